From an optimization exercise on the open Yosys and OpenROAD flow, aimed at small area, a short achievable clock period and few clock cycles per item; shortcuts taken in it are not production practice. In this exercise RTL edits were held to simulation tests only and were not proved equivalent to the original. The runs stand in the order in which they began. Some may have run side by side, so a run need not build on the results above it, and the first need not be the original design. The series may have gaps, and a smaller design here may also do less where the tests do not look. The clock port is modelled as an ideal driver; clocking choices that lean on that would not hold on a real chip.

**run.sh**
```bash
#!/bin/bash
# synth_recipe.tcl (not shown) runs the flow's synth.tcl, then flattens the netlist and writes it again
# the make line also repeats each setting of config.mk as NAME=value (left out here)
make -C /OpenROAD-flow-scripts/flow DESIGN_CONFIG=/design/flow/config.mk WORK_HOME=/design/flow/orfs CLKGATE_MAP_FILE= SYNTH_SCRIPT=/design/flow/synth_recipe.tcl finish
```
**design.v**
```verilog
`timescale 1ns/1ps
`default_nettype none
package idct_pkg;
	typedef logic [17:0] sram_addr_t;
	typedef logic signed [15:0] coef_t;
	typedef logic signed [31:0] acc_t;
	typedef logic [7:0] pixel_t;
	typedef logic [4:0] buf_addr_t;
	typedef logic signed [11:0] cos_t;
	typedef struct packed {
		pixel_t even;
		pixel_t odd;
	} pixel_pair_t;
	typedef struct packed {
		coef_t even;
		coef_t odd;
	} coef_pair_t;
	typedef struct packed {
		buf_addr_t addr;
		coef_pair_t data;
		logic we;
	} ram_port_t;
	typedef enum logic [2:0] {idle, fetch, pass_t, pass_s, write, done} phase_t;
	function automatic cos_t idct_coeff(input logic [2:0] k, input logic [2:0] n);
		case ({k, n})
			6'd0: idct_coeff = 12'sd1448;
			6'd1: idct_coeff = 12'sd1448;
			6'd2: idct_coeff = 12'sd1448;
			6'd3: idct_coeff = 12'sd1448;
			6'd4: idct_coeff = 12'sd1448;
			6'd5: idct_coeff = 12'sd1448;
			6'd6: idct_coeff = 12'sd1448;
			6'd7: idct_coeff = 12'sd1448;
			6'd8: idct_coeff = 12'sd2009;
			6'd9: idct_coeff = 12'sd1703;
			6'd10: idct_coeff = 12'sd1138;
			6'd11: idct_coeff = 12'sd400;
			6'd12: idct_coeff = -12'sd400;
			6'd13: idct_coeff = -12'sd1138;
			6'd14: idct_coeff = -12'sd1703;
			6'd15: idct_coeff = -12'sd2009;
			6'd16: idct_coeff = 12'sd1892;
			6'd17: idct_coeff = 12'sd784;
			6'd18: idct_coeff = -12'sd784;
			6'd19: idct_coeff = -12'sd1892;
			6'd20: idct_coeff = -12'sd1892;
			6'd21: idct_coeff = -12'sd784;
			6'd22: idct_coeff = 12'sd784;
			6'd23: idct_coeff = 12'sd1892;
			6'd24: idct_coeff = 12'sd1703;
			6'd25: idct_coeff = -12'sd400;
			6'd26: idct_coeff = -12'sd2009;
			6'd27: idct_coeff = -12'sd1138;
			6'd28: idct_coeff = 12'sd1138;
			6'd29: idct_coeff = 12'sd2009;
			6'd30: idct_coeff = 12'sd400;
			6'd31: idct_coeff = -12'sd1703;
			6'd32: idct_coeff = 12'sd1448;
			6'd33: idct_coeff = -12'sd1448;
			6'd34: idct_coeff = -12'sd1448;
			6'd35: idct_coeff = 12'sd1448;
			6'd36: idct_coeff = 12'sd1448;
			6'd37: idct_coeff = -12'sd1448;
			6'd38: idct_coeff = -12'sd1448;
			6'd39: idct_coeff = 12'sd1448;
			6'd40: idct_coeff = 12'sd1138;
			6'd41: idct_coeff = -12'sd2009;
			6'd42: idct_coeff = 12'sd400;
			6'd43: idct_coeff = 12'sd1703;
			6'd44: idct_coeff = -12'sd1703;
			6'd45: idct_coeff = -12'sd400;
			6'd46: idct_coeff = 12'sd2009;
			6'd47: idct_coeff = -12'sd1138;
			6'd48: idct_coeff = 12'sd784;
			6'd49: idct_coeff = -12'sd1892;
			6'd50: idct_coeff = 12'sd1892;
			6'd51: idct_coeff = -12'sd784;
			6'd52: idct_coeff = -12'sd784;
			6'd53: idct_coeff = 12'sd1892;
			6'd54: idct_coeff = -12'sd1892;
			6'd55: idct_coeff = 12'sd784;
			6'd56: idct_coeff = 12'sd400;
			6'd57: idct_coeff = -12'sd1138;
			6'd58: idct_coeff = 12'sd1703;
			6'd59: idct_coeff = -12'sd2009;
			6'd60: idct_coeff = 12'sd2009;
			6'd61: idct_coeff = -12'sd1703;
			6'd62: idct_coeff = 12'sd1138;
			6'd63: idct_coeff = -12'sd400;
			default: idct_coeff = 12'sd0;
		endcase
	endfunction
endpackage
`default_nettype wire
`timescale 1ns/1ps
`default_nettype none
module dp_ram (
	input logic CLOCK_50_I,
	input idct_pkg::ram_port_t a,
	input idct_pkg::ram_port_t b,
	output idct_pkg::coef_pair_t q_a,
	output idct_pkg::coef_pair_t q_b
);
	logic [31:0] mem [0:31];
	always_ff @(posedge CLOCK_50_I) begin
		if (a.we) begin
			mem[a.addr] <= a.data;
		end
		if (b.we) begin
			mem[b.addr] <= b.data;
		end
		q_a <= mem[a.addr];
		q_b <= mem[b.addr];
	end
endmodule
`default_nettype wire
`timescale 1ns/1ps
`default_nettype none
module block_transfer (
	input logic CLOCK_50_I,
	input logic Resetn,
	input logic go_fetch,
	input logic go_write,
	input logic [2-1:0] block_x,
	input logic [1-1:0] block_y,
	input logic [15:0] sram_read_data,
	output idct_pkg::sram_addr_t sram_address,
	output logic [15:0] sram_write_data,
	output logic write_en_n,
	output idct_pkg::ram_port_t buf_port,
	input idct_pkg::coef_pair_t buf_q,
	output logic fetch_done,
	output logic write_done
);
	localparam int LAT = 2;
	logic [15:0] rd_word;
	idct_pkg::sram_addr_t src_base, dst_addr;
	logic f_active;
	logic [5:0] f_cnt;
	logic f_v [0:LAT-1];
	logic [5:0] f_idx [0:LAT-1];
	idct_pkg::coef_t even_hold;
	logic bw_we;
	idct_pkg::buf_addr_t bw_addr;
	idct_pkg::coef_pair_t bw_data;
	logic w_active, w_v;
	logic [4:0] w_cnt, w_idx;
	function automatic idct_pkg::pixel_t clip(input idct_pkg::coef_t v);
		if (v < 0) clip = 8'd0;
		else if (v > 255) clip = 8'd255;
		else clip = v[7:0];
	endfunction
	assign rd_word = sram_read_data;
	assign src_base = idct_pkg::sram_addr_t'(0)
		+ idct_pkg::sram_addr_t'({block_y, 3'd0}) * idct_pkg::sram_addr_t'((4 * 8))
		+ idct_pkg::sram_addr_t'({block_x, 3'd0});
	assign dst_addr = idct_pkg::sram_addr_t'(1024)
		+ idct_pkg::sram_addr_t'({block_y, w_idx[4:2]}) * idct_pkg::sram_addr_t'((4 * 4))
		+ idct_pkg::sram_addr_t'({block_x, w_idx[1:0]});
	assign buf_port = {(w_active ? w_cnt : bw_addr), bw_data, bw_we};
	always_ff @(posedge CLOCK_50_I or negedge Resetn) begin
		if (!Resetn) begin
			f_active <= 1'b0;
			f_cnt <= '0;
			for (int i = 0; i < LAT; i++) f_v[i] <= 1'b0;
			bw_we <= 1'b0;
			fetch_done <= 1'b0;
			w_active <= 1'b0;
			w_cnt <= '0;
			w_v <= 1'b0;
			write_en_n <= 1'b1;
			write_done <= 1'b0;
		end else begin
			if (go_fetch) begin
				f_active <= 1'b1;
				f_cnt <= '0;
			end else if (f_active) begin
				f_cnt <= f_cnt + 6'd1;
				if (f_cnt == 6'd63) f_active <= 1'b0;
			end
			f_v[0] <= f_active;
			for (int i = 1; i < LAT; i++) begin
				f_v[i] <= f_v[i-1];
			end
			bw_we <= f_v[LAT-1] && f_idx[LAT-1][0];
			fetch_done <= f_v[LAT-1] && (f_idx[LAT-1] == 6'd63);
			if (go_write) begin
				w_active <= 1'b1;
				w_cnt <= '0;
			end else if (w_active) begin
				w_cnt <= w_cnt + 5'd1;
				if (w_cnt == 5'd31) w_active <= 1'b0;
			end
			w_v <= w_active;
			write_en_n <= !w_v;
			write_done <= w_v && (w_idx == 5'd31);
		end
	end
	always_ff @(posedge CLOCK_50_I) begin
		f_idx[0] <= f_cnt;
		for (int i = 1; i < LAT; i++) begin
			f_idx[i] <= f_idx[i-1];
		end
		if (f_v[LAT-1]) begin
			if (!f_idx[LAT-1][0]) begin
				even_hold <= idct_pkg::coef_t'(rd_word);
			end else begin
				bw_addr <= f_idx[LAT-1][5:1];
				bw_data <= {even_hold, idct_pkg::coef_t'(rd_word)};
			end
		end
		if (go_fetch) begin
			sram_address <= src_base;
		end else if (f_active) begin
			if (f_cnt[2:0] == 3'd7) begin
				sram_address <= sram_address + idct_pkg::sram_addr_t'((4 * 8) - 7);
			end else begin
				sram_address <= sram_address + 18'd1;
			end
		end else if (w_v) begin
			sram_address <= dst_addr;
		end
		w_idx <= w_cnt;
		if (w_v) begin
			sram_write_data <= {clip(buf_q.even), clip(buf_q.odd)};
		end
	end
endmodule
`default_nettype wire
`timescale 1ns/1ps
`default_nettype none
module idct_stage #(
	parameter int SHIFT = 8
) (
	input logic CLOCK_50_I,
	input logic Resetn,
	input logic go,
	output idct_pkg::ram_port_t rd_port,
	output idct_pkg::ram_port_t wr_port,
	input idct_pkg::coef_pair_t rd_q,
	output logic done
);
	logic active;
	logic [7:0] cnt;
	logic s1_v;
	logic [7:0] s1_cnt;
	logic [1:0] s1_m;
	logic [2:0] s1_n;
	logic s1_odd;
	logic [1:0] s1_j;
	idct_pkg::acc_t acc;
	idct_pkg::acc_t prod_even;
	idct_pkg::acc_t prod_odd;
	idct_pkg::acc_t sum;
	idct_pkg::acc_t scaled;
	idct_pkg::coef_t even_hold;
	logic wr_we;
	idct_pkg::buf_addr_t wr_addr;
	idct_pkg::coef_pair_t wr_data;
	assign rd_port = {cnt[7:6], cnt[2:0], 32'd0, 1'b0};
	assign wr_port = {wr_addr, wr_data, wr_we};
	assign {s1_m, s1_n, s1_odd, s1_j} = s1_cnt;
	assign prod_even = idct_pkg::acc_t'(rd_q.even) * idct_pkg::acc_t'(idct_pkg::idct_coeff({s1_j, 1'b0}, s1_n));
	assign prod_odd = idct_pkg::acc_t'(rd_q.odd) * idct_pkg::acc_t'(idct_pkg::idct_coeff({s1_j, 1'b1}, s1_n));
	assign sum = ((s1_j == 2'd0) ? idct_pkg::acc_t'(0) : acc) + prod_even + prod_odd;
	assign scaled = sum >>> SHIFT;
	always_ff @(posedge CLOCK_50_I or negedge Resetn) begin
		if (!Resetn) begin
			active <= 1'b0;
			cnt <= '0;
			s1_v <= 1'b0;
			wr_we <= 1'b0;
			done <= 1'b0;
		end else begin
			if (go) begin
				active <= 1'b1;
				cnt <= '0;
			end else if (active) begin
				cnt <= cnt + 8'd1;
				if (cnt == 8'hff) active <= 1'b0;
			end
			s1_v <= active;
			wr_we <= s1_v && s1_odd && (s1_j == 2'd3);
			done <= s1_v && (s1_cnt == 8'hff);
		end
	end
	always_ff @(posedge CLOCK_50_I) begin
		s1_cnt <= cnt;
		acc <= sum;
		if (s1_j == 2'd3) begin
			if (!s1_odd) begin
				even_hold <= idct_pkg::coef_t'(scaled);
			end else begin
				wr_addr <= {s1_n, s1_m};
				wr_data <= {even_hold, idct_pkg::coef_t'(scaled)};
			end
		end
	end
endmodule
`default_nettype wire
`timescale 1ns/1ps
`default_nettype none
module idct_ctrl (
	input logic CLOCK_50_I,
	input logic Resetn,
	input logic start,
	input logic fetch_done,
	input logic write_done,
	input logic t_done,
	input logic s_done,
	output logic go_fetch,
	output logic go_write,
	output logic go_t,
	output logic go_s,
	output logic [2-1:0] block_x,
	output logic [1-1:0] block_y,
	input idct_pkg::ram_port_t xfer_port,
	input idct_pkg::ram_port_t t_rd_port,
	input idct_pkg::ram_port_t s_wr_port,
	output idct_pkg::ram_port_t a_port_a,
	output idct_pkg::ram_port_t a_port_b,
	output logic finish
);
	idct_pkg::phase_t phase;
	logic last_x;
	logic last_y;
	assign last_x = (block_x == 2'(4 - 1));
	assign last_y = (block_y == 1'(2 - 1));
	assign finish = (phase == idct_pkg::done);
	always_comb begin
		a_port_a = t_rd_port;
		a_port_b = s_wr_port;
		case (phase)
			idct_pkg::fetch: begin
				a_port_a = xfer_port;
				a_port_a.we = 1'b0;
				a_port_b = xfer_port;
			end
			idct_pkg::write: a_port_a = xfer_port;
			default: ;
		endcase
	end
	always_ff @(posedge CLOCK_50_I or negedge Resetn) begin
		if (!Resetn) begin
			phase <= idct_pkg::idle;
			block_x <= '0;
			block_y <= '0;
			go_fetch <= 1'b0;
			go_write <= 1'b0;
			go_t <= 1'b0;
			go_s <= 1'b0;
		end else begin
			go_fetch <= 1'b0;
			go_write <= 1'b0;
			go_t <= 1'b0;
			go_s <= 1'b0;
			case (phase)
				idct_pkg::idle: if (start) begin
					phase <= idct_pkg::fetch;
					go_fetch <= 1'b1;
					block_x <= '0;
					block_y <= '0;
				end
				idct_pkg::fetch: if (fetch_done) begin
					phase <= idct_pkg::pass_t;
					go_t <= 1'b1;
				end
				idct_pkg::pass_t: if (t_done) begin
					phase <= idct_pkg::pass_s;
					go_s <= 1'b1;
				end
				idct_pkg::pass_s: if (s_done) begin
					phase <= idct_pkg::write;
					go_write <= 1'b1;
				end
				idct_pkg::write: if (write_done) begin
					if (last_x && last_y) begin
						phase <= idct_pkg::done;
					end else begin
						phase <= idct_pkg::fetch;
						go_fetch <= 1'b1;
						if (last_x) begin
							block_x <= '0;
							block_y <= block_y + 1'(1);
						end else begin
							block_x <= block_x + 2'(1);
						end
					end
				end
				idct_pkg::done: phase <= idct_pkg::idle;
				default: phase <= idct_pkg::idle;
			endcase
		end
	end
endmodule
`default_nettype wire
`timescale 1ns/1ps
`default_nettype none
module idct_top (
	input logic CLOCK_50_I,
	input logic Resetn,
	input logic start,
	input logic [15:0] sram_read_data,
	output logic [15:0] sram_write_data,
	output idct_pkg::sram_addr_t sram_address,
	output logic write_en_n,
	output logic finish
);
	logic go_fetch, go_write, go_t, go_s;
	logic fetch_done, write_done, t_done, s_done;
	logic [2-1:0] block_x;
	logic [1-1:0] block_y;
	idct_pkg::ram_port_t xfer_port, t_rd_port, s_wr_port;
	idct_pkg::ram_port_t a_port_a, a_port_b;
	idct_pkg::ram_port_t t_wr_port, s_rd_port;
	idct_pkg::coef_pair_t a_q_a, b_q_b;
	idct_ctrl ctrl (.*);
	block_transfer xfer (
		.*,
		.sram_write_data(sram_write_data),
		.buf_port(xfer_port),
		.buf_q(a_q_a)
	);
	dp_ram buf_a (
		.CLOCK_50_I,
		.a(a_port_a),
		.b(a_port_b),
		.q_a(a_q_a),
		.q_b()
	);
	dp_ram buf_b (
		.CLOCK_50_I,
		.a(t_wr_port),
		.b(s_rd_port),
		.q_a(),
		.q_b(b_q_b)
	);
	idct_stage #(.SHIFT(8)) stage_t (
		.CLOCK_50_I, .Resetn,
		.go(go_t), .done(t_done),
		.rd_port(t_rd_port), .rd_q(a_q_a),
		.wr_port(t_wr_port)
	);
	idct_stage #(.SHIFT(16)) stage_s (
		.CLOCK_50_I, .Resetn,
		.go(go_s), .done(s_done),
		.rd_port(s_rd_port), .rd_q(b_q_b),
		.wr_port(s_wr_port)
	);
endmodule
`default_nettype wire
```
**config.mk**
```make
export PLATFORM = sky130hd
export DESIGN_NAME = idct_top
export DESIGN_NICKNAME = idct_top
export VERILOG_FILES = /design/flow/design.v
export SDC_FILE = /design/flow/constraint.sdc
export NUM_CORES = 4
export LEC_CHECK = 0
export CAP_MARGIN = 20
export CORE_MARGIN = 2
export CORE_UTILIZATION = 40
export SLEW_MARGIN = 20
```
**constraint.sdc**
```tcl
create_clock -name core_clock -period 12.0 [get_ports {CLOCK_50_I}]
set_input_delay 2.4000 -clock core_clock [delete_from_list [all_inputs] [get_ports {CLOCK_50_I}]]
set_output_delay 2.4000 -clock core_clock [all_outputs]
set_load 0.01 [all_outputs]
```
==> results of run 1 <==
## per-layer routing
metal / part of all wire [%] / GRT usage (%) / up-vias / wire length, um
li1: - / - / 34200 / -
met1: 40 / 30.1 / 41200 / 147000
met2: 48 / 36.6 / 3764 / 178000
met3: 8.7 / 3.62 / 691 / 32200
met4: 3.9 / 8.73 / 2 / 14400
met5: 0.0019 / 0 / - / 7
## cells by family after synthesis
logic type | share of synthesized area [%]
AO/OA/AOI/OAI | 6.51
XOR/XNOR | 1.40
adder cells (fa/ha/maj) | 12.7
buffers and inverters | 4.46
flip-flops | 55.4
multiplexers | 11.7
AND/OR/NAND/NOR | 7.87
## state kept, by name, indices dropped and copies added (netlist names), 18 cells and up
signal             count
buf_a.mem           1024
buf_b.mem           1024
buf_a.q_a             32
buf_b.q_b             32
stage_s.acc           32
stage_s.wr_data       32
stage_t.wr_data       32
xfer.bw_data          32
stage_t.acc           24
xfer.sram_address     18
## worst paths after layout
path	startpoint	end	slack (ps)	cells past startpoint
setup reg to reg	stage_s.s1_cnt[1]	stage_s.wr_data[15]	1570	31
hold / removal	xfer.f_idx[0][5]	xfer.f_idx[1][5]	320	0
setup / recovery	stage_s.s1_cnt[1]	stage_s.wr_data[15]	1570	31
hold reg to reg	xfer.f_idx[0][5]	xfer.f_idx[1][5]	320	0
max in group asynchronous	Resetn	stage_s.cnt[6]	9640	2
min in group asynchronous	Resetn	xfer.f_v[0]	1690	2
## worst max-delay path, delay by kind of cell (launching register included)
kind	cells	cell delay, ps
xor+xnor	4	1050
fa+ha+maj	8	3700
buf+inv	4	570
simple gates	4	550
flops	1	840
compound gates	11	3480
## metrics by stage
stage               setup WS, ps  hold WS, ps  std cells  instance area (um^2)  util, %
floorplan                   2950          310       9656                130000        -
global placement            1740          312      13500                135000     42.0
detailed placement          1630          312      13500                135000     42.0
CTS                         1640          326      14000                144000     44.6
global route                 597          332      14000                144000     44.7
finish                      1570          325      14000                144000     44.7
## cell type report
type / instances / area, um^2 / area share [%]
flip-flops and latches: 2448 / 71700 / 49.9
diodes: 31 / 77.6 / 0.0540
multi-input cells: 5725 / 53000 / 36.9
inverters: 767 / 2880 / 2.00
repair buffers: 266 / 2230 / 1.55
well taps: 4305 / 5390 / 3.75
clock inverters: 120 / 1120 / 0.777
clock buffers: 350 / 7280 / 5.07
## layout by cell type (no fill, tap or decap), types with 49 or more instances in the layout
cell	instances
a22oi_1	135
buf_4	203
clkbuf_16	276
nand2_1	1382
mux2i_1	145
o21ai_0	952
and2_1	243
nand4_1	49
ha_1	295
nor2b_1	56
xnor2_1	134
clkdlybuf4s50_1	53
and3_1	50
fa_1	639
mux4_2	577
a21oi_1	147
xor2_1	65
edfxtp_1	2241
nor2_1	213
inv_1	766
clkbuf_1	64
dfxtp_1	152
==> impl_results.md, run 1 <==
- Clock-pin slew on the worst setup and hold paths: 60 ps
- Max Fclk: 95.9 MHz
- Residual DRC count: 0
- Core Area: 0.322 mm^2
- Synth cell types: 81
- Cts hold-fix bufs: 0
- RSZ-0062 raised after global routing: false
- Post-CTS Setup Inserts: 0
- Crit-path slowest cell: dfxtp_1
- Drt total wl: 371 mm
- Vias in the first global route: 80.8k
- Grt ovf: 0
- Slew Limit Fails: 0
- Synth top area share: 51.9%
- Most numerous cell in the Yosys netlist: edfxtp_1
- GRT Total Usage: 22.4%
- Tightest Pin Transition: 1160 ps
- Clock Path Buffers: 4
- First-pass GRT wire length: 547 mm
- Top_reg_cell synth: edfxtp_1
- Final min period: 10430 ps
- Ys async rst share: 2.21%
- Critical path data required time: 12600 ps
- Status: timing/DRC/antenna clean
- Hpwl dp: 222 mm
- Kind of critical path: reg -> reg
- Final ANT Viol Nets: 0
- Die H: 573 um
- # rows: 208
- Crit. End Element: flop
- Clock Latency Late Sink: 900 ps
- Sequential fraction of the synthesis area: 55.4%
- Initial core utilization: 40.3%
- Die Width: 573 um
- Synth Instances: 9656
- Hold Crit Class: reg -> reg
- EDFF count, synth: 2241
- Yosys reg bits: 2448
- CTS resizes: 0
- Routability cong.: 0.842
- Die area: 0.328 mm^2
- Worst path most repeated cell: fa_1
- Fin. Hold Viols: 0
- Final setup fails: 0
- 1st-pass router iterations: 8
- Root buf cell: clkbuf_16
- Yosys Warn Count: 7
- Via count: 79.8k
- Slew headroom: 22.7%
- Mean Syn Cell Area: 13.4 um^2
- Pin count of the biggest net entering global routing: 133
- Crit path DAT: 11030 ps
- IO Pins: 55
- Vias per inst: 5.69
- Synth cell count leaders: edfxtp_1 (2241), nand2_1 (1411), o21ai_0 (982)
- Area grow syn2layout: 11.0%
- CP max stage delay: 840 ps
- Largest cells by area after synthesis: edfxtp_1 (52%), mux4_2 (10%), fa_1 (9.9%)
- DR iter-0 viols: 8869
- Clock Sinks: 2448
- Crit Path Max Fanout: 26
- Max Cap Violations: 0
- Nets: 10.4k
- DR WL/cell: 26.5 um
- Initial antenna violation count: 20
- Setup crit start kind: flop
- Top cell type by total area after synthesis: edfxtp_1
- Mapped Area: 0.130 mm^2
- Layout cell share with drive strength beyond 1: 14.6%
- Filler cells: 28.6k
- Fin crit share: 86.9%
- H-tree level count: 5
- CTS tree: built
- PortBufs: 54
- Final Skew: 78.0 ps
- Final setup TNS: 0 ps
- TritonCTS Buffers: 269
Testbench counts, summed over its fixed seeds: cycles 159,040, images 32.
Power of run 1 is not shown: default switching activity piles up to over one toggle a cycle in this logic, so the estimate is an artifact.
==> inputs of run 2 (changes only) <==
==> design.v (replaced) <==
`timescale 1ns/1ps
`default_nettype none
package idct_pkg;
	typedef logic [17:0] sram_addr_t;
	typedef logic signed [15:0] coef_t;
	typedef logic signed [31:0] acc_t;
	typedef logic [7:0] pixel_t;
	typedef logic [4:0] buf_addr_t;
	typedef logic signed [11:0] cos_t;
	typedef struct packed {
		pixel_t even;
		pixel_t odd;
	} pixel_pair_t;
	typedef struct packed {
		coef_t even;
		coef_t odd;
	} coef_pair_t;
	typedef struct packed {
		buf_addr_t addr;
		coef_pair_t data;
		logic we;
	} ram_port_t;
	typedef enum logic [2:0] {idle, fetch, pass_t, pass_s, write, done} phase_t;
	function automatic cos_t idct_coeff(input logic [2:0] k, input logic [2:0] n);
		case ({k, n})
			6'd0: idct_coeff = 12'sd1448;
			6'd1: idct_coeff = 12'sd1448;
			6'd2: idct_coeff = 12'sd1448;
			6'd3: idct_coeff = 12'sd1448;
			6'd4: idct_coeff = 12'sd1448;
			6'd5: idct_coeff = 12'sd1448;
			6'd6: idct_coeff = 12'sd1448;
			6'd7: idct_coeff = 12'sd1448;
			6'd8: idct_coeff = 12'sd2009;
			6'd9: idct_coeff = 12'sd1703;
			6'd10: idct_coeff = 12'sd1138;
			6'd11: idct_coeff = 12'sd400;
			6'd12: idct_coeff = -12'sd400;
			6'd13: idct_coeff = -12'sd1138;
			6'd14: idct_coeff = -12'sd1703;
			6'd15: idct_coeff = -12'sd2009;
			6'd16: idct_coeff = 12'sd1892;
			6'd17: idct_coeff = 12'sd784;
			6'd18: idct_coeff = -12'sd784;
			6'd19: idct_coeff = -12'sd1892;
			6'd20: idct_coeff = -12'sd1892;
			6'd21: idct_coeff = -12'sd784;
			6'd22: idct_coeff = 12'sd784;
			6'd23: idct_coeff = 12'sd1892;
			6'd24: idct_coeff = 12'sd1703;
			6'd25: idct_coeff = -12'sd400;
			6'd26: idct_coeff = -12'sd2009;
			6'd27: idct_coeff = -12'sd1138;
			6'd28: idct_coeff = 12'sd1138;
			6'd29: idct_coeff = 12'sd2009;
			6'd30: idct_coeff = 12'sd400;
			6'd31: idct_coeff = -12'sd1703;
			6'd32: idct_coeff = 12'sd1448;
			6'd33: idct_coeff = -12'sd1448;
			6'd34: idct_coeff = -12'sd1448;
			6'd35: idct_coeff = 12'sd1448;
			6'd36: idct_coeff = 12'sd1448;
			6'd37: idct_coeff = -12'sd1448;
			6'd38: idct_coeff = -12'sd1448;
			6'd39: idct_coeff = 12'sd1448;
			6'd40: idct_coeff = 12'sd1138;
			6'd41: idct_coeff = -12'sd2009;
			6'd42: idct_coeff = 12'sd400;
			6'd43: idct_coeff = 12'sd1703;
			6'd44: idct_coeff = -12'sd1703;
			6'd45: idct_coeff = -12'sd400;
			6'd46: idct_coeff = 12'sd2009;
			6'd47: idct_coeff = -12'sd1138;
			6'd48: idct_coeff = 12'sd784;
			6'd49: idct_coeff = -12'sd1892;
			6'd50: idct_coeff = 12'sd1892;
			6'd51: idct_coeff = -12'sd784;
			6'd52: idct_coeff = -12'sd784;
			6'd53: idct_coeff = 12'sd1892;
			6'd54: idct_coeff = -12'sd1892;
			6'd55: idct_coeff = 12'sd784;
			6'd56: idct_coeff = 12'sd400;
			6'd57: idct_coeff = -12'sd1138;
			6'd58: idct_coeff = 12'sd1703;
			6'd59: idct_coeff = -12'sd2009;
			6'd60: idct_coeff = 12'sd2009;
			6'd61: idct_coeff = -12'sd1703;
			6'd62: idct_coeff = 12'sd1138;
			6'd63: idct_coeff = -12'sd400;
			default: idct_coeff = 12'sd0;
		endcase
	endfunction
endpackage
`default_nettype wire
`timescale 1ns/1ps
`default_nettype none
module idct_top (
	input logic CLOCK_50_I,
	input logic Resetn,
	input logic start,
	input logic [15:0] sram_read_data,
	output logic [15:0] sram_write_data,
	output idct_pkg::sram_addr_t sram_address,
	output logic write_en_n,
	output logic finish
);
	logic run;
	logic [2:0] blk;
	logic [7:0] j;
	logic [7:0] jc;
	logic f0_v, f0_col;
	logic [2:0] f0_r, f0_k;
	assign jc = j - 8'd66;
	always_comb begin
		f0_v = 1'b0;
		f0_col = 1'b0;
		f0_r = j[5:3];
		f0_k = j[2:0];
		if (run) begin
			if (j < 8'd64) begin
				f0_v = 1'b1;
			end else if (j >= 8'd66 && j <= 8'd129) begin
				f0_v = 1'b1;
				f0_col = 1'b1;
				f0_r = jc[5:3];
				f0_k = jc[2:0];
			end
		end
	end
	logic f1_v, f2_v, f3_v, f4_v, f5_v;
	logic f1_col, f2_col, f3_col, f4_col, f5_col;
	logic [2:0] f1_r, f2_r, f3_r, f4_r, f5_r;
	logic [2:0] f1_k, f2_k, f3_k, f4_k, f5_k;
	logic [2:0] f1_b, f2_b, f3_b, f4_b, f5_b;
	always_ff @(posedge CLOCK_50_I or negedge Resetn) begin
		if (!Resetn) begin
			f1_v <= 1'b0;
			f2_v <= 1'b0;
			f3_v <= 1'b0;
			f4_v <= 1'b0;
			f5_v <= 1'b0;
		end else begin
			f1_v <= f0_v;
			f2_v <= f1_v;
			f3_v <= f2_v;
			f4_v <= f3_v;
			f5_v <= f4_v;
		end
	end
	always_ff @(posedge CLOCK_50_I) begin
		{f1_col, f1_r, f1_k, f1_b} <= {f0_col, f0_r, f0_k, blk};
		{f2_col, f2_r, f2_k, f2_b} <= {f1_col, f1_r, f1_k, f1_b};
		{f3_col, f3_r, f3_k, f3_b} <= {f2_col, f2_r, f2_k, f2_b};
		{f4_col, f4_r, f4_k, f4_b} <= {f3_col, f3_r, f3_k, f3_b};
		{f5_col, f5_r, f5_k, f5_b} <= {f4_col, f4_r, f4_k, f4_b};
	end
	logic [7:0][127:0] tarr;
	logic signed [15:0] v;
	logic [127:0] t_new;
	logic t_wr;
	always_ff @(posedge CLOCK_50_I) begin
		if (f3_v) begin
			if (f3_col) begin
				v <= tarr[7][f3_r*16 +: 16];
			end else begin
				v <= sram_read_data;
			end
		end
		if (f3_v && f3_col) begin
			tarr <= {tarr[6:0], tarr[7]};
		end else if (t_wr) begin
			tarr <= {tarr[6:0], t_new};
		end
	end
	logic signed [27:0] x, x5, x7, x9, x13, x25, x39, x45, x49, x181, x473, x569;
	logic signed [27:0] m1448, m2009, m1892, m1703, m1138, m784, m400;
	assign x = 28'(v);
	assign x5 = (x <<< 2) + x;
	assign x7 = (x <<< 3) - x;
	assign x9 = (x <<< 3) + x;
	assign x13 = (x <<< 3) + x5;
	assign x25 = (x5 <<< 2) + x5;
	assign x39 = (x5 <<< 3) - x;
	assign x45 = (x5 <<< 3) + x5;
	assign x49 = (x7 <<< 3) - x7;
	assign x181 = (x45 <<< 2) + x;
	assign x473 = (x <<< 9) - x39;
	assign x569 = (x9 <<< 6) - x7;
	assign m1448 = x181 <<< 3;
	assign m2009 = (x <<< 11) - x39;
	assign m1892 = x473 <<< 2;
	assign m1703 = (x13 <<< 7) + x39;
	assign m1138 = x569 <<< 1;
	assign m784 = x49 <<< 4;
	assign m400 = x25 <<< 4;
	logic signed [27:0] p [0:3];
	logic [3:0] sa;
	logic signed [27:0] q [0:3];
	logic [3:0] qa;
	always_comb begin
		case (f4_k)
			3'd0: begin q[0] = m1448; q[1] = m1448; q[2] = m1448; q[3] = m1448; qa = 4'b0000; end
			3'd1: begin q[0] = m2009; q[1] = m1703; q[2] = m1138; q[3] = m400;  qa = 4'b0000; end
			3'd2: begin q[0] = m1892; q[1] = m784;  q[2] = m784;  q[3] = m1892; qa = 4'b1100; end
			3'd3: begin q[0] = m1703; q[1] = m400;  q[2] = m2009; q[3] = m1138; qa = 4'b1110; end
			3'd4: begin q[0] = m1448; q[1] = m1448; q[2] = m1448; q[3] = m1448; qa = 4'b0110; end
			3'd5: begin q[0] = m1138; q[1] = m2009; q[2] = m400;  q[3] = m1703; qa = 4'b0010; end
			3'd6: begin q[0] = m784;  q[1] = m1892; q[2] = m1892; q[3] = m784;  qa = 4'b1010; end
			default: begin q[0] = m400; q[1] = m1138; q[2] = m1703; q[3] = m2009; qa = 4'b1010; end
		endcase
	end
	always_ff @(posedge CLOCK_50_I) begin
		for (int n = 0; n < 4; n++) p[n] <= q[n];
		sa <= qa;
	end
	logic signed [29:0] acc_a [0:3];
	logic signed [29:0] acc_b [0:3];
	logic signed [29:0] nxt_a [0:3];
	logic signed [29:0] nxt_b [0:3];
	logic first;
	assign first = (f5_k == 3'd0);
	logic [3:0] sb;
	logic signed [29:0] pe [0:3];
	logic signed [29:0] base_a [0:3];
	logic signed [29:0] base_b [0:3];
	always_comb begin
		for (int n = 0; n < 4; n++) begin
			sb[n] = sa[n] ^ f5_k[0];
			pe[n] = 30'(p[n]);
			base_a[n] = first ? 30'sd0 : acc_a[n];
			base_b[n] = first ? 30'sd0 : acc_b[n];
			nxt_a[n] = base_a[n] + (pe[n] ^ {30{sa[n]}}) + 30'(sa[n]);
			nxt_b[n] = base_b[n] + (pe[n] ^ {30{sb[n]}}) + 30'(sb[n]);
		end
	end
	always_ff @(posedge CLOCK_50_I) begin
		if (f5_v) begin
			for (int n = 0; n < 4; n++) begin
				acc_a[n] <= nxt_a[n];
				acc_b[n] <= nxt_b[n];
			end
		end
	end
	assign t_wr = f5_v && !f5_col && (f5_k == 3'd7);
	assign t_new = {nxt_b[0][23:8], nxt_b[1][23:8], nxt_b[2][23:8], nxt_b[3][23:8],
		nxt_a[3][23:8], nxt_a[2][23:8], nxt_a[1][23:8], nxt_a[0][23:8]};
	function automatic logic [7:0] clip(input logic signed [29:0] s);
		if (s[29]) clip = 8'd0;
		else if (|s[28:24]) clip = 8'd255;
		else clip = s[23:16];
	endfunction
	logic [7:0][7:0] pb_hi, pb_lo;
	logic [7:0][7:0] pix;
	logic pix_ld;
	always_comb begin
		for (int n = 0; n < 4; n++) begin
			pix[n] = clip(nxt_a[n]);
			pix[7 - n] = clip(nxt_b[n]);
		end
	end
	assign pix_ld = f5_v && f5_col && (f5_k == 3'd7);
	always_ff @(posedge CLOCK_50_I) begin
		if (pix_ld) begin
			if (!f5_r[0]) pb_hi <= pix;
			else pb_lo <= pix;
		end
	end
	logic wpend;
	logic [2:0] widx;
	logic [2:0] wblk;
	logic [1:0] wpair;
	logic wr_go;
	logic last_wr;
	assign wr_go = run && wpend && (j >= 8'd64);
	assign last_wr = (wblk == 3'd7) && (wpair == 2'd3) && (widx == 3'd7);
	always_ff @(posedge CLOCK_50_I or negedge Resetn) begin
		if (!Resetn) begin
			run <= 1'b0;
			blk <= '0;
			j <= '0;
			wpend <= 1'b0;
			widx <= '0;
			write_en_n <= 1'b1;
			finish <= 1'b0;
		end else begin
			finish <= 1'b0;
			write_en_n <= 1'b1;
			if (!run) begin
				if (start) begin
					run <= 1'b1;
					blk <= '0;
					j <= '0;
					wpend <= 1'b0;
				end
			end else begin
				if (j == 8'd129 && blk != 3'd7) begin
					j <= '0;
					blk <= blk + 3'd1;
				end else begin
					j <= j + 8'd1;
				end
				if (wr_go) begin
					write_en_n <= 1'b0;
					widx <= widx + 3'd1;
					if (widx == 3'd7) wpend <= 1'b0;
					if (last_wr) begin
						finish <= 1'b1;
						run <= 1'b0;
					end
				end
				if (pix_ld && f5_r[0]) begin
					wpend <= 1'b1;
					widx <= '0;
				end
			end
		end
	end
	always_ff @(posedge CLOCK_50_I) begin
		if (pix_ld && f5_r[0]) begin
			wblk <= f5_b;
			wpair <= f5_r[2:1];
		end
		if (wr_go) begin
			sram_address <= 18'(1024) + 18'({wblk[2], widx, wblk[1:0], wpair});
			sram_write_data <= {pb_hi[widx], pb_lo[widx]};
		end else begin
			sram_address <= 18'({blk[2], j[5:3], blk[1:0], j[2:0]});
		end
	end
endmodule
`default_nettype wire
==> impl_results.md, run 2 <==
- Status: timing/DRC/antenna clean
- Core Area: 0.202 mm^2 (-37%)
- Crit-path slowest cell: a311oi_1
- Final min period: 8650 ps (-1780 ps)
- Final Skew: 62.8 ps (-15.2 ps)
- Delay-heaviest family, CP: compound AO/OA/AOI/OAI gates
- Buffer and inverter count on the worst path: 3 (-1)
- Yosys reg bits: 1627 (-34%)
- IO Pins: 55 (unchanged)
- Yosys Warn Count: 10 (+3)
- Die area: 0.207 mm^2 (-37%)
- Largest family of logic cells by synthesized area: compound AO/OA/AOI/OAI gates
- DR iter-0 viols: 5458 (-38%)
- Clock Sinks: 1627 (-34%)
- Max Cap Violations: 0 (unchanged)
- Residual DRC count: 0 (unchanged)
- Initial antenna violation count: 8 (-60%)
- RSZ-0062 raised after global routing: false
- Synth top area share: 52.6% (+0.68 points)
- Sequential fraction of the synthesis area: 57.6% (+2.3 points)
- Via count: 54.0k (-32%)
- Commonest non-fill, non-tap cells in the layout: edfxtp_1 (1429), nand2_1 (558), a21oi_1 (473)
- Post-CTS Setup Inserts: 0 (unchanged)
- EDFF count, synth: 1429 (-36%)
- Cts hold-fix bufs: 0 (unchanged)
- H-tree level count: 4 (-1)
- CTS tree: built
- Crit path DAT: 9380 ps (-1650 ps)
- Synth cell count leaders: edfxtp_1 (1429), nand2_1 (561), a21oi_1 (473)
- DR WL/cell: 23.4 um (-12%)
- Max reg flops: 1024
- Synth Instances: 6689 (-31%)
- Mapped Area: 0.0815 mm^2 (-37%)
- Hold Crit Class: reg -> reg
- 1st-pass router iterations: 6 (-2)
- Drt total wl: 224 mm (-40%)
- Final ANT Viol Nets: 0 (unchanged)
- Most numerous cell in the Yosys netlist: edfxtp_1
- Crit Path Max Fanout: 28 (+7.7%)
- Layout cell share with drive strength beyond 1: 7.50% (-7.1 points)
- Clock Latency Late Sink: 820 ps (-80 ps)
- Worst path most repeated cell: o21ai_0
- Simple-Gate Fraction of Synth Area: 10.0% (+2.1 points)
- Filler cells: 18.3k (-36%)
- Fin crit share: 72.1% (-15 points)
- Critical path data required time: 12730 ps (+130 ps)
- PortBufs: 46 (-15%)
- Vias per inst: 5.65 (-0.83%)
- Final setup TNS: 0 ps (unchanged)
- Largest reg by FF count: tarr
- CTS resizes: 0 (unchanged)
- Largest cells by area after synthesis: edfxtp_1 (53%), ha_1 (6.8%), dfxtp_1 (4.3%)
- Nets: 7237 (-31%)
- XOR/XNOR Fraction of Synth Area: 6.61% (+5.2 points)
- Synth cell types: 117 (+44%)
- Adder-Cell Fraction of Synth Area: 7.16% (-5.6 points)
- Setup crit start kind: flop
- Mean Syn Cell Area: 12.2 um^2 (-9.1%)
- Max Fclk: 116 MHz (+21%)
- First-pass GRT wire length: 329 mm (-40%)
- Crit. End Element: flop
- Top_reg_cell synth: edfxtp_1
- Vias in the first global route: 51.3k (-37%)
- Fin. Hold Viols: 0 (unchanged)
- Root buf cell: clkbuf_16
- Pin count of the biggest net entering global routing: 213 (+60%)
- CP max stage delay: 940 ps (+100 ps)
- GRT Total Usage: 20.9% (-1.6 points)
- Slew headroom: 18.8% (-3.8 points)
- Clock Path Buffers: 3 (-1)
- Final setup fails: 0 (unchanged)
- Hpwl dp: 164 mm (-26%)
- Grt ovf: 0 (unchanged)
- Compound-Gate Fraction of Synth Area: 13.6% (+7.1 points)
- # rows: 165 (-21%)
- Routability cong.: 0.928 (+10%)
- Commonest non-fill, non-tap cell in the layout: edfxtp_1
- Top cell type by total area after synthesis: edfxtp_1
- Mux contribution to synthesized area: 2.58% (-9.1 points)
- Clock-pin slew on the worst setup and hold paths: 70 ps (about the same)
- Tightest Pin Transition: 1210 ps (+53.1 ps)
- TritonCTS Buffers: 159 (-41%)
- Die Width: 455 um (-21%)
- Ys async rst share: 1.41% (-0.79 points)
- Kind of critical path: reg -> reg
- Regs by FF count: tarr x1024, acc_a x120, acc_b x120
- Initial core utilization: 40.3% (about the same)
- Area grow syn2layout: 10.9% (about the same)
- Die H: 455 um (-21%)
- Slew Limit Fails: 0 (unchanged)
run 2: changes by cell type after synthesis, sizes merged, moves of 237 or more:
| cell | delta |
|---|---|
| xnor2 | +237 |
| edfxtp | -812 |
| a21oi | +322 |
| o21ai | -684 |
| mux4 | -513 |
| fa | -626 |
| clkbuf | -320 |
| inv | -496 |
| nand2 | -850 |
run 2: path summary, 6_finish.rpt:
path                         endpoint  cells past startpoint  slack (ps)     from
max                          p[3][27]                     33        3350     v[0]
max reg2reg                  p[3][27]                     33        3350     v[0]
max in group asynchronous  write_en_n                      2        9760   Resetn
min reg2reg                   f5_r[0]                      0         300  f4_r[0]
min                           f5_r[0]                      0         300  f4_r[0]
min in group asynchronous      finish                      2        1960   Resetn
run 2: cell families (layout without fill, tap and decap cells):
family,count (synthesis),count (layout)
other,1,9
flip-flops,1627,1627
AO/OA/AOI/OAI,1679,1679
multiplexers,127,127
AND/OR/NAND/NOR,1687,1687
XOR/XNOR,612,612
buffers and inverters,497,692
adder cells (fa/ha/maj),459,459
run 2: layout make-up:
type	count	area, um^2	area share (%)
sequential	1627	47000	52.0
timing repair buffer	129	1140	1.26
inverter	272	1020	1.13
clock buffer	217	4390	4.86
antenna	1	2.50	0.00277
multi-input combinational	4572	32700	36.2
tap	2672	3340	3.70
clock inverter	74	806	0.891
run 2: per-layer routing:
metal / global-route usage, % / vias up / share of wire (%)
met2: 31.9 / 1954 / 44
met3: 2.63 / 328 / 6.3
met4: 6.34 / 0 / 2.8
li1: - / 25000 / -
met1: 30.9 / 26700 / 46
met5: 0 / - / 0
run 2: metrics by stage:
stage | setup WS (ps) | util [%] | std cells | cell area (um^2) | hold WS [ps]
6_report | 3350 | 44.7 | 9564 | 90500 | 303
5_1_grt | 2820 | 44.7 | 9564 | 90500 | 318
4_1_cts | 3530 | 44.7 | 9562 | 90400 | 298
3_5_place_dp | 3560 | 42.1 | 9271 | 85200 | 312
3_3_place_gp | 3600 | 42.1 | 9268 | 85200 | 310
2_1_floorplan | 1570 | - | 6696 | 81600 | 310
Testbench counts for the RTL of run 2, summed over its fixed seeds: cycles 33,760, images 32.
Power of run 2 is left out for the same reason.
==> inputs of run 3 (changes only) <==
--- a/design.v
+++ b/design.v
@@ -107,51 +107,47 @@
 	logic run;
 	logic [2:0] blk;
-	logic [7:0] j;
-	logic [7:0] jc;
+	logic [1:0] ph;
+	logic [2:0] rr;
+	logic [3:0] kk;
+	logic [5:0] cc;
+	localparam logic [1:0] PH_R = 2'd0, PH_G = 2'd1, PH_C = 2'd2, PH_T = 2'd3;
 	logic f0_v, f0_col;
 	logic [2:0] f0_r, f0_k;
-	assign jc = j - 8'd66;
+	logic port_free;
 	always_comb begin
 		f0_v = 1'b0;
 		f0_col = 1'b0;
-		f0_r = j[5:3];
-		f0_k = j[2:0];
+		f0_r = rr;
+		f0_k = kk[2:0];
 		if (run) begin
-			if (j < 8'd64) begin
-				f0_v = 1'b1;
-			end else if (j >= 8'd66 && j <= 8'd129) begin
+			if (ph == PH_R) begin
+				f0_v = !kk[3];
+			end else if (ph == PH_C) begin
 				f0_v = 1'b1;
 				f0_col = 1'b1;
-				f0_r = jc[5:3];
-				f0_k = jc[2:0];
+				f0_r = cc[5:3];
+				f0_k = cc[2:0];
 			end
 		end
 	end
-	logic f1_v, f2_v, f3_v, f4_v, f5_v;
-	logic f1_col, f2_col, f3_col, f4_col, f5_col;
-	logic [2:0] f1_r, f2_r, f3_r, f4_r, f5_r;
-	logic [2:0] f1_k, f2_k, f3_k, f4_k, f5_k;
-	logic [2:0] f1_b, f2_b, f3_b, f4_b, f5_b;
+	assign port_free = (ph != PH_R) || kk[3];
+	logic fv [1:7];
+	logic fcol [1:7];
+	logic [2:0] fr [1:7];
+	logic [2:0] fk [1:7];
+	logic [2:0] fb [1:7];
 	always_ff @(posedge CLOCK_50_I or negedge Resetn) begin
 		if (!Resetn) begin
-			f1_v <= 1'b0;
-			f2_v <= 1'b0;
-			f3_v <= 1'b0;
-			f4_v <= 1'b0;
-			f5_v <= 1'b0;
+			for (int i = 1; i <= 7; i++) fv[i] <= 1'b0;
 		end else begin
-			f1_v <= f0_v;
-			f2_v <= f1_v;
-			f3_v <= f2_v;
-			f4_v <= f3_v;
-			f5_v <= f4_v;
+			fv[1] <= f0_v;
+			for (int i = 2; i <= 7; i++) fv[i] <= fv[i-1];
 		end
 	end
 	always_ff @(posedge CLOCK_50_I) begin
-		{f1_col, f1_r, f1_k, f1_b} <= {f0_col, f0_r, f0_k, blk};
-		{f2_col, f2_r, f2_k, f2_b} <= {f1_col, f1_r, f1_k, f1_b};
-		{f3_col, f3_r, f3_k, f3_b} <= {f2_col, f2_r, f2_k, f2_b};
-		{f4_col, f4_r, f4_k, f4_b} <= {f3_col, f3_r, f3_k, f3_b};
-		{f5_col, f5_r, f5_k, f5_b} <= {f4_col, f4_r, f4_k, f4_b};
+		{fcol[1], fr[1], fk[1], fb[1]} <= {f0_col, f0_r, f0_k, blk};
+		for (int i = 2; i <= 7; i++) begin
+			{fcol[i], fr[i], fk[i], fb[i]} <= {fcol[i-1], fr[i-1], fk[i-1], fb[i-1]};
+		end
 	end
 	logic [7:0][127:0] tarr;
@@ -160,38 +156,26 @@
 	logic t_wr;
 	always_ff @(posedge CLOCK_50_I) begin
-		if (f3_v) begin
-			if (f3_col) begin
-				v <= tarr[7][f3_r*16 +: 16];
-			end else begin
-				v <= sram_read_data;
-			end
-		end
-		if (f3_v && f3_col) begin
-			tarr <= {tarr[6:0], tarr[7]};
-		end else if (t_wr) begin
-			tarr <= {tarr[6:0], t_new};
+		if (fcol[3]) begin
+			v <= tarr[7][fr[3]*16 +: 16];
+		end else begin
+			v <= sram_read_data;
 		end
+		tarr <= {tarr[6:0], (t_wr ? t_new : tarr[7])};
 	end
-	logic signed [27:0] x, x5, x7, x9, x13, x25, x39, x45, x49, x181, x473, x569;
+	logic signed [27:0] x1, x3, x5, x7;
 	logic signed [27:0] m1448, m2009, m1892, m1703, m1138, m784, m400;
-	assign x = 28'(v);
-	assign x5 = (x <<< 2) + x;
-	assign x7 = (x <<< 3) - x;
-	assign x9 = (x <<< 3) + x;
-	assign x13 = (x <<< 3) + x5;
-	assign x25 = (x5 <<< 2) + x5;
-	assign x39 = (x5 <<< 3) - x;
-	assign x45 = (x5 <<< 3) + x5;
-	assign x49 = (x7 <<< 3) - x7;
-	assign x181 = (x45 <<< 2) + x;
-	assign x473 = (x <<< 9) - x39;
-	assign x569 = (x9 <<< 6) - x7;
-	assign m1448 = x181 <<< 3;
-	assign m2009 = (x <<< 11) - x39;
-	assign m1892 = x473 <<< 2;
-	assign m1703 = (x13 <<< 7) + x39;
-	assign m1138 = x569 <<< 1;
-	assign m784 = x49 <<< 4;
-	assign m400 = x25 <<< 4;
+	always_ff @(posedge CLOCK_50_I) begin
+		x1 <= 28'(v);
+		x3 <= (28'(v) <<< 1) + 28'(v);
+		x5 <= (28'(v) <<< 2) + 28'(v);
+		x7 <= (28'(v) <<< 3) - 28'(v);
+	end
+	assign m1448 = (x1 <<< 10) + (x3 <<< 7) + (x5 <<< 3);
+	assign m2009 = (x1 <<< 11) - (x5 <<< 3) + x1;
+	assign m1892 = (x1 <<< 11) - (x1 <<< 7) - (x7 <<< 2);
+	assign m1703 = (x3 <<< 9) + (x5 <<< 5) + x7;
+	assign m1138 = (x1 <<< 10) + (x1 <<< 7) - (x7 <<< 1);
+	assign m784 = (x3 <<< 8) + (x1 <<< 4);
+	assign m400 = (x3 <<< 7) + (x1 <<< 4);
 	logic signed [27:0] p [0:3];
 	logic [3:0] sa;
@@ -199,5 +183,5 @@
 	logic [3:0] qa;
 	always_comb begin
-		case (f4_k)
+		case (fk[5])
 			3'd0: begin q[0] = m1448; q[1] = m1448; q[2] = m1448; q[3] = m1448; qa = 4'b0000; end
 			3'd1: begin q[0] = m2009; q[1] = m1703; q[2] = m1138; q[3] = m400;  qa = 4'b0000; end
@@ -219,28 +203,30 @@
 	logic signed [29:0] nxt_b [0:3];
 	logic first;
-	assign first = (f5_k == 3'd0);
+	assign first = (fk[6] == 3'd0);
 	logic [3:0] sb;
 	logic signed [29:0] pe [0:3];
 	logic signed [29:0] base_a [0:3];
 	logic signed [29:0] base_b [0:3];
+	logic [30:0] sum_a [0:3];
+	logic [30:0] sum_b [0:3];
 	always_comb begin
 		for (int n = 0; n < 4; n++) begin
-			sb[n] = sa[n] ^ f5_k[0];
+			sb[n] = sa[n] ^ fk[6][0];
 			pe[n] = 30'(p[n]);
 			base_a[n] = first ? 30'sd0 : acc_a[n];
 			base_b[n] = first ? 30'sd0 : acc_b[n];
-			nxt_a[n] = base_a[n] + (pe[n] ^ {30{sa[n]}}) + 30'(sa[n]);
-			nxt_b[n] = base_b[n] + (pe[n] ^ {30{sb[n]}}) + 30'(sb[n]);
+			sum_a[n] = {base_a[n], 1'b1} + {pe[n] ^ {30{sa[n]}}, sa[n]};
+			sum_b[n] = {base_b[n], 1'b1} + {pe[n] ^ {30{sb[n]}}, sb[n]};
+			nxt_a[n] = sum_a[n][30:1];
+			nxt_b[n] = sum_b[n][30:1];
 		end
 	end
 	always_ff @(posedge CLOCK_50_I) begin
-		if (f5_v) begin
-			for (int n = 0; n < 4; n++) begin
-				acc_a[n] <= nxt_a[n];
-				acc_b[n] <= nxt_b[n];
-			end
+		for (int n = 0; n < 4; n++) begin
+			acc_a[n] <= nxt_a[n];
+			acc_b[n] <= nxt_b[n];
 		end
 	end
-	assign t_wr = f5_v && !f5_col && (f5_k == 3'd7);
+	assign t_wr = fv[6] && !fcol[6] && (fk[6] == 3'd7);
 	assign t_new = {nxt_b[0][23:8], nxt_b[1][23:8], nxt_b[2][23:8], nxt_b[3][23:8],
 		nxt_a[3][23:8], nxt_a[2][23:8], nxt_a[1][23:8], nxt_a[0][23:8]};
@@ -255,12 +241,12 @@
 	always_comb begin
 		for (int n = 0; n < 4; n++) begin
-			pix[n] = clip(nxt_a[n]);
-			pix[7 - n] = clip(nxt_b[n]);
+			pix[n] = clip(acc_a[n]);
+			pix[7 - n] = clip(acc_b[n]);
 		end
 	end
-	assign pix_ld = f5_v && f5_col && (f5_k == 3'd7);
+	assign pix_ld = fv[7] && fcol[7] && (fk[7] == 3'd7);
 	always_ff @(posedge CLOCK_50_I) begin
 		if (pix_ld) begin
-			if (!f5_r[0]) pb_hi <= pix;
+			if (!fr[7][0]) pb_hi <= pix;
 			else pb_lo <= pix;
 		end
@@ -272,5 +258,5 @@
 	logic wr_go;
 	logic last_wr;
-	assign wr_go = run && wpend && (j >= 8'd64);
+	assign wr_go = run && wpend && port_free;
 	assign last_wr = (wblk == 3'd7) && (wpair == 2'd3) && (widx == 3'd7);
 	always_ff @(posedge CLOCK_50_I or negedge Resetn) begin
@@ -278,5 +264,8 @@
 			run <= 1'b0;
 			blk <= '0;
-			j <= '0;
+			ph <= PH_R;
+			rr <= '0;
+			kk <= '0;
+			cc <= '0;
 			wpend <= 1'b0;
 			widx <= '0;
@@ -290,14 +279,36 @@
 					run <= 1'b1;
 					blk <= '0;
-					j <= '0;
+					ph <= PH_R;
+					rr <= '0;
+					kk <= '0;
+					cc <= '0;
 					wpend <= 1'b0;
 				end
 			end else begin
-				if (j == 8'd129 && blk != 3'd7) begin
-					j <= '0;
-					blk <= blk + 3'd1;
-				end else begin
-					j <= j + 8'd1;
-				end
+				case (ph)
+					PH_R: begin
+						kk <= kk[3] ? 4'd0 : kk + 4'd1;
+						if (kk[3]) begin
+							rr <= rr + 3'd1;
+							if (rr == 3'd7) ph <= PH_G;
+						end
+					end
+					PH_G: begin
+						kk <= kk[0] ? 4'd0 : kk + 4'd1;
+						if (kk[0]) ph <= PH_C;
+					end
+					PH_C: begin
+						cc <= cc + 6'd1;
+						if (cc == 6'd63) begin
+							if (blk == 3'd7) begin
+								ph <= PH_T;
+							end else begin
+								ph <= PH_R;
+								blk <= blk + 3'd1;
+							end
+						end
+					end
+					default: ;
+				endcase
 				if (wr_go) begin
 					write_en_n <= 1'b0;
@@ -309,5 +320,5 @@
 					end
 				end
-				if (pix_ld && f5_r[0]) begin
+				if (pix_ld && fr[7][0]) begin
 					wpend <= 1'b1;
 					widx <= '0;
@@ -317,7 +328,7 @@
 	end
 	always_ff @(posedge CLOCK_50_I) begin
-		if (pix_ld && f5_r[0]) begin
-			wblk <= f5_b;
-			wpair <= f5_r[2:1];
+		if (pix_ld && fr[7][0]) begin
+			wblk <= fb[7];
+			wpair <= fr[7][2:1];
 		end
 		if (wr_go) begin
@@ -325,5 +336,5 @@
 			sram_write_data <= {pb_hi[widx], pb_lo[widx]};
 		end else begin
-			sram_address <= 18'({blk[2], j[5:3], blk[1:0], j[2:0]});
+			sram_address <= 18'({blk[2], rr, blk[1:0], kk[2:0]});
 		end
 	end
==> impl_results.md, run 3 <==
- Status: timing/DRC/antenna clean
- Met3 wire length: 13.0 mm (-7.3%)
- GRT Total Usage: 22.9% (+2.0 points)
- Largest reg by FF count: tarr
- Hold Crit Class: reg -> reg
- Max Cap Violations: 0 (unchanged)
- Residual DRC count: 0 (unchanged)
- Register area: 0.0361 mm^2 (-23%)
- Tightest Pin Transition: 1170 ps (-39.3 ps)
- Initial antenna violation count: 11 (+3)
- Ys async rst share: 1.86% (+0.44 points)
- Yosys Warn Count: 17 (+7)
- Final setup margin: 6750 ps (+3400 ps)
- Slew headroom: 19.8% (+0.97 points)
- CTS tree: built
- Die Width: 430 um (-5.6%)
- Crit Path Max Fanout: 7 (-75%)
- Routability cong.: 0.975 (+5.1%)
- Largest cells by area after synthesis: dfxtp_1 (43%), ha_1 (8.1%), edfxtp_1 (6.2%)
- Synth Instances: 6981 (+4.4%)
- RSZ-0062 raised after global routing: false
- Initial core utilization: 40.2% (-0.12 points)
- CTS resizes: 0 (unchanged)
- Crit-path slowest cell: dfxtp_1
- DR WL/cell: 22.6 um (-3.3%)
- WL met2: 94.6 mm (-4.8%)
- Area occupied by multi-input gates: 0.0346 mm^2 (+5.7%)
- TritonCTS Buffers: 171 (+7.5%)
- Delay-heaviest family, CP: compound AO/OA/AOI/OAI gates
- Placement Setup Slack: 6710 ps (+3160 ps)
- Core Area: 0.181 mm^2 (-11%)
- Max Fclk: 190 MHz (+65%)
- Final Skew: 71.9 ps (+9.16 ps)
- IO Pins: 55 (unchanged)
- Clock Path Buffers: 3 (unchanged)
- Layout cell share with drive strength beyond 1: 7.90% (+0.40 points)
- Setup crit start kind: flop
- Buffer and inverter count on the worst path: 1 (-2)
- Highest Signal Layer: met5
- Final setup TNS: 0 ps (unchanged)
- Fin. Hold Viols: 0 (unchanged)
- Mean Syn Cell Area: 10.4 um^2 (-15%)
- Dpl cells: 9218 (-0.57%)
- Pin count of the biggest net entering global routing: 177 (-17%)
- CP max stage delay: 740 ps (-200 ps)
- Clock-pin slew on the worst setup and hold paths: 60 ps (about the same)
- Slew Limit Fails: 0 (unchanged)
- Worst Setup SP: x1[5]
- R2R setup slack: 6750 ps (+3400 ps)
- Crit path DAT: 5910 ps (-3470 ps)
- Top cell type by total area after synthesis: dfxtp_1
- EDFF count, synth: 149 (-90%)
- 1st-pass router iterations: 6 (unchanged)
- Critical path data required time: 12660 ps (-70 ps)
- Area grow syn2layout: 12.3%
- Final min period: 5250 ps (-3400 ps)
- Synth top area share: 42.5% (-10 points)
- Yosys reg bits: 1722 (+5.8%)
- Most numerous cell in the Yosys netlist: dfxtp_1
- Die area: 0.185 mm^2 (-11%)
- Final Util: 45.1% (+0.41 points)
- Drt total wl: 215 mm (-3.7%)
- Cts hold-fix bufs: 0 (unchanged)
- Reg2Reg Launch Point: x1[5]
- # rows: 156 (-5.5%)
- Nets: 7586 (+4.8%)
- CP Cell Sequence: inv_1 -> fa_1 -> ha_1 -> and3_1 -> nor2b_1 -> o31ai_1 -> nand3_1 -> a31oi_1 -> mux2i_1 -> a2111o_1 -> a2111oi_0 -> a21oi_1
- Clock Latency Late Sink: 830 ps (about the same)
- Synth cell count leaders: dfxtp_1 (1541), nand2_1 (589), nor2_1 (512)
- Top_reg_cell synth: dfxtp_1
- Die H: 430 um (-5.6%)
- DR iter-0 viols: 4431 (-19%)
- Filler cells: 16.7k (-8.6%)
- PortBufs: 46 (unchanged)
- Synth cell types: 104 (-11%)
- Vias per inst: 5.41 (-4.1%)
- Max reg flops: 1024 (unchanged)
- Crit. End Element: flop
- Regs by FF count: tarr x1024, acc_a x120, acc_b x120
- Clock Sinks: 1722 (+5.8%)
- Sequential fraction of the synthesis area: 49.8% (-7.8 points)
- Mapped Area: 0.0726 mm^2 (-11%)
- Root buf cell: clkbuf_16
- Final setup fails: 0 (unchanged)
- Via count: 51.6k (-4.5%)
- Vias in the first global route: 49.9k (-2.7%)
- Non-Filler Instances: 9531 (-0.35%)
- Commonest non-fill, non-tap cells in the layout: dfxtp_1 (1531), nand2_1 (589), nor2_1 (510)
- H-tree level count: 4 (unchanged)
- Grt ovf: 0 (unchanged)
- Min-Delay Startpoint: tarr[384]
- Post-CTS Setup Inserts: 0 (unchanged)
- Diodes inserted: 0 (-1)
- Final ANT Viol Nets: 0 (unchanged)
- Commonest non-fill, non-tap cell in the layout: dfxtp_1
- Fin crit share: 43.8% (-28 points)
- Kind of critical path: reg -> reg
- Hpwl dp: 165 mm (+1.1%)
- Wire length on met1: 99.6 mm (-4.1%)
- First-pass GRT wire length: 319 mm (-3.0%)
## run 3: cell types whose count changed after synthesis, moves of 80 or more
cell,change
edfxtp_1,-1280
dfxtp_1,+1366
xor2_1,+87
o21ai_0,-80
xnor2_1,-121
nor2_1,+123
## run 3: layout make-up
class | count | area share, %
clock inverter | 83 | 1.38
tap | 2370 | 3.64
sequential | 1722 | 44.4
multi-input combinational | 4783 | 42.5
inverter | 236 | 1.09
timing repair buffer | 107 | 1.14
clock buffer | 230 | 5.89
## run 3: final timing paths
| check | endpoint | cells past startpoint |
|---|---|---|
| worst min-delay path | tarr[512] | 0 |
| worst max-delay path | p[1][22] | 12 |
| worst max register to register | p[1][22] | 12 |
| max in group asynchronous | widx[0] | 1 |
| min in group asynchronous | kk[0] | 1 |
| worst min register to register | tarr[512] | 0 |
## run 3: metal layers
metal	vias up	global-route usage, %
met4	8	8.75
met1	25000	32.0
li1	24600	-
met2	1696	35.4
met5	-	0
met3	334	3.79
## run 3: kinds of logic (layout without fill, tap and decap cells)
logic type	Yosys count	count (layout)	synth area share [%]
simple gates	1929	1929	12.6
flops	1722	1722	49.8
buf+inv	483	656	2.57
xor+xnor	577	577	7.00
compound gates	1541	1541	14.1
mux	182	182	3.74
fa+ha+maj	546	546	10.2
other cells	1	8	0.00517
## run 3: through the flow
stage	hold slack [ps]	cell area [um^2]
floorplan	310	72600
global route	274	81500
global placement	310	75500
CTS	277	81500
detailed placement	312	75500
finish	272	81500
## run 3: worst register-to-register path, delay by kind of cell, from the launching register on
family | cells | cell delay [ps]
compound gates | 5 | 2150
fa+ha+maj | 2 | 930
buf+inv | 1 | 370
flops | 1 | 740
mux | 1 | 190
simple gates | 3 | 770
Testbench counts for the RTL of run 3, summed over its fixed seeds: cycles 35,872, images 32.
Power of run 3 is left out for the same reason.
==> inputs of run 4 (changes only) <==
--- a/design.v
+++ b/design.v
@@ -164,5 +164,5 @@
 	end
 	logic signed [27:0] x1, x3, x5, x7;
-	logic signed [27:0] m1448, m2009, m1892, m1703, m1138, m784, m400;
+	logic signed [27:0] m [0:6];
 	always_ff @(posedge CLOCK_50_I) begin
 		x1 <= 28'(v);
@@ -170,31 +170,34 @@
 		x5 <= (28'(v) <<< 2) + 28'(v);
 		x7 <= (28'(v) <<< 3) - 28'(v);
+		m[0] <= (x1 <<< 10) + (x3 <<< 7) + (x5 <<< 3);
+		m[1] <= (x1 <<< 11) - (x5 <<< 3) + x1;
+		m[2] <= (x1 <<< 11) - (x1 <<< 7) - (x7 <<< 2);
+		m[3] <= (x3 <<< 9) + (x5 <<< 5) + x7;
+		m[4] <= (x1 <<< 10) + (x1 <<< 7) - (x7 <<< 1);
+		m[5] <= (x3 <<< 8) + (x1 <<< 4);
+		m[6] <= (x3 <<< 7) + (x1 <<< 4);
 	end
-	assign m1448 = (x1 <<< 10) + (x3 <<< 7) + (x5 <<< 3);
-	assign m2009 = (x1 <<< 11) - (x5 <<< 3) + x1;
-	assign m1892 = (x1 <<< 11) - (x1 <<< 7) - (x7 <<< 2);
-	assign m1703 = (x3 <<< 9) + (x5 <<< 5) + x7;
-	assign m1138 = (x1 <<< 10) + (x1 <<< 7) - (x7 <<< 1);
-	assign m784 = (x3 <<< 8) + (x1 <<< 4);
-	assign m400 = (x3 <<< 7) + (x1 <<< 4);
-	logic signed [27:0] p [0:3];
-	logic [3:0] sa;
-	logic signed [27:0] q [0:3];
+	logic [2:0] qs [0:3];
 	logic [3:0] qa;
+	logic [2:0] sel [0:3];
+	logic [3:0] sa, sb;
+	logic first;
 	always_comb begin
 		case (fk[5])
-			3'd0: begin q[0] = m1448; q[1] = m1448; q[2] = m1448; q[3] = m1448; qa = 4'b0000; end
-			3'd1: begin q[0] = m2009; q[1] = m1703; q[2] = m1138; q[3] = m400;  qa = 4'b0000; end
-			3'd2: begin q[0] = m1892; q[1] = m784;  q[2] = m784;  q[3] = m1892; qa = 4'b1100; end
-			3'd3: begin q[0] = m1703; q[1] = m400;  q[2] = m2009; q[3] = m1138; qa = 4'b1110; end
-			3'd4: begin q[0] = m1448; q[1] = m1448; q[2] = m1448; q[3] = m1448; qa = 4'b0110; end
-			3'd5: begin q[0] = m1138; q[1] = m2009; q[2] = m400;  q[3] = m1703; qa = 4'b0010; end
-			3'd6: begin q[0] = m784;  q[1] = m1892; q[2] = m1892; q[3] = m784;  qa = 4'b1010; end
-			default: begin q[0] = m400; q[1] = m1138; q[2] = m1703; q[3] = m2009; qa = 4'b1010; end
+			3'd0: begin qs[0] = 3'd0; qs[1] = 3'd0; qs[2] = 3'd0; qs[3] = 3'd0; qa = 4'b0000; end
+			3'd1: begin qs[0] = 3'd1; qs[1] = 3'd3; qs[2] = 3'd4; qs[3] = 3'd6; qa = 4'b0000; end
+			3'd2: begin qs[0] = 3'd2; qs[1] = 3'd5; qs[2] = 3'd5; qs[3] = 3'd2; qa = 4'b1100; end
+			3'd3: begin qs[0] = 3'd3; qs[1] = 3'd6; qs[2] = 3'd1; qs[3] = 3'd4; qa = 4'b1110; end
+			3'd4: begin qs[0] = 3'd0; qs[1] = 3'd0; qs[2] = 3'd0; qs[3] = 3'd0; qa = 4'b0110; end
+			3'd5: begin qs[0] = 3'd4; qs[1] = 3'd1; qs[2] = 3'd6; qs[3] = 3'd3; qa = 4'b0010; end
+			3'd6: begin qs[0] = 3'd5; qs[1] = 3'd2; qs[2] = 3'd2; qs[3] = 3'd5; qa = 4'b1010; end
+			default: begin qs[0] = 3'd6; qs[1] = 3'd4; qs[2] = 3'd3; qs[3] = 3'd1; qa = 4'b1010; end
 		endcase
 	end
 	always_ff @(posedge CLOCK_50_I) begin
-		for (int n = 0; n < 4; n++) p[n] <= q[n];
+		for (int n = 0; n < 4; n++) sel[n] <= qs[n];
 		sa <= qa;
+		sb <= qa ^ {4{fk[5][0]}};
+		first <= (fk[5] == 3'd0);
 	end
 	logic signed [29:0] acc_a [0:3];
@@ -202,20 +205,16 @@
 	logic signed [29:0] nxt_a [0:3];
 	logic signed [29:0] nxt_b [0:3];
-	logic first;
-	assign first = (fk[6] == 3'd0);
-	logic [3:0] sb;
-	logic signed [29:0] pe [0:3];
-	logic signed [29:0] base_a [0:3];
-	logic signed [29:0] base_b [0:3];
+	logic signed [27:0] p [0:3];
+	logic [29:0] pa [0:3];
+	logic [29:0] pb [0:3];
 	logic [30:0] sum_a [0:3];
 	logic [30:0] sum_b [0:3];
 	always_comb begin
 		for (int n = 0; n < 4; n++) begin
-			sb[n] = sa[n] ^ fk[6][0];
-			pe[n] = 30'(p[n]);
-			base_a[n] = first ? 30'sd0 : acc_a[n];
-			base_b[n] = first ? 30'sd0 : acc_b[n];
-			sum_a[n] = {base_a[n], 1'b1} + {pe[n] ^ {30{sa[n]}}, sa[n]};
-			sum_b[n] = {base_b[n], 1'b1} + {pe[n] ^ {30{sb[n]}}, sb[n]};
+			p[n] = m[sel[n]];
+			pa[n] = 30'(p[n]) ^ {30{sa[n]}};
+			pb[n] = 30'(p[n]) ^ {30{sb[n]}};
+			sum_a[n] = {first ? 30'd0 : acc_a[n], 1'b1} + {pa[n], sa[n]};
+			sum_b[n] = {first ? 30'd0 : acc_b[n], 1'b1} + {pb[n], sb[n]};
 			nxt_a[n] = sum_a[n][30:1];
 			nxt_b[n] = sum_b[n][30:1];
==> impl_results.md, run 4 <==
- Status: timing/DRC/antenna clean
- # rows: 157 (+0.64%)
- Max reg flops: 1024 (unchanged)
- Crit-path slowest cell: a2111oi_0
- Core Area: 0.183 mm^2 (+1.4%)
- Kind of critical path: reg -> reg
- Synth cell count leaders: dfxtp_1 (1602), ha_1 (468), nor2_1 (465)
- Mean Syn Cell Area: 11.0 um^2 (+6.1%)
- Critical path data required time: 12760 ps (+100 ps)
- Largest reg by FF count: tarr
- Synth Instances: 6683 (-4.3%)
- Final Skew: 64.9 ps (-7.07 ps)
- CP Cell Sequence: buf_4 -> buf_4 -> nand2_1 -> and3_1 -> o22ai_1 -> o22ai_1 -> a21oi_1 -> xor2_1 -> ha_1 -> o21a_1 -> o21ai_0 -> nor3_1 -> a2111oi_0 -> o21ai_1 -> a211oi_1 -> o21ai_0 -> a21oi_1 -> xnor2_1
- Drt total wl: 218 mm (+1.2%)
- Filler cells: 17.1k (+1.9%)
- Final setup TNS: 0 ps (unchanged)
- Residual DRC count: 0 (unchanged)
- Commonest non-fill, non-tap cell in the layout: dfxtp_1
- Hold Crit Class: reg -> reg
- Vias in the first global route: 47.9k (-4.1%)
- Sequential fraction of the synthesis area: 50.7% (+0.91 points)
- H-tree level count: 4 (unchanged)
- Top_reg_cell synth: dfxtp_1
- Mapped Area: 0.0737 mm^2 (+1.5%)
- Max Fclk: 149 MHz (-22%)
- Root buf cell: clkbuf_16
- Yosys reg bits: 1783 (+3.5%)
- Initial core utilization: 40.2% (+0.050 points)
- Most numerous cell in the Yosys netlist: dfxtp_1
- Fin. Hold Viols: 0 (unchanged)
- CTS tree: built
- Cts hold-fix bufs: 0 (unchanged)
- Slew Limit Fails: 0 (unchanged)
- EDFF count, synth: 149 (unchanged)
- Area after DPL: 0.0769 mm^2 (+1.7%)
- IO Pins: 55 (unchanged)
- PortBufs: 46 (unchanged)
- Tightest Pin Transition: 1180 ps (+11.7 ps)
- 1st-pass router iterations: 6 (unchanged)
- Area grow syn2layout: 12.8%
- CTS resizes: 0 (unchanged)
- Commonest non-fill, non-tap cells in the layout: dfxtp_1 (1588), ha_1 (468), nor2_1 (465)
- GRT Total Usage: 23.0% (+0.12 points)
- Synth cell types: 89 (-14%)
- DR WL/cell: 23.3 um (+3.0%)
- Initial antenna violation count: 26 (+15)
- Crit path DAT: 7480 ps (+1570 ps)
- Clock-pin slew on the worst setup and hold paths: 60 ps (about the same)
- Hpwl dp: 166 mm (+0.47%)
- Post-CTS Setup Inserts: 0 (unchanged)
- Clock Sinks: 1783 (+3.5%)
- Final ANT Viol Nets: 0 (unchanged)
- Final instance area: 0.0831 mm^2 (+2.0%)
- Crit. End Element: flop
- Top cell type by total area after synthesis: dfxtp_1
- First-pass GRT wire length: 318 mm (-0.37%)
- Nets: 7308 (-3.7%)
- Final setup fails: 0 (unchanged)
- Die area: 0.188 mm^2 (+1.5%)
- Layout cell share with drive strength beyond 1: 10.5% (+2.6 points)
- Synth top area share: 43.5% (+1.0 points)
- Grt ovf: 0 (unchanged)
- Max Cap Violations: 0 (unchanged)
- Yosys Warn Count: 18 (+1)
- Clock Path Buffers: 3 (unchanged)
- Ys async rst share: 1.79% (-0.064 points)
- TritonCTS Buffers: 177 (+3.5%)
- Crit Path Max Fanout: 78 (+71)
- Setup crit start kind: flop
- Via count: 49.7k (-3.6%)
- Vias per inst: 5.31 (-1.9%)
- CP max stage delay: 970 ps (+230 ps)
- Final min period: 6720 ps (+1470 ps)
- Die Width: 433 um (+0.75%)
- Regs by FF count: tarr x1024, m x165
- Largest cells by area after synthesis: dfxtp_1 (44%), ha_1 (7.9%), edfxtp_1 (6.1%)
- RSZ-0062 raised after global routing: false
- DR iter-0 viols: 3998 (-9.8%)
- Die H: 433 um (+0.75%)
- Slew headroom: 20.7% (+0.88 points)
- Pin count of the biggest net entering global routing: 163 (-7.9%)
- Clock Latency Late Sink: 870 ps (+40 ps)
- Routability cong.: 0.951 (-2.5%)
- Fin crit share: 56.0% (+12 points)
run 4: changes by cell type after synthesis, moves of 72 or more:
cell | before | now
mux2_2 | 69 | 182
nand2_1 | 589 | 309
xnor2_1 | 251 | 334
and2_1 | 266 | 18
xor2_1 | 324 | 252
nor2b_1 | 50 | 300
run 4: routing by layer:
layer / track usage, % / vias to the layer above / wire, um
met5: 0 / - / 11
met4: 9.81 / 2 / 9410
met3: 3.57 / 336 / 13000
met1: 32.5 / 24200 / 101000
li1: - / 23600 / -
met2: 35.0 / 1571 / 94300
run 4: final timing paths:
path,startpoint,to,slack (ps),cells after the start
worst max-delay path,sel[3][1],acc_a[1][26],5280,18
min in group asynchronous,Resetn,kk[0],1650,1
worst min register to register,tarr[883],tarr[1011],290,0
worst max register to register,sel[3][1],acc_a[1][26],5280,18
worst min-delay path,tarr[883],tarr[1011],290,0
max in group asynchronous,Resetn,widx[0],9820,1
run 4: critical path, delay by kind of cell (launching register included):
family | cells | cell delay (ps)
adders and majority gates | 1 | 390
buffers and inverters | 2 | 1460
and+or+nand+nor | 3 | 500
DFF | 1 | 340
AOI/OAI and AO/OA | 10 | 3570
xor gates and xnor gates | 2 | 280
run 4: area by class of cell:
type / count / area [um^2] / share of cell area [%]
clock inverter: 93 / 1130 / 1.36
inverter: 259 / 972 / 1.17
timing repair buffer: 106 / 943 / 1.14
sequential: 1783 / 37400 / 45.0
tap: 2464 / 3080 / 3.71
multi-input combinational: 4416 / 34500 / 41.5
clock buffer: 237 / 5080 / 6.12
antenna: 7 / 17.5 / 0.0211
run 4: logic make-up after synthesis:
| kind of cell | after synthesis | synth area share [%] |
|---|---|---|
| buffers and inverters | 491 | 2.57 |
| other | 1 | 0.00509 |
| flip-flops | 1783 | 50.7 |
| adder cells (fa/ha/maj) | 546 | 10.1 |
| AND/OR/NAND/NOR | 1466 | 9.63 |
| AO/OA/AOI/OAI | 1408 | 12.4 |
| XOR/XNOR | 586 | 6.97 |
| multiplexers | 402 | 7.61 |
run 4: metrics by stage:
| stage | setup WS, ps | cells | util (%) | hold WS, ps |
|---|---|---|---|---|
| after detailed placement | 5570 | 9028 | 42.0 | 312 |
| after CTS | 5550 | 9358 | 45.4 | 286 |
| after floorplan | 5590 | 6690 | - | 310 |
| final | 5280 | 9365 | 45.4 | 289 |
| after global routing | 4960 | 9358 | 45.4 | 299 |
| after global placement | 5230 | 9026 | 42.0 | 310 |
Testbench counts for the RTL of run 4, summed over its fixed seeds: cycles 35,872, images 32.
Power of run 4 is left out for the same reason.
==> inputs of run 5 (changes only) <==
==> flow/run.sh (new file) <==
#!/bin/bash
# Standard ORFS layout, plus one extra setup repair right after CTS (post_cts.tcl)
# that works toward a shorter period than the 12 ns constraint, which the
# standard repair never does since every path already meets 12 ns.
# The SDC, the clock period and every other step are the standard flow's own.
set -euo pipefail
export POST_CTS_TCL="$PWD/flow/post_cts.tcl"
bash standard.sh > standard_flow.log 2>&1
==> flow/post_cts.tcl (new file) <==
# Extra setup repair after CTS: aim for 7.6 ns of slack at the 12 ns
# constraint, i.e. a 4.4 ns period, by resizing and buffering.
puts "post_cts: extra repair_timing, setup margin 7.6 ns"
estimate_parasitics -placement
report_worst_slack
repair_timing -setup -setup_margin 7.6 -verbose
detailed_placement
check_placement -verbose
estimate_parasitics -placement
report_worst_slack
report_design_area
==> standard.sh (new file) <==
#!/bin/bash
# synth_recipe.tcl (not shown) runs the flow's synth.tcl, then flattens the netlist and writes it again
# the make line also repeats each setting of config.mk as NAME=value (left out here)
make -C /OpenROAD-flow-scripts/flow DESIGN_CONFIG=/design/flow/config.mk WORK_HOME=/design/flow/orfs CLKGATE_MAP_FILE= SYNTH_SCRIPT=/design/flow/synth_recipe.tcl "${@:-finish}"
removed: run.sh
==> impl_results.md, run 5 <==
- Status: timing/DRC/antenna clean
- Synth cell types: 89 (unchanged)
- Routability cong.: 0.951 (unchanged)
- Die area: 0.188 mm^2 (unchanged)
- CTS tree: built
- Layout cell share with drive strength beyond 1: 12.8% (+2.3 points)
- Slew Limit Fails: 0 (unchanged)
- Top_reg_cell synth: dfxtp_1
- Worst path most repeated cell: a211oi_1
- Core Area: 0.183 mm^2 (unchanged)
- Hpwl dp: 166 mm (unchanged)
- Sequential fraction of the synthesis area: 50.7% (unchanged)
- RSZ-0062 raised after global routing: false
- Area grow syn2layout: 15.1%
- Final ANT Viol Nets: 0 (unchanged)
- Synth cell count leaders: dfxtp_1 (1602), ha_1 (468), nor2_1 (465)
- Initial antenna violation count: 27 (+3.8%)
- Non-Filler Instances: 9443 (+0.83%)
- Max Cap Violations: 0 (unchanged)
- Final min period: 4570 ps (-2150 ps)
- Hold path depth: 0 (unchanged)
- Final setup fails: 0 (unchanged)
- Regs by FF count: tarr x1024, m x165
- Reg2reg path depth: 16 (-2)
- Clock Sinks: 1783 (unchanged)
- Vias in the first global route: 48.9k (+2.3%)
- Slew headroom: 17.5% (-3.2 points)
- R2R setup slack: 7430 ps (+2150 ps)
- Yosys Warn Count: 18 (unchanged)
- Mapped Area: 0.0737 mm^2 (unchanged)
- Max reg flops: 1024 (unchanged)
- CP max stage delay: 630 ps (-340 ps)
- Critical path data required time: 12700 ps (-60 ps)
- EDFF count, synth: 149 (unchanged)
- # rows: 157 (unchanged)
- Tightest Pin Transition: 1230 ps (+47.9 ps)
- Largest cells by area after synthesis: dfxtp_1 (44%), ha_1 (7.9%), edfxtp_1 (6.1%)
- Largest reg by FF count: tarr
- First-pass GRT wire length: 327 mm (+2.9%)
- Most numerous cell in the Yosys netlist: dfxtp_1
- Residual DRC count: 0 (unchanged)
- Commonest non-fill, non-tap cell in the layout: dfxtp_1
- Mean Syn Cell Area: 11.0 um^2 (unchanged)
- Drt total wl: 225 mm (+3.2%)
- Crit. End Element: flop
- Buffer and inverter count on the worst path: 2 (unchanged)
- DR iter-0 viols: 4150 (+3.8%)
- Crit path DAT: 5270 ps (-2210 ps)
- Clock Latency Late Sink: 860 ps (about the same)
- CP Cell Sequence: buf_12 -> buf_16 -> mux2i_1 -> mux4_2 -> o21ai_1 -> ha_1 -> nand2_1 -> o21ai_0 -> nor2_1 -> a211oi_1 -> o41a_1 -> o31a_1 -> a211oi_1 -> o21bai_1 -> a21oi_1 -> xnor2_1
- Top cell type by total area after synthesis: dfxtp_1
- Yosys reg bits: 1783 (unchanged)
- Synth top area share: 43.5% (unchanged)
- Dpl cells: 9028 (unchanged)
- Final Skew: 56.0 ps (-8.85 ps)
- Vias per inst: 5.35 (+0.77%)
- Crit-path slowest cell: o21ai_0
- Reg2Reg Launch Point: sel[3][0]
- Hold Crit Class: reg -> reg
- Fin. Hold Viols: 0 (unchanged)
- Crit Path Max Fanout: 19 (-76%)
- Initial core utilization: 40.2% (unchanged)
- DR WL/cell: 23.8 um (+2.4%)
- Synth Instances: 6683 (unchanged)
- Clock-pin slew on the worst setup and hold paths: 60 ps (about the same)
- Kind of critical path: reg -> reg
- Min-Delay Startpoint: tarr[55]
- Grt ovf: 0 (unchanged)
- Die H: 433 um (unchanged)
- Delay-heaviest family, CP: compound AO/OA/AOI/OAI gates
- Setup crit start kind: flop
- Ys async rst share: 1.79% (unchanged)
- PortBufs: 46 (unchanged)
- Max Fclk: 219 MHz (+47%)
- Commonest non-fill, non-tap cells in the layout: dfxtp_1 (1586), ha_1 (467), nor2_1 (456)
- Min Hold Slack: 289 ps (+0.153 ps)
- Fin crit share: 38.1% (-18 points)
- Nets: 7384 (+1.0%)
- End of the worst hold path: tarr[183]
- RR Endpoint: acc_a[0][27]
- Pin count of the biggest net entering global routing: 108 (-34%)
- 1st-pass router iterations: 7 (+1)
- Die Width: 433 um (unchanged)
- IO Pins: 55 (unchanged)
- Final setup TNS: 0 ps (unchanged)
- Via count: 50.5k (+1.6%)
- GRT Total Usage: 23.7% (+0.72 points)
## run 5: cell counts after synthesis
Identical to the previous run, type by type.
## run 5: worst max path at each step
stage	endpoint	depth (start not counted)	from	slack (ps)
2_1_floorplan	widx[0]	4	fv[7]	5590
3_3_place_gp	acc_a[2][29]	20	sel[3][1]	5230
3_5_place_dp	acc_a[1][26]	16	sel[3][1]	5570
5_1_grt	acc_b[3][28]	20	sel[3][1]	7220
6_report	acc_a[0][27]	16	sel[3][0]	7430
## run 5: cell type report
class                   count  area, um^2
fillers                 16900       98300
flip-flops and latches   1783       37400
multi-input cells        4416       35000
clock buffers             237        5080
well taps                2464        3080
repair buffers            182        2100
clock inverters            93        1130
inverters                 259         987
diodes                      9        22.5
## run 5: worst register-to-register path: stages, from the launching register on
cell and delay, ps:
dfxtp_4 420, buf_12 140, buf_16 170, mux2i_1 110
mux4_2 490, o21ai_1 330, ha_1 330, nand2_1 80
o21ai_0 630, nor2_1 140, a211oi_1 570, o41a_1 300
o31a_1 250, a211oi_1 110, o21bai_1 170, a21oi_1 100
xnor2_1 120
## run 5: logic make-up after synthesis
group	synth area share (%)
other cells	0.00509
xor+xnor	6.97
buf+inv	2.57
mux	7.61
compound gates	12.4
simple gates	9.63
fa+ha+maj	10.1
flops	50.7
## run 5: per-layer routing
layer  global-route usage, %  routed length (um)
met1                    32.9              101000
met2                    35.6               95900
met3                    4.79               16600
met4                    11.0               11200
met5                       0                  65
## run 5: through the flow
step / setup slack [ps] / util, % / area [um^2]
floorplan: 5590 / - / 73700
global placement: 5230 / 42.0 / 76800
detailed placement: 5570 / 42.0 / 76900
global route: 7220 / 46.3 / 84800
finish: 7430 / 46.3 / 84800
Power of run 5 is left out for the same reason.
==> inputs of run 6 (changes only) <==
--- a/design.v
+++ b/design.v
@@ -178,19 +178,19 @@
 		m[6] <= (x3 <<< 7) + (x1 <<< 4);
 	end
-	logic [2:0] qs [0:3];
+	logic [6:0] qs [0:3];
 	logic [3:0] qa;
-	logic [2:0] sel [0:3];
+	logic [6:0] sel [0:3];
 	logic [3:0] sa, sb;
 	logic first;
 	always_comb begin
 		case (fk[5])
-			3'd0: begin qs[0] = 3'd0; qs[1] = 3'd0; qs[2] = 3'd0; qs[3] = 3'd0; qa = 4'b0000; end
-			3'd1: begin qs[0] = 3'd1; qs[1] = 3'd3; qs[2] = 3'd4; qs[3] = 3'd6; qa = 4'b0000; end
-			3'd2: begin qs[0] = 3'd2; qs[1] = 3'd5; qs[2] = 3'd5; qs[3] = 3'd2; qa = 4'b1100; end
-			3'd3: begin qs[0] = 3'd3; qs[1] = 3'd6; qs[2] = 3'd1; qs[3] = 3'd4; qa = 4'b1110; end
-			3'd4: begin qs[0] = 3'd0; qs[1] = 3'd0; qs[2] = 3'd0; qs[3] = 3'd0; qa = 4'b0110; end
-			3'd5: begin qs[0] = 3'd4; qs[1] = 3'd1; qs[2] = 3'd6; qs[3] = 3'd3; qa = 4'b0010; end
-			3'd6: begin qs[0] = 3'd5; qs[1] = 3'd2; qs[2] = 3'd2; qs[3] = 3'd5; qa = 4'b1010; end
-			default: begin qs[0] = 3'd6; qs[1] = 3'd4; qs[2] = 3'd3; qs[3] = 3'd1; qa = 4'b1010; end
+			3'd0: begin qs[0] = 7'd1;  qs[1] = 7'd1;  qs[2] = 7'd1;  qs[3] = 7'd1;  qa = 4'b0000; end
+			3'd1: begin qs[0] = 7'd2;  qs[1] = 7'd8;  qs[2] = 7'd16; qs[3] = 7'd64; qa = 4'b0000; end
+			3'd2: begin qs[0] = 7'd4;  qs[1] = 7'd32; qs[2] = 7'd32; qs[3] = 7'd4;  qa = 4'b1100; end
+			3'd3: begin qs[0] = 7'd8;  qs[1] = 7'd64; qs[2] = 7'd2;  qs[3] = 7'd16; qa = 4'b1110; end
+			3'd4: begin qs[0] = 7'd1;  qs[1] = 7'd1;  qs[2] = 7'd1;  qs[3] = 7'd1;  qa = 4'b0110; end
+			3'd5: begin qs[0] = 7'd16; qs[1] = 7'd2;  qs[2] = 7'd64; qs[3] = 7'd8;  qa = 4'b0010; end
+			3'd6: begin qs[0] = 7'd32; qs[1] = 7'd4;  qs[2] = 7'd4;  qs[3] = 7'd32; qa = 4'b1010; end
+			default: begin qs[0] = 7'd64; qs[1] = 7'd16; qs[2] = 7'd8; qs[3] = 7'd2; qa = 4'b1010; end
 		endcase
 	end
@@ -212,5 +212,6 @@
 	always_comb begin
 		for (int n = 0; n < 4; n++) begin
-			p[n] = m[sel[n]];
+			p[n] = '0;
+			for (int i = 0; i < 7; i++) p[n] = p[n] | (m[i] & {28{sel[n][i]}});
 			pa[n] = 30'(p[n]) ^ {30{sa[n]}};
 			pb[n] = 30'(p[n]) ^ {30{sb[n]}};
==> flow/run.sh (replaced) <==
#!/bin/bash
# Standard ORFS layout, plus extra setup repair right after CTS (post_cts.tcl)
# and after global routing (post_grt.tcl), both working toward a shorter
# period than the 12 ns constraint, which the standard repair never does
# since every path already meets 12 ns. The SDC, the clock period and every
# other step are the standard flow's own.
set -euo pipefail
export POST_CTS_TCL="$PWD/flow/post_cts.tcl"
export POST_GLOBAL_ROUTE_TCL="$PWD/flow/post_grt.tcl"
bash standard.sh > standard_flow.log 2>&1
==> flow/post_cts.tcl (replaced) <==
# Extra setup repair after CTS: aim for 7.8 ns of slack at the 12 ns
# constraint, i.e. a 4.2 ns period, by resizing and buffering.
puts "post_cts: extra repair_timing, setup margin 7.8 ns"
estimate_parasitics -placement
report_worst_slack
repair_timing -setup -setup_margin 7.8 -verbose
detailed_placement
check_placement -verbose
estimate_parasitics -placement
report_worst_slack
report_design_area
==> flow/post_grt.tcl (new file) <==
# Extra setup repair after global routing, with global-route parasitics,
# toward the same short period as post_cts.tcl; hold is repaired too.
puts "post_grt: extra repair_timing"
estimate_parasitics -global_routing
report_worst_slack
global_route -start_incremental
repair_timing -setup_margin 7.8 -verbose
detailed_placement
global_route -end_incremental
estimate_parasitics -global_routing
report_worst_slack
report_worst_slack -min
report_design_area
--- a/config.mk
+++ b/config.mk
@@ -8,4 +8,7 @@
 export CAP_MARGIN = 20
 export CORE_MARGIN = 2
-export CORE_UTILIZATION = 40
+export CORE_UTILIZATION = 55
+export CTS_CLUSTER_DIAMETER = 100
+export CTS_CLUSTER_SIZE = 20
+export PLACE_DENSITY = 0.65
 export SLEW_MARGIN = 20
==> impl_results.md, run 6 <==
- Synth top area share: 44.8% (+1.2 points)
- Clock-pin slew on the worst setup and hold paths: 90 ps (+30 ps)
- Fin crit share: 34.9% (-3.2 points)
- Synth cell count leaders: dfxtp_1 (1606), nand2_1 (517), ha_1 (468)
- Die Width: 365 um (-16%)
- XOR/XNOR Fraction of Synth Area: 7.01% (+0.047 points)
- Mapped Area: 0.0718 mm^2 (-2.5%)
- Pin count of the biggest net entering global routing: 69 (-36%)
- Status: timing/DRC/antenna clean
- End of the worst hold path: tarr[455]
- EDFF count, synth: 149 (unchanged)
- Reg2Reg Launch Point: sel[3][0]
- Crit Path Max Fanout: 51 (+32)
- Residual DRC count: 0 (unchanged)
- 1st-pass router iterations: 12 (+5)
- Fin. Hold Viols: 0 (unchanged)
- Most numerous cell in the Yosys netlist: dfxtp_1
- Max Fclk: 239 MHz (+9.0%)
- Crit path DAT: 4870 ps (-400 ps)
- Clock Latency Late Sink: 750 ps (-110 ps)
- Reg2reg path depth: 14 (-2)
- Met3 wire length: 9.04 mm (-46%)
- Crit. End Element: flop
- Top cell type by total area after synthesis: dfxtp_1
- Routability cong.: 0.965 (+1.5%)
- First-pass GRT wire length: 281 mm (-14%)
- Final ANT Viol Nets: 0 (unchanged)
- Die area: 0.133 mm^2 (-29%)
- Final Skew: 42.0 ps (-14.0 ps)
- DR iter-0 viols: 4556 (+9.8%)
- Max Cap Violations: 0 (unchanged)
- Largest cells by area after synthesis: dfxtp_1 (45%), ha_1 (8.2%), edfxtp_1 (6.2%)
- Setup crit start kind: flop
- Initial core utilization: 55.4% (+15 points)
- Mux contribution to synthesized area: 3.48% (-4.1 points)
- Yosys Warn Count: 18 (unchanged)
- Hpwl dp: 142 mm (-15%)
- Hold Crit Class: reg -> reg
- RR Endpoint: acc_b[0][28]
- Commonest non-fill, non-tap cell in the layout: dfxtp_1
- Vias per inst: 5.71 (+6.8%)
- Initial antenna violation count: 2 (-93%)
- Simple-Gate Fraction of Synth Area: 11.8% (+2.2 points)
- Hold path depth: 0 (unchanged)
- Layout cell share with drive strength beyond 1: 7.62% (-5.1 points)
- CTS tree: built
- Core Area: 0.129 mm^2 (-29%)
- Max reg flops: 1024 (unchanged)
- Clock Sinks: 1787 (+0.22%)
- Yosys reg bits: 1787 (+0.22%)
- Filler cells: 10.8k (-36%)
- Kind of critical path: reg -> reg
- Largest reg by FF count: tarr
- GRT Total Usage: 28.0% (+4.2 points)
- DR WL/cell: 22.4 um (-5.9%)
- IO Pins: 55 (unchanged)
- Drt total wl: 189 mm (-16%)
- PortBufs: 46 (unchanged)
- Wire length on met1: 87.0 mm (-14%)
- Final min period: 4190 ps (-379 ps)
- Adder-Cell Fraction of Synth Area: 10.3% (+0.26 points)
- Slew headroom: 22.6% (+5.1 points)
- Grt ovf: 0 (unchanged)
- Mean Syn Cell Area: 10.8 um^2 (-1.6%)
- Tightest Pin Transition: 1150 ps (-80.1 ps)
- Synth Instances: 6621 (-0.93%)
- Largest family of logic cells by synthesized area: compound AO/OA/AOI/OAI gates
- Highest Signal Layer: met5
- Regs by FF count: tarr x1024, m x166
- Synth cell types: 99 (+11%)
- Nets: 7206 (-2.4%)
- Commonest non-fill, non-tap cells in the layout: dfxtp_1 (1586), nand2_1 (517), ha_1 (462)
- R2R setup slack: 7810 ps (+380 ps)
- Die H: 365 um (-16%)
- Ys async rst share: 1.79% (-0.0040 points)
- Area grow syn2layout: 8.58%
- Vias in the first global route: 45.1k (-7.8%)
- WL met2: 83.2 mm (-13%)
- Top_reg_cell synth: dfxtp_1
- Slew Limit Fails: 0 (unchanged)
- Min-Delay Startpoint: tarr[327]
- Via count: 48.1k (-4.8%)
- Compound-Gate Fraction of Synth Area: 12.7% (+0.26 points)
- Sequential fraction of the synthesis area: 52.1% (+1.4 points)
- # rows: 132 (-16%)
- Final setup TNS: 0 ps (unchanged)
- Final setup fails: 0 (unchanged)
- Critical path data required time: 12680 ps (-20 ps)
[run 6: cell count changes in the layout (fill, tap and decap cells not counted), moves of 44 or more]
cell       delta
nor2_1       -52
nand3_1      +67
xor2_1       +57
a22oi_1     +156
mux4_2       -44
mux2_2      -113
nand2_1     +211
a222oi_1     +54
o21ai_0      -89
mux2i_1      -76
xnor2_1      -66
clkbuf_16    -94
a21oi_1      -67
[run 6: cell type report]
type,instances,area (um^2),share of cell area (%)
Multi-Input combinational cell,4374,33100,42.5
Antenna cell,1,2.50,0.00321
Tap cell,1742,2180,2.80
Clock buffer,127,2700,3.46
Clock inverter,13,196,0.252
Inverter,237,901,1.16
Timing Repair Buffer,140,1360,1.75
Sequential cell,1787,37500,48.1
[run 6: metrics by stage]
step	worst slack [ps]	utilization, %	std cells	cell area, um^2	hold slack (ps)
after floorplan	5590	-	6628	71800	310
after global placement	7190	57.0	8216	73800	310
after detailed placement	7150	57.0	8216	73800	312
final	7810	60.2	8421	78000	299
[run 6: critical path, stage by stage, from the launching register on]
cell	delay, ps
dfxtp_1	330
buf_12	190
a222oi_1	410
nand3_1	240
xor2_1	300
ha_1	340
a21o_1	180
a21oi_1	140
o21ai_0	160
nor4b_4	390
o21ai_1	200
a41o_1	370
a211oi_4	300
or4b_1	460
o211ai_1	100
[run 6: kinds of logic (layout without fill, tap and decap cells)]
family | after synthesis | after routing
xor gates and xnor gates | 575 | 575
muxes | 161 | 161
other | 1 | 9
DFF | 1787 | 1787
adders and majority gates | 546 | 546
and+or+nand+nor | 1757 | 1757
AOI/OAI and AO/OA | 1327 | 1327
buffers and inverters | 467 | 517
[run 6: routing by layer]
layer  global-route usage (%)  vias to the layer above
met5                        0                        -
met3                     2.74                      326
li1                         -                    23100
met2                     43.8                     1471
met1                     39.6                    23200
met4                     12.0                        2
[run 6: worst max path at each step]
| stage | from | endpoint | cells after the start |
|---|---|---|---|
| 6_report | sel[3][0] | acc_b[0][28] | 14 |
| 3_5_place_dp | first | tarr[15] | 12 |
| 2_1_floorplan | fv[7] | widx[0] | 4 |
| 3_3_place_gp | first | tarr[15] | 12 |
Testbench counts for the RTL of run 6, summed over its fixed seeds: cycles 35,872, images 32.
Power of run 6 is left out for the same reason.
==> inputs of run 7 (changes only) <==
--- a/design.v
+++ b/design.v
@@ -132,20 +132,20 @@
 	end
 	assign port_free = (ph != PH_R) || kk[3];
-	logic fv [1:7];
-	logic fcol [1:7];
-	logic [2:0] fr [1:7];
-	logic [2:0] fk [1:7];
-	logic [2:0] fb [1:7];
+	logic fv [1:8];
+	logic fcol [1:8];
+	logic [2:0] fr [1:8];
+	logic [2:0] fk [1:8];
+	logic [2:0] fb [1:8];
 	always_ff @(posedge CLOCK_50_I or negedge Resetn) begin
 		if (!Resetn) begin
-			for (int i = 1; i <= 7; i++) fv[i] <= 1'b0;
+			for (int i = 1; i <= 8; i++) fv[i] <= 1'b0;
 		end else begin
 			fv[1] <= f0_v;
-			for (int i = 2; i <= 7; i++) fv[i] <= fv[i-1];
+			for (int i = 2; i <= 8; i++) fv[i] <= fv[i-1];
 		end
 	end
 	always_ff @(posedge CLOCK_50_I) begin
 		{fcol[1], fr[1], fk[1], fb[1]} <= {f0_col, f0_r, f0_k, blk};
-		for (int i = 2; i <= 7; i++) begin
+		for (int i = 2; i <= 8; i++) begin
 			{fcol[i], fr[i], fk[i], fb[i]} <= {fcol[i-1], fr[i-1], fk[i-1], fb[i-1]};
 		end
@@ -181,6 +181,6 @@
 	logic [3:0] qa;
 	logic [6:0] sel [0:3];
-	logic [3:0] sa, sb;
-	logic first;
+	logic [3:0] sa, sb, sa6, sb6;
+	logic first, first6;
 	always_comb begin
 		case (fk[5])
@@ -197,7 +197,10 @@
 	always_ff @(posedge CLOCK_50_I) begin
 		for (int n = 0; n < 4; n++) sel[n] <= qs[n];
-		sa <= qa;
-		sb <= qa ^ {4{fk[5][0]}};
-		first <= (fk[5] == 3'd0);
+		sa6 <= qa;
+		sb6 <= qa ^ {4{fk[5][0]}};
+		first6 <= (fk[5] == 3'd0);
+		sa <= sa6;
+		sb <= sb6;
+		first <= first6;
 	end
 	logic signed [29:0] acc_a [0:3];
@@ -212,6 +215,4 @@
 	always_comb begin
 		for (int n = 0; n < 4; n++) begin
-			p[n] = '0;
-			for (int i = 0; i < 7; i++) p[n] = p[n] | (m[i] & {28{sel[n][i]}});
 			pa[n] = 30'(p[n]) ^ {30{sa[n]}};
 			pb[n] = 30'(p[n]) ^ {30{sb[n]}};
@@ -222,4 +223,13 @@
 		end
 	end
+	function automatic logic [27:0] pick(input logic [6:0] oh, input logic [6:0][27:0] mm);
+		pick = '0;
+		for (int i = 0; i < 7; i++) pick = pick | (mm[i] & {28{oh[i]}});
+	endfunction
+	logic [6:0][27:0] m_all;
+	always_comb for (int i = 0; i < 7; i++) m_all[i] = m[i];
+	always_ff @(posedge CLOCK_50_I) begin
+		for (int n = 0; n < 4; n++) p[n] <= pick(sel[n], m_all);
+	end
 	always_ff @(posedge CLOCK_50_I) begin
 		for (int n = 0; n < 4; n++) begin
@@ -228,5 +238,5 @@
 		end
 	end
-	assign t_wr = fv[6] && !fcol[6] && (fk[6] == 3'd7);
+	assign t_wr = fv[7] && !fcol[7] && (fk[7] == 3'd7);
 	assign t_new = {nxt_b[0][23:8], nxt_b[1][23:8], nxt_b[2][23:8], nxt_b[3][23:8],
 		nxt_a[3][23:8], nxt_a[2][23:8], nxt_a[1][23:8], nxt_a[0][23:8]};
@@ -245,8 +255,8 @@
 		end
 	end
-	assign pix_ld = fv[7] && fcol[7] && (fk[7] == 3'd7);
+	assign pix_ld = fv[8] && fcol[8] && (fk[8] == 3'd7);
 	always_ff @(posedge CLOCK_50_I) begin
 		if (pix_ld) begin
-			if (!fr[7][0]) pb_hi <= pix;
+			if (!fr[8][0]) pb_hi <= pix;
 			else pb_lo <= pix;
 		end
@@ -295,6 +305,6 @@
 					end
 					PH_G: begin
-						kk <= kk[0] ? 4'd0 : kk + 4'd1;
-						if (kk[0]) ph <= PH_C;
+						kk <= (kk == 4'd2) ? 4'd0 : kk + 4'd1;
+						if (kk == 4'd2) ph <= PH_C;
 					end
 					PH_C: begin
@@ -320,5 +330,5 @@
 					end
 				end
-				if (pix_ld && fr[7][0]) begin
+				if (pix_ld && fr[8][0]) begin
 					wpend <= 1'b1;
 					widx <= '0;
@@ -328,7 +338,7 @@
 	end
 	always_ff @(posedge CLOCK_50_I) begin
-		if (pix_ld && fr[7][0]) begin
-			wblk <= fb[7];
-			wpair <= fr[7][2:1];
+		if (pix_ld && fr[8][0]) begin
+			wblk <= fb[8];
+			wpair <= fr[8][2:1];
 		end
 		if (wr_go) begin
==> impl_results.md, run 7 <==
- Sequential fraction of the synthesis area: 53.7% (+1.6 points)
- Max Fclk: 243 MHz (+1.8%)
- First-pass GRT wire length: 285 mm (+1.5%)
- CTS tree: built
- Final setup fails: 0 (unchanged)
- Fin. Hold Viols: 0 (unchanged)
- Max Cap Violations: 0 (unchanged)
- Synth Instances: 6769 (+2.2%)
- Synth cell count leaders: dfxtp_1 (1734), nand2_1 (514), ha_1 (469)
- IO Pins: 55 (unchanged)
- Critical path data required time: 12610 ps (-70 ps)
- 1st-pass router iterations: 9 (-3)
- Ys async rst share: 1.72% (-0.068 points)
- Filler cells: 11.3k (+4.6%)
- R2R setup slack: 7880 ps (+70 ps)
- DR WL/cell: 22.4 um (-0.16%)
- Initial antenna violation count: 7 (+5)
- GRT Total Usage: 27.4% (-0.56 points)
- WL met2: 85.5 mm (+2.8%)
- Layout cell share with drive strength beyond 1: 5.73% (-1.9 points)
- EDFF count, synth: 149 (unchanged)
- Slew headroom: 25.1% (+2.5 points)
- Die area: 0.138 mm^2 (+3.7%)
- Drt total wl: 191 mm (+1.4%)
- Via count: 48.7k (+1.3%)
- Pin count of the biggest net entering global routing: 105 (+52%)
- Wire length on met1: 88.9 mm (+2.2%)
- Clock Sinks: 1916 (+7.2%)
- Grt ovf: 0 (unchanged)
- Regs by FF count: tarr x1024, m x165
- Die Width: 372 um (+1.8%)
- Synth cell types: 93 (-6.1%)
- Synth top area share: 46.6% (+1.8 points)
- Hold Crit Class: reg -> reg
- Max reg flops: 1024 (unchanged)
- Largest cells by area after synthesis: dfxtp_1 (47%), ha_1 (7.9%), edfxtp_1 (6.0%)
- Final ANT Viol Nets: 0 (unchanged)
- PortBufs: 46 (unchanged)
- Commonest non-fill, non-tap cell in the layout: dfxtp_1
- Clock Latency Late Sink: 740 ps (about the same)
- Top cell type by total area after synthesis: dfxtp_1
- Yosys Warn Count: 18 (unchanged)
- Mapped Area: 0.0745 mm^2 (+3.8%)
- Core Area: 0.135 mm^2 (+4.2%)
- Most numerous cell in the Yosys netlist: dfxtp_1
- Highest Signal Layer: met5
- DR iter-0 viols: 4102 (-10%)
- Tightest Pin Transition: 1120 ps (-25.5 ps)
- Vias in the first global route: 46.4k (+2.7%)
- Register area: 0.0400 mm^2 (+6.9%)
- Routability cong.: 0.957 (-0.82%)
- Final Skew: 29.6 ps (-12.4 ps)
- Crit. End Element: flop
- Final min period: 4120 ps (-74.7 ps)
- Met3 wire length: 10.8 mm (+20%)
- Hpwl dp: 147 mm (+3.4%)
- Nets: 7297 (+1.3%)
- Area grow syn2layout: 6.92%
- Kind of critical path: reg -> reg
- Final setup TNS: 0 ps (unchanged)
- Initial core utilization: 55.2% (-0.25 points)
- Die H: 372 um (+1.8%)
- Clock-pin slew on the worst setup and hold paths: 80 ps (about the same)
- # rows: 135 (+2.3%)
- Crit path DAT: 4730 ps (-140 ps)
- Crit Path Max Fanout: 31 (-39%)
- Final setup margin: 7880 ps (+74.7 ps)
- Mean Syn Cell Area: 11.0 um^2 (+1.5%)
- Setup crit start kind: flop
- Slew Limit Fails: 0 (unchanged)
- Fin crit share: 34.3% (-0.62 points)
- Placement Setup Slack: 7110 ps (-36.8 ps)
- Residual DRC count: 0 (unchanged)
- Yosys reg bits: 1916 (+7.2%)
- Area occupied by multi-input gates: 0.0328 mm^2 (-1.1%)
- Vias per inst: 5.70 (-0.22%)
- Status: timing/DRC/antenna clean
- Largest reg by FF count: tarr
- Top_reg_cell synth: dfxtp_1
- Commonest non-fill, non-tap cells in the layout: dfxtp_1 (1715), nand2_1 (514), ha_1 (469)
run 7: routing by layer:
layer  global-route usage, %  vias to the layer above
li1                        -                    23400
met1                    39.6                    23600
met2                    43.4                     1447
met3                    2.76                      248
met4                    8.79                        2
met5                       0                        -
run 7: area by class of cell:
cell class / instances / share of cell area [%]
clock inverter: 12 / 0.204
timing repair buffer: 83 / 0.974
tap: 1781 / 2.80
sequential: 1916 / 50.3
multi-input combinational: 4398 / 41.2
inverter: 225 / 1.06
antenna: 4 / 0.0126
clock buffer: 133 / 3.52
run 7: metrics by stage:
stage / hold slack (ps) / area (um^2) / util (%) / std cells
6_report: 315 / 79700 / 59.0 / 8552
3_5_place_dp: 312 / 76600 / 56.7 / 8402
3_3_place_gp: 309 / 76600 / 56.7 / 8402
2_1_floorplan: 310 / 74500 / - / 6776
run 7: critical path: stages (launching register included):
cell and delay [ps]:
dfxtp_2 990, xor2_1 330, ha_1 490, nand3_1 240
or4_1 600, o211ai_2 320, a211o_1 200, a21oi_2 90
o41ai_2 420, a21oi_2 100, xor2_1 140
run 7: final timing paths:
check / start / to / cells after the start
worst max-delay path: sb[1] / acc_b[1][29] / 10
worst min-delay path: tarr[616] / tarr[744] / 0
worst max register to register: sb[1] / acc_b[1][29] / 10
worst min register to register: tarr[616] / tarr[744] / 0
max in group asynchronous: Resetn / widx[0] / 1
min in group asynchronous: Resetn / rr[1] / 1
run 7: cell families (layout without fill, tap and decap cells):
logic type / after synthesis / after routing / share of synthesized area, %
and+or+nand+nor: 1750 / 1750 / 11.3
xor gates and xnor gates: 593 / 593 / 6.97
DFF: 1916 / 1916 / 53.7
AOI/OAI and AO/OA: 1347 / 1347 / 12.4
other: 1 / 12 / 0.00503
muxes: 153 / 153 / 3.24
buffers and inverters: 462 / 453 / 2.39
adders and majority gates: 547 / 547 / 9.97
Testbench counts for the RTL of run 7, summed over its fixed seeds: cycles 36,160, images 32.
Power of run 7 is left out for the same reason.
==> inputs of run 8 (changes only) <==
--- a/design.v
+++ b/design.v
@@ -132,22 +132,25 @@
 	end
 	assign port_free = (ph != PH_R) || kk[3];
-	logic fv [1:8];
-	logic fcol [1:8];
-	logic [2:0] fr [1:8];
-	logic [2:0] fk [1:8];
-	logic [2:0] fb [1:8];
+	logic fv [1:7];
+	logic fcol [1:7];
+	logic [2:0] fr [1:7];
+	logic [2:0] fk [1:5];
+	logic flast [6:7];
 	always_ff @(posedge CLOCK_50_I or negedge Resetn) begin
 		if (!Resetn) begin
-			for (int i = 1; i <= 8; i++) fv[i] <= 1'b0;
+			for (int i = 1; i <= 7; i++) fv[i] <= 1'b0;
 		end else begin
 			fv[1] <= f0_v;
-			for (int i = 2; i <= 8; i++) fv[i] <= fv[i-1];
+			for (int i = 2; i <= 7; i++) fv[i] <= fv[i-1];
 		end
 	end
 	always_ff @(posedge CLOCK_50_I) begin
-		{fcol[1], fr[1], fk[1], fb[1]} <= {f0_col, f0_r, f0_k, blk};
-		for (int i = 2; i <= 8; i++) begin
-			{fcol[i], fr[i], fk[i], fb[i]} <= {fcol[i-1], fr[i-1], fk[i-1], fb[i-1]};
+		{fcol[1], fr[1], fk[1]} <= {f0_col, f0_r, f0_k};
+		for (int i = 2; i <= 7; i++) begin
+			{fcol[i], fr[i]} <= {fcol[i-1], fr[i-1]};
 		end
+		for (int i = 2; i <= 5; i++) fk[i] <= fk[i-1];
+		flast[6] <= (fk[5] == 3'd7);
+		flast[7] <= flast[6];
 	end
 	logic [7:0][127:0] tarr;
@@ -181,6 +184,6 @@
 	logic [3:0] qa;
 	logic [6:0] sel [0:3];
-	logic [3:0] sa, sb, sa6, sb6;
-	logic first, first6;
+	logic [3:0] sa, sb;
+	logic first;
 	always_comb begin
 		case (fk[5])
@@ -197,10 +200,7 @@
 	always_ff @(posedge CLOCK_50_I) begin
 		for (int n = 0; n < 4; n++) sel[n] <= qs[n];
-		sa6 <= qa;
-		sb6 <= qa ^ {4{fk[5][0]}};
-		first6 <= (fk[5] == 3'd0);
-		sa <= sa6;
-		sb <= sb6;
-		first <= first6;
+		sa <= qa;
+		sb <= qa ^ {4{fk[5][0]}};
+		first <= (fk[5] == 3'd0);
 	end
 	logic signed [29:0] acc_a [0:3];
@@ -215,4 +215,6 @@
 	always_comb begin
 		for (int n = 0; n < 4; n++) begin
+			p[n] = '0;
+			for (int i = 0; i < 7; i++) p[n] = p[n] | (m[i] & {28{sel[n][i]}});
 			pa[n] = 30'(p[n]) ^ {30{sa[n]}};
 			pb[n] = 30'(p[n]) ^ {30{sb[n]}};
@@ -223,13 +225,4 @@
 		end
 	end
-	function automatic logic [27:0] pick(input logic [6:0] oh, input logic [6:0][27:0] mm);
-		pick = '0;
-		for (int i = 0; i < 7; i++) pick = pick | (mm[i] & {28{oh[i]}});
-	endfunction
-	logic [6:0][27:0] m_all;
-	always_comb for (int i = 0; i < 7; i++) m_all[i] = m[i];
-	always_ff @(posedge CLOCK_50_I) begin
-		for (int n = 0; n < 4; n++) p[n] <= pick(sel[n], m_all);
-	end
 	always_ff @(posedge CLOCK_50_I) begin
 		for (int n = 0; n < 4; n++) begin
@@ -238,5 +231,5 @@
 		end
 	end
-	assign t_wr = fv[7] && !fcol[7] && (fk[7] == 3'd7);
+	assign t_wr = fv[6] && !fcol[6] && flast[6];
 	assign t_new = {nxt_b[0][23:8], nxt_b[1][23:8], nxt_b[2][23:8], nxt_b[3][23:8],
 		nxt_a[3][23:8], nxt_a[2][23:8], nxt_a[1][23:8], nxt_a[0][23:8]};
@@ -255,8 +248,8 @@
 		end
 	end
-	assign pix_ld = fv[8] && fcol[8] && (fk[8] == 3'd7);
+	assign pix_ld = fv[7] && fcol[7] && flast[7];
 	always_ff @(posedge CLOCK_50_I) begin
 		if (pix_ld) begin
-			if (!fr[8][0]) pb_hi <= pix;
+			if (!fr[7][0]) pb_hi <= pix;
 			else pb_lo <= pix;
 		end
@@ -305,6 +298,6 @@
 					end
 					PH_G: begin
-						kk <= (kk == 4'd2) ? 4'd0 : kk + 4'd1;
-						if (kk == 4'd2) ph <= PH_C;
+						kk <= kk[0] ? 4'd0 : kk + 4'd1;
+						if (kk[0]) ph <= PH_C;
 					end
 					PH_C: begin
@@ -330,5 +323,5 @@
 					end
 				end
-				if (pix_ld && fr[8][0]) begin
+				if (pix_ld && fr[7][0]) begin
 					wpend <= 1'b1;
 					widx <= '0;
@@ -338,7 +331,7 @@
 	end
 	always_ff @(posedge CLOCK_50_I) begin
-		if (pix_ld && fr[8][0]) begin
-			wblk <= fb[8];
-			wpair <= fr[8][2:1];
+		if (pix_ld && fr[7][0]) begin
+			wblk <= (ph == PH_R) ? blk - 3'd1 : blk;
+			wpair <= fr[7][2:1];
 		end
 		if (wr_go) begin
--- a/config.mk
+++ b/config.mk
@@ -10,5 +10,5 @@
 export CORE_UTILIZATION = 55
 export CTS_CLUSTER_DIAMETER = 100
-export CTS_CLUSTER_SIZE = 20
+export CTS_CLUSTER_SIZE = 24
 export PLACE_DENSITY = 0.65
 export SLEW_MARGIN = 20
==> impl_results.md, run 8 <==
- Synth cell count leaders: dfxtp_1 (1581), ha_1 (469), nor2_1 (399)
- Slew Limit Fails: 0 (unchanged)
- Area grow syn2layout: 9.47%
- Setup crit start kind: flop
- Min Hold Slack: 309 ps (-6.23 ps)
- Reg2reg path depth: 17 (+7)
- CTS tree: built
- GRT Total Usage: 27.4% (about the same)
- Area occupied by multi-input gates: 0.0327 mm^2 (-0.19%)
- Crit Path Max Fanout: 8 (-74%)
- Mapped Area: 0.0704 mm^2 (-5.5%)
- DR iter-0 viols: 4534 (+11%)
- Residual DRC count: 0 (unchanged)
- Crit. End Element: flop
- Kind of critical path: reg -> reg
- Regs by FF count: tarr x1024, m x165
- Die Width: 362 um (-2.8%)
- Clock-pin slew on the worst setup and hold paths: 100 ps (+20 ps)
- Final setup fails: 0 (unchanged)
- Critical path data required time: 12620 ps (about the same)
- DR WL/cell: 23.0 um (+3.0%)
- Commonest non-fill, non-tap cells in the layout: dfxtp_1 (1553), ha_1 (460), nor2_1 (396)
- IO Pins: 55 (unchanged)
- Final Skew: 48.0 ps (+18.3 ps)
- Status: timing/DRC/antenna clean
- Final min period: 4320 ps (+200 ps)
- Max Fclk: 232 MHz (-4.6%)
- Fin. Hold Viols: 0 (unchanged)
- Sequential fraction of the synthesis area: 52.5% (-1.2 points)
- Most numerous cell in the Yosys netlist: dfxtp_1
- Grt ovf: 0 (unchanged)
- Routability cong.: 0.948 (-0.97%)
- Top_reg_cell synth: dfxtp_1
- Yosys Warn Count: 18 (unchanged)
- Hold Crit Class: reg -> reg
- Hold path depth: 0 (unchanged)
- Final setup TNS: 0 ps (unchanged)
- Slew headroom: 22.7% (-2.4 points)
- Die area: 0.131 mm^2 (-5.5%)
- Layout cell share with drive strength beyond 1: 10.3% (+4.6 points)
- Core Area: 0.127 mm^2 (-5.8%)
- Crit path DAT: 4940 ps (+210 ps)
- Synth Instances: 6304 (-6.9%)
- Tightest Pin Transition: 1130 ps (+3.66 ps)
- Ys async rst share: 1.82% (+0.094 points)
- Commonest non-fill, non-tap cell in the layout: dfxtp_1
- Clock Latency Late Sink: 750 ps (about the same)
- Filler cells: 10.4k (-7.8%)
- Mean Syn Cell Area: 11.2 um^2 (+1.4%)
- Register area: 0.0370 mm^2 (-7.6%)
- Fin crit share: 36.0% (+1.7 points)
- Drt total wl: 186 mm (-2.9%)
- Initial core utilization: 55.3% (+0.13 points)
- Nets: 6923 (-5.1%)
- PortBufs: 46 (unchanged)
- Hpwl dp: 136 mm (-7.1%)
- Initial antenna violation count: 2 (-5)
- # rows: 131 (-3.0%)
- Via count: 46.1k (-5.4%)
- Final Util: 60.6% (+1.5 points)
- 1st-pass router iterations: 10 (+1)
- Synth top area share: 45.0% (-1.6 points)
- Vias in the first global route: 43.3k (-6.5%)
- Final ANT Viol Nets: 0 (unchanged)
- Top cell type by total area after synthesis: dfxtp_1
- Max reg flops: 1024 (unchanged)
- Largest cells by area after synthesis: dfxtp_1 (45%), ha_1 (8.3%), edfxtp_1 (6.4%)
- Largest reg by FF count: tarr
- EDFF count, synth: 149 (unchanged)
- Die H: 362 um (-2.8%)
- Pin count of the biggest net entering global routing: 153 (+46%)
- Max Cap Violations: 0 (unchanged)
- Synth cell types: 88 (-5.4%)
- Yosys reg bits: 1762 (-8.0%)
- Vias per inst: 5.72 (+0.42%)
- Clock Sinks: 1762 (-8.0%)
- First-pass GRT wire length: 271 mm (-4.8%)
## run 8: changes by cell type after synthesis, sizes merged, moves of 23 or more
cell / delta
xnor2: +25
mux2: +74
clkbuf: -25
a21o: -60
dfxtp: -153
a21oi: -37
xor2: -25
nand2: -247
inv: +23
nand3: -33
## run 8: area by class of cell
type	count	share of cell area, %
repair buffers	175	2.28
flip-flops and latches	1762	48.0
diodes	3	0.00975
inverters	248	1.23
clock inverters	14	0.283
multi-input cells	4084	42.5
well taps	1662	2.70
clock buffers	109	3.00
## run 8: kinds of logic after synthesis
group / synth area share (%)
xor gates and xnor gates: 7.38
other: 0.00533
muxes: 4.72
adders and majority gates: 10.6
and+or+nand+nor: 9.93
buffers and inverters: 2.53
DFF: 52.5
AOI/OAI and AO/OA: 12.4
## run 8: path summary, 6_finish.rpt
check | from | to | slack (ps)
worst max-delay path | sel[3][5] | tarr[92] | 7680
worst min-delay path | tarr[396] | tarr[524] | 310
worst max register to register | sel[3][5] | tarr[92] | 7680
worst min register to register | tarr[396] | tarr[524] | 310
max in group asynchronous | Resetn | write_en_n | 9580
min in group asynchronous | Resetn | blk[2] | 2070
## run 8: metal layers
metal	vias to the layer above	global-route usage, %	part of all wire [%]
met1	22300	38.1	46
met3	286	3.38	4.9
li1	22200	-	-
met5	-	0	0
met4	0	9.75	3.9
met2	1379	44.2	45
## run 8: metrics by stage
step	setup WS (ps)	instances	area [um^2]
after floorplan	7690	6311	70400
after global placement	6880	7830	72400
after detailed placement	6900	7830	72400
final	7680	8057	77000
## run 8: worst max-delay path, cell delays in order, from the launching register on
cell	delay [ps]
dfxtp_4	430
buf_8	170
a222oi_1	400
nand4_1	180
buf_6	180
xor2_1	140
ha_1	330
o21ai_1	70
nand2b_1	130
nand3_2	140
o211a_4	280
o41ai_4	330
buf_4	190
a31oi_4	100
a211o_4	440
o21a_4	250
xnor2_2	130
mux2_4	270
Testbench counts for the RTL of run 8, summed over its fixed seeds: cycles 35,872, images 32.
Power of run 8 is left out for the same reason.
==> inputs of run 9 (changes only) <==
--- a/config.mk
+++ b/config.mk
@@ -8,7 +8,7 @@
 export CAP_MARGIN = 20
 export CORE_MARGIN = 2
-export CORE_UTILIZATION = 55
+export CORE_UTILIZATION = 62
 export CTS_CLUSTER_DIAMETER = 100
 export CTS_CLUSTER_SIZE = 24
-export PLACE_DENSITY = 0.65
+export PLACE_DENSITY = 0.7
 export SLEW_MARGIN = 20
==> impl_results.md, run 9 <==
- Status: timing/DRC/antenna clean
- Largest reg by FF count: tarr
- EDFF count, synth: 149 (unchanged)
- Regs by FF count: tarr x1024, m x165
- First-pass GRT wire length: 271 mm (+0.18%)
- GRT Total Usage: 30.9% (+3.5 points)
- Kind of critical path: reg -> reg
- Drt total wl: 183 mm (-1.3%)
- Hold Crit Class: reg -> reg
- PortBufs: 46 (unchanged)
- 1st-pass router iterations: 10 (unchanged)
- Final setup fails: 0 (unchanged)
- Clock Latency Late Sink: 740 ps (about the same)
- Grt ovf: 0 (unchanged)
- Sequential fraction of the synthesis area: 52.5% (unchanged)
- Vias in the first global route: 43.9k (+1.3%)
- Critical path data required time: 12600 ps (-20 ps)
- Pin count of the biggest net entering global routing: 124 (-19%)
- Top cell type by total area after synthesis: dfxtp_1
- Area grow syn2layout: 8.61%
- Fin crit share: 35.2% (-0.83 points)
- CTS tree: built
- Routability cong.: 0.981 (+3.5%)
- Most Crowded Layer GR: met2
- Clock Sinks: 1762 (unchanged)
- Max Fclk: 237 MHz (+2.3%)
- Die area: 0.116 mm^2 (-11%)
- Commonest non-fill, non-tap cells in the layout: dfxtp_1 (1554), ha_1 (462), nor2_1 (397)
- Global Route met3 Usage: 3.79% (+0.42 points)
- Synth Instances: 6304 (unchanged)
- Crit. End Element: flop
- Slew headroom: 25.1% (+2.4 points)
- Max reg flops: 1024 (unchanged)
- Most numerous cell in the Yosys netlist: dfxtp_1
- Met1 Use GR: 41.4% (+3.3 points)
- Initial antenna violation count: 4 (+2)
- Buffer and inverter count on the worst path: 1 (-2)
- Final ANT Viol Nets: 0 (unchanged)
- Filler cells: 8509 (-18%)
- Slew Limit Fails: 0 (unchanged)
- Largest cells by area after synthesis: dfxtp_1 (45%), ha_1 (8.3%), edfxtp_1 (6.4%)
- Vias per inst: 5.88 (+2.8%)
- Clock-pin slew on the worst setup and hold paths: 100 ps (about the same)
- Initial core utilization: 62.6% (+7.2 points)
- Commonest non-fill, non-tap cell in the layout: dfxtp_1
- Tightest Pin Transition: 1120 ps (-3.85 ps)
- DR iter-0 viols: 3951 (-13%)
- DR WL/cell: 23.3 um (+1.1%)
- Ys async rst share: 1.82% (unchanged)
- Final min period: 4220 ps (-99.1 ps)
- Setup crit start kind: flop
- Final setup TNS: 0 ps (unchanged)
- Global-route met2 utilization: 51.5% (+7.3 points)
- CP Cell Sequence: buf_12 -> a222oi_1 -> nand3_1 -> xor2_1 -> ha_1 -> a21o_1 -> a31oi_1 -> o211ai_1 -> nor4_4 -> o31ai_4 -> o31a_1 -> a31o_4 -> a2111oi_4 -> o21bai_1 -> xnor2_1
- Core Area: 0.112 mm^2 (-12%)
- Delay-heaviest family, CP: compound AO/OA/AOI/OAI gates
- Layout cell share with drive strength beyond 1: 9.81% (-0.50 points)
- Top_reg_cell synth: dfxtp_1
- CP max stage delay: 420 ps (-20 ps)
- Die H: 341 um (-5.8%)
- Hpwl dp: 137 mm (+0.46%)
- Max Cap Violations: 0 (unchanged)
- Mean Syn Cell Area: 11.2 um^2 (unchanged)
- Crit Path Max Fanout: 50 (+42)
- Nets: 6903 (-0.29%)
- Crit path DAT: 4820 ps (-120 ps)
- Min Hold Slack: 304 ps (-4.81 ps)
- Via count: 46.3k (+0.34%)
- Synth cell count leaders: dfxtp_1 (1581), ha_1 (469), nor2_1 (399)
- Fin. Hold Viols: 0 (unchanged)
- Mapped Area: 0.0704 mm^2 (unchanged)
- IO Pins: 55 (unchanged)
- Final Skew: 63.2 ps (+15.3 ps)
- # rows: 123 (-6.1%)
- Crit-path slowest cell: a222oi_1
- Die Width: 341 um (-5.8%)
- Yosys Warn Count: 18 (unchanged)
- Synth top area share: 45.0% (unchanged)
- Residual DRC count: 0 (unchanged)
- Synth cell types: 88 (unchanged)
- Yosys reg bits: 1762 (unchanged)
run 9: changes by cell type in the layout (fill, tap and decap cells not counted), moves of 5 or more:
cell     before  now
buf_4        97   88
xor2_1      297  289
xor2_2        6   13
o21ai_0     150  155
run 9: final timing paths:
path / depth (start not counted) / from / end / slack, ps
max: 15 / sel[3][5] / acc_a[3][29] / 7780
min reg2reg: 0 / tarr[306] / tarr[434] / 300
max in group asynchronous: 2 / Resetn / write_en_n / 9550
min: 0 / tarr[306] / tarr[434] / 300
min in group asynchronous: 2 / Resetn / cc[5] / 2100
max reg2reg: 15 / sel[3][5] / acc_a[3][29] / 7780
run 9: through the flow:
step                      setup slack [ps]  util (%)  instance area (um^2)  cells
after floorplan                       7690         -                 70400   6311
after global placement                7170      64.2                 72200   7670
after detailed placement              7140      64.2                 72200   7670
final                                 7780      67.9                 76400   7865
run 9: logic make-up (layout without fill, tap and decap cells):
kind of cell	Yosys count	after routing	synth area share (%)
compound gates	1278	1278	12.4
xor+xnor	593	593	7.38
flops	1762	1762	52.5
mux	234	234	4.72
buf+inv	465	517	2.53
fa+ha+maj	547	547	10.6
simple gates	1424	1424	9.93
other cells	1	10	0.00533
run 9: cell type report:
cell class                      count  area, um^2  area share, %
Sequential cell                  1762       37000           48.4
Multi-Input combinational cell   4084       32700           42.8
Clock buffer                      101        2170           2.83
Tap cell                         1500        1880           2.46
Timing Repair Buffer              157        1520           1.99
Inverter                          248         935           1.22
Clock inverter                     11         190          0.249
Antenna cell                        2        5.00        0.00655
run 9: metal layers:
layer	part of all wire [%]	wire, um	vias to the layer above
met5	0.0065	12	-
met4	4.5	8190	2
met1	43	79200	22300
li1	-	-	22200
met3	5.4	9890	313
met2	47	85900	1523
Power of run 9 is left out for the same reason.
==> inputs of run 10 (changes only) <==
==> flow/post_cts.tcl (replaced) <==
# Extra setup repair after CTS: aim for 8.0 ns of slack at the 12 ns
# constraint, i.e. a 4.0 ns period, by resizing and buffering.
puts "post_cts: extra repair_timing, setup margin 8.0 ns"
estimate_parasitics -placement
report_worst_slack
repair_timing -setup -setup_margin 8.0 -verbose
detailed_placement
check_placement -verbose
estimate_parasitics -placement
report_worst_slack
report_design_area
--- a/flow/post_grt.tcl
+++ b/flow/post_grt.tcl
@@ -5,5 +5,5 @@
 report_worst_slack
 global_route -start_incremental
-repair_timing -setup_margin 7.8 -verbose
+repair_timing -setup_margin 8.0 -verbose
 detailed_placement
 global_route -end_incremental
--- a/config.mk
+++ b/config.mk
@@ -8,7 +8,7 @@
 export CAP_MARGIN = 20
 export CORE_MARGIN = 2
-export CORE_UTILIZATION = 62
+export CORE_UTILIZATION = 55
 export CTS_CLUSTER_DIAMETER = 100
 export CTS_CLUSTER_SIZE = 24
-export PLACE_DENSITY = 0.7
+export PLACE_DENSITY = 0.65
 export SLEW_MARGIN = 20
==> impl_results.md, run 10 <==
- Synth Instances: 6304 (unchanged)
- Grt ovf: 0 (unchanged)
- Filler cells: 10.3k (+21%)
- Final ANT Viol Nets: 0 (unchanged)
- Top_reg_cell synth: dfxtp_1
- Vias per inst: 5.71 (-3.0%)
- Setup crit start kind: flop
- Pin count of the biggest net entering global routing: 153 (+23%)
- Critical path data required time: 12620 ps (+20 ps)
- Core Area: 0.127 mm^2 (+13%)
- Initial antenna violation count: 2 (-2)
- Ys async rst share: 1.82% (unchanged)
- Worst Setup SP: sel[3][5]
- Largest reg by FF count: tarr
- Area after DPL: 0.0724 mm^2 (+0.25%)
- Crit. End Element: flop
- Hpwl dp: 136 mm (-0.46%)
- GRT Total Usage: 27.7% (-3.2 points)
- Clock Sinks: 1762 (unchanged)
- Clock-pin slew on the worst setup and hold paths: 100 ps (about the same)
- Synth top area share: 45.0% (unchanged)
- Synth cell types: 88 (unchanged)
- Commonest non-fill, non-tap cell in the layout: dfxtp_1
- Layout cell share with drive strength beyond 1: 12.9% (+3.1 points)
- Hold Crit Class: reg -> reg
- Final Skew: 52.5 ps (-10.7 ps)
- Commonest non-fill, non-tap cells in the layout: dfxtp_1 (1551), ha_1 (453), nor2_1 (392)
- Max reg flops: 1024 (unchanged)
- Min-Delay Startpoint: tarr[396]
- Die Width: 362 um (+6.1%)
- Fin. Hold Viols: 0 (unchanged)
- # rows: 131 (+6.5%)
- Clock Latency Late Sink: 750 ps (about the same)
- Die area: 0.131 mm^2 (+13%)
- Slew Limit Fails: 0 (unchanged)
- Kind of critical path: reg -> reg
- DR WL/cell: 23.0 um (-1.3%)
- Crit path DAT: 4950 ps (+130 ps)
- CTS tree: built
- Die H: 362 um (+6.1%)
- Tightest Pin Transition: 1100 ps (-20.4 ps)
- Yosys Warn Count: 18 (unchanged)
- Dpl cells: 7830 (+2.1%)
- Drt total wl: 187 mm (+1.8%)
- Non-Filler Instances: 8109 (+3.1%)
- Nets: 6976 (+1.1%)
- Synth cell count leaders: dfxtp_1 (1581), ha_1 (469), nor2_1 (399)
- Mapped Area: 0.0704 mm^2 (unchanged)
- PortBufs: 46 (unchanged)
- Final setup TNS: 0 ps (unchanged)
- Final min period: 4330 ps (+112 ps)
- Yosys reg bits: 1762 (unchanged)
- Status: timing/DRC/antenna clean
- Final setup fails: 0 (unchanged)
- Slew headroom: 26.4% (+1.3 points)
- R2R setup slack: 7670 ps (-110 ps)
- Area grow syn2layout: 11.4%
- Sequential fraction of the synthesis area: 52.5% (unchanged)
- Min Hold Slack: 302 ps (-2.21 ps)
- Via count: 46.3k (+0.045%)
- Residual DRC count: 0 (unchanged)
- Max Fclk: 231 MHz (-2.6%)
- Mean Syn Cell Area: 11.2 um^2 (unchanged)
- Vias in the first global route: 43.8k (-0.22%)
- Top cell type by total area after synthesis: dfxtp_1
- Crit Path Max Fanout: 7 (-86%)
- Final instance area: 0.0784 mm^2 (+2.6%)
- First-pass GRT wire length: 274 mm (+0.93%)
- Initial core utilization: 55.3% (-7.2 points)
- Reg2Reg Launch Point: sel[3][5]
- Fin crit share: 36.1% (+0.93 points)
- 1st-pass router iterations: 13 (+3)
- Routability cong.: 0.948 (-3.4%)
- DR iter-0 viols: 4517 (+14%)
- Regs by FF count: tarr x1024, m x165
- EDFF count, synth: 149 (unchanged)
- Largest cells by area after synthesis: dfxtp_1 (45%), ha_1 (8.3%), edfxtp_1 (6.4%)
- Most numerous cell in the Yosys netlist: dfxtp_1
- IO Pins: 55 (unchanged)
- Max Cap Violations: 0 (unchanged)
==> run 10: changes by cell type in the layout (fill, tap and decap cells not counted), moves of 15 or more <==
cell / change
buf_4: +52
clkdlybuf4s50_1: -28
dlymetal6s2s_1: +28
nand3_1: -21
a21oi_1: -19
buf_6: +18
a21oi_2: +15
o21ai_0: -15
==> run 10: final cells by class <==
class | instances | area [um^2] | area share [%]
diodes | 2 | 5.00 | 0.00639
clock buffers | 109 | 2310 | 2.95
clock inverters | 14 | 218 | 0.278
inverters | 248 | 946 | 1.21
multi-input cells | 4084 | 33600 | 42.9
flip-flops and latches | 1762 | 37000 | 47.2
well taps | 1662 | 2080 | 2.65
repair buffers | 228 | 2220 | 2.83
==> run 10: cell families after synthesis <==
logic type	Yosys count	share of synthesized area, %
multiplexers	234	4.72
buffers and inverters	465	2.53
AO/OA/AOI/OAI	1278	12.4
flip-flops	1762	52.5
AND/OR/NAND/NOR	1424	9.93
adder cells (fa/ha/maj)	547	10.6
XOR/XNOR	593	7.38
other	1	0.00533
==> run 10: path summary, 6_finish.rpt <==
kind / endpoint / cells after the start
max: tarr[95] / 18
min: tarr[524] / 0
max reg2reg: tarr[95] / 18
min reg2reg: tarr[524] / 0
max in group asynchronous: write_en_n / 2
min in group asynchronous: blk[2] / 2
==> run 10: routing by layer <==
layer / global-route usage [%] / vias to the layer above / share of wire, %
met2: 44.7 / 1290 / 46
met4: 9.90 / 0 / 3.9
met5: 0 / - / 0
li1: - / 22300 / -
met1: 38.5 / 22400 / 45
met3: 3.56 / 303 / 5.0
==> run 10: worst max-delay path, cell delays in order, from the launching register on <==
cell      delay (ps)
dfxtp_4          430
buf_6            140
buf_6            110
a222oi_1         460
nand3_2          150
buf_6            160
xor2_1           140
ha_1             340
a21oi_1          340
o21a_1           220
o41ai_4           80
buf_4            170
a31oi_4          160
nand4b_1         190
buf_12           140
a31oi_4          120
a221o_1          390
xor2_1           160
mux2_2           260
==> run 10: stage by stage <==
step,utilization (%),worst slack [ps]
after floorplan,-,7690
after global placement,56.9,6880
after detailed placement,56.9,6900
final,61.6,7670
Power of run 10 is left out for the same reason.

separate check: timing with driven ports:
No port has a modelled driver above. Below, the same layouts with a new extraction and two added sets of constraints.
Step 1: set_driving_cell puts a clkbuf_16 on CLOCK_50_I and a buf_2 on each other input, an assumption about the parent block.
Step 2 times the ports against the registers' clock, not the clock port: input delays grow and output delays shrink by t, the midpoint of the rising clock arrivals with the driver on.
a / b / c = ideal ports / drivers / drivers and shift; a / b = the first two.
run	shift t [ns]	slack for setup (ns)	worst setup path after step 2	worst slew at a driven data input, ns	cell pins on the clock port's net
run 1	0.952	1.570 / 1.570 / 1.570	register to register	0.12	1
run 2	0.863	3.352 / 3.352 / 3.352	register to register	0.04	1
run 3	0.883	6.748 / 6.748 / 6.748	register to register	0.05	1
run 4	0.912	5.279 / 5.279 / 5.279	register to register	0.06	1
run 5	0.907	7.429 / 7.429 / 7.429	register to register	0.05	1
run 6	0.801	7.808 / 7.808 / 7.808	register to register	0.04	1
run 7	0.808	7.883 / 7.883 / 7.371	input to register	0.07	1
run 8	0.806	7.683 / 7.683 / 7.683	register to register	0.04	1
run 9	0.778	7.782 / 7.782 / 7.782	register to register	0.05	1
run 10	0.804	7.670 / 7.670 / 7.670	register to register	0.04	1
After both steps setup and hold are still met in every run listed. For run 7, which loses most, drivers alone change the setup slack by 0.000 ns; drivers and shift together by -0.512 ns.
